This is an optimization exercise on Yosys and OpenROAD, whose aim is small area, a short achievable clock period and few clock cycles per item, not a production implementation.
Only simulation tests tie the RTL to the original design; equivalence was not proved.
The runs stand in the order in which they began. Some may have run side by side, so a run need not build on the results above it, and the first need not be the original design.
Not every run is shown, and edits may drop behaviour that the tests do not exercise.
Power figures rest on the tool's default switching activity, not on a simulated workload.

==> design/flow/design.v <==
`timescale 1ns / 1ps
package rtol_pkg;
	localparam int MAX_REGIONS = 16;
	localparam int MAX_ENTRIES = 64;
	localparam int RIDX_W = (MAX_REGIONS > 1) ? $clog2(MAX_REGIONS) : 1;
	localparam int RCNT_W = $clog2(MAX_REGIONS + 1);
	localparam int ECNT_W = $clog2(MAX_ENTRIES + 1);
	localparam logic FUNC_LOOKUP = 1'b0;
	localparam logic FUNC_INSERT = 1'b1;
	localparam logic [1:0] STATUS_DONE    = 2'd0;
	localparam logic [1:0] STATUS_OVERLAP = 2'd1;
	localparam logic [1:0] STATUS_FULL    = 2'd2;
	typedef struct packed {
		logic [15:0] lo;
		logic [15:0] hi;
	} region_t;
	typedef struct packed {
		logic [RIDX_W-1:0] owner;
		logic [15:0]       hlo;
		logic [15:0]       hhi;
		logic [15:0]       pitch;
		logic [15:0]       yaw;
	} entry_t;
	typedef struct packed {
		logic              insert;
		logic [15:0]       dlo;
		logic [15:0]       dhi;
		logic [15:0]       hlo;
		logic [15:0]       hhi;
		logic [15:0]       pitch;
		logic [15:0]       yaw;
		logic              found;
		logic [RIDX_W-1:0] ridx;
		logic              hit;
	} token_t;
	localparam int REGION_W = 32;
	localparam int ENTRY_W  = RIDX_W + 64;
	localparam int TOKEN_W  = 103 + RIDX_W - 4;
endpackage
`timescale 1ns / 1ps
module range_table_offset_lookup (
	input  logic        clk,
	input  logic        arst_n,
	input  logic        in_valid,
	output logic        in_ready,
	input  logic        func,
	input  logic [15:0] dist_low,
	input  logic [15:0] dist_high,
	input  logic signed [15:0] height_low,
	input  logic signed [15:0] height_high,
	input  logic signed [15:0] pitch_in,
	input  logic signed [15:0] yaw_in,
	input  logic [15:0] query_dist,
	input  logic signed [15:0] query_height,
	output logic        out_valid,
	input  logic        out_ready,
	output logic [1:0]  status,
	output logic        hit,
	output logic signed [15:0] pitch_out,
	output logic signed [15:0] yaw_out
);
	localparam int NR = rtol_pkg::MAX_REGIONS;
	localparam int NE = rtol_pkg::MAX_ENTRIES;
	localparam int RW = rtol_pkg::RIDX_W;
	logic [NR-1:0][15:0]   rlo;
	logic [NR-1:0][15:0]   rhi;
	logic [NE-1:0][RW-1:0] eown;
	logic [NE-1:0][15:0]   ehlo;
	logic [NE-1:0][15:0]   ehhi;
	logic [NE-1:0][15:0]   epit;
	logic [NE-1:0][15:0]   eyaw;
	logic [NR-1:0]         rlive;    
	logic [NE-1:0]         elive;    
	logic [RW-1:0]         rcnt;     
	logic        v0, f0;
	logic [15:0] dlo0, dhi0, hlo0, hhi0, pit0, yaw0;
	logic          v1, f1;
	logic [15:0]   dlo1, hlo1, hhi1, pit1, yaw1;
	logic [NR-1:0] rf1;      
	logic [NE-1:0] hm1;      
	logic          found1;   
	logic [RW-1:0] ridx1;    
	logic          rmb1;     
	logic          hmb1;     
	logic [15:0]   dhi1;
	logic          lc;       
	logic          lnew;     
	logic [RW-1:0] lown;     
	logic [2:0] qcnt;
	logic       rdy;
	assign in_ready = rdy;
	always_ff @(posedge clk or negedge arst_n) begin
		if (!arst_n) begin
			v0 <= 1'b0;
		end else begin
			v0 <= in_valid && rdy;
		end
	end
	always_ff @(posedge clk) begin
		f0   <= func;
		dlo0 <= func ? dist_low : query_dist;
		dhi0 <= func ? dist_high : query_dist;
		hlo0 <= func ? height_low : query_height;
		hhi0 <= func ? height_high : query_height;
		pit0 <= pitch_in;
		yaw0 <= yaw_in;
	end
	logic [NR-1:0] rm, rfirst;
	logic [NE-1:0] hm;
	logic [RW-1:0] ridx;
	always_comb begin
		for (int r = 0; r < NR; r++) begin
			rm[r] = rlive[r] && (rlo[r] <= dhi0) && (dlo0 <= rhi[r]);
		end
		for (int r = 0; r < NR; r++) begin
			rfirst[r] = rm[r];
			for (int k = 0; k < r; k++) begin
				if (rm[k]) rfirst[r] = 1'b0;
			end
		end
		ridx = '0;
		for (int r = 0; r < NR; r++) begin
			if (rfirst[r]) ridx = ridx | RW'(r);
		end
		for (int e = 0; e < NE; e++) begin
			hm[e] = elive[e]
				&& ($signed(ehlo[e]) <= $signed(hhi0)) && ($signed(hlo0) <= $signed(ehhi[e]));
		end
	end
	always_ff @(posedge clk or negedge arst_n) begin
		if (!arst_n) begin
			v1 <= 1'b0;
		end else begin
			v1 <= v0;
		end
	end
	always_ff @(posedge clk) begin
		f1     <= f0;
		dlo1   <= dlo0;
		dhi1   <= dhi0;
		hlo1   <= hlo0;
		hhi1   <= hhi0;
		pit1   <= pit0;
		yaw1   <= yaw0;
		rf1    <= rfirst;
		hm1    <= hm;
		found1 <= |rm;
		ridx1  <= ridx;
		rmb1   <= v1 && f1 && (dlo1 <= dhi0) && (dlo0 <= dhi1);
		hmb1   <= v1 && f1 && ($signed(hlo1) <= $signed(hhi0)) && ($signed(hlo0) <= $signed(hhi1));
	end
	logic          rb;        
	logic          efound;
	logic [RW-1:0] eidx;
	logic          pend;      
	logic [NE-1:0] lslot;     
	logic [NE-1:0] em2;
	logic          any;
	logic [15:0]   mp, my;
	logic [1:0]    st;
	logic          commit;
	logic [NR-1:0] rslot;
	logic [NE-1:0] eslot;
	always_comb begin
		rb     = rmb1 && lnew;
		efound = found1 || rb;
		eidx   = found1 ? ridx1 : (rb ? lown : rcnt);
		pend   = hmb1 && lc && (found1 ? (lown == ridx1) : rb);
		for (int e = 0; e < NE; e++) begin
			lslot[e] = elive[e] && ((e == NE - 1) || !elive[(e + 1) % NE]);
		end
		for (int e = 0; e < NE; e++) begin
			em2[e] = (hm1[e] && rf1[eown[e]]) || (lslot[e] && pend);
		end
		any = |em2;
		mp = '0;
		my = '0;
		for (int e = 0; e < NE; e++) begin
			mp = mp | (epit[e] & {16{em2[e]}});
			my = my | (eyaw[e] & {16{em2[e]}});
		end
		st = rtol_pkg::STATUS_DONE;
		if (f1) begin
			if (efound) begin
				if (any) st = rtol_pkg::STATUS_OVERLAP;
				else if (elive[NE-1]) st = rtol_pkg::STATUS_FULL;
			end else if (rlive[NR-1] || elive[NE-1]) begin
				st = rtol_pkg::STATUS_FULL;
			end
		end
		commit = v1 && f1 && (st == rtol_pkg::STATUS_DONE);
		for (int r = 0; r < NR; r++) begin
			rslot[r] = !rlive[r] && ((r == 0) || rlive[(r + NR - 1) % NR]);
		end
		for (int e = 0; e < NE; e++) begin
			eslot[e] = !elive[e] && ((e == 0) || elive[(e + NE - 1) % NE]);
		end
	end
	always_ff @(posedge clk) begin
		for (int r = 0; r < NR; r++) begin
			if (v1 && f1 && rslot[r]) begin
				rlo[r] <= dlo1;
				rhi[r] <= dhi1;
			end
		end
		for (int e = 0; e < NE; e++) begin
			if (v1 && f1 && eslot[e]) begin
				eown[e] <= eidx;
				ehlo[e] <= hlo1;
				ehhi[e] <= hhi1;
				epit[e] <= pit1;
				eyaw[e] <= yaw1;
			end
		end
	end
	always_ff @(posedge clk or negedge arst_n) begin
		if (!arst_n) begin
			rlive <= '0;
			elive <= '0;
			rcnt  <= '0;
			lc    <= 1'b0;
			lnew  <= 1'b0;
			lown  <= '0;
		end else begin
			lc   <= commit;
			lnew <= commit && !efound;
			lown <= eidx;
			if (commit) begin
				elive <= {elive[NE-2:0], 1'b1};
			end
			if (commit && !efound) begin
				rlive <= {rlive[NR-2:0], 1'b1};
				rcnt  <= rcnt + RW'(1);
			end
		end
	end
	logic [34:0]      res;
	logic [2:0][34:0] bq;       
	logic [1:0]       bwp, brp;
	logic [1:0]       bcnt;
	logic             ov;       
	logic [34:0]      oreg;
	logic             take, load, from_b, to_b;
	assign res    = {st, !f1 && any, f1 ? 16'd0 : mp, f1 ? 16'd0 : my};
	assign take   = ov && out_ready;
	assign load   = !ov || take;                   
	assign from_b = load && (bcnt != 2'd0);        
	assign to_b   = v1 && !(load && bcnt == 2'd0);  
	assign qcnt   = {1'b0, bcnt} + {2'b0, ov};
	always_ff @(posedge clk) begin
		if (from_b) begin
			oreg <= bq[brp];
		end else if (load && v1) begin
			oreg <= res;
		end
		if (to_b) bq[bwp] <= res;
	end
	always_ff @(posedge clk or negedge arst_n) begin
		if (!arst_n) begin
			ov   <= 1'b0;
			bwp  <= '0;
			brp  <= '0;
			bcnt <= '0;
			rdy  <= 1'b0;
		end else begin
			ov   <= !load || from_b || v1;
			if (to_b) bwp <= (bwp == 2'd2) ? 2'd0 : bwp + 2'd1;
			if (from_b) brp <= (brp == 2'd2) ? 2'd0 : brp + 2'd1;
			bcnt <= bcnt + {1'b0, to_b} - {1'b0, from_b};
			rdy  <= ({1'b0, bcnt} + {2'b0, to_b} - {2'b0, from_b}
				+ {2'b0, !load || from_b || v1} + {2'b0, v0} + {2'b0, in_valid && rdy}) < 3'd4;
		end
	end
	assign out_valid = ov;
	assign {status, hit, pitch_out, yaw_out} = oreg;
endmodule
==> design/flow/run.sh <==
#!/bin/bash
# synth_recipe.tcl (not shown) runs the flow's synth.tcl, then flattens the netlist and writes it again
# the make line also repeats each setting of config.mk as NAME=value (left out here)
make -C /OpenROAD-flow-scripts/flow DESIGN_CONFIG=/design/flow/config.mk WORK_HOME=/design/flow/orfs CLKGATE_MAP_FILE= SYNTH_SCRIPT=/design/flow/synth_recipe.tcl finish
==> design/flow/config.mk <==
export PLATFORM = sky130hd
export DESIGN_NAME = range_table_offset_lookup
export DESIGN_NICKNAME = range_table_offset_lookup
export VERILOG_FILES = /design/flow/design.v
export SDC_FILE = /design/flow/constraint.sdc
export NUM_CORES = 4
export LEC_CHECK = 0
export CAP_MARGIN = 20
export CORE_MARGIN = 2
export CORE_UTILIZATION = 40
export SLEW_MARGIN = 20
==> design/flow/constraint.sdc <==
create_clock -name core_clock -period 8.0 [get_ports {clk}]
set_input_delay 1.6000 -clock core_clock [delete_from_list [all_inputs] [get_ports {clk}]]
set_output_delay 1.6000 -clock core_clock [all_outputs]
set_load 0.01 [all_outputs]
==> out/qor.yml, run 1 <==
grt_pass1_wl_mm: 1200
powerDensity_nw_per_um2: 240
post-route-drc-count: 0
cts_hold_buf: 0
place_area_um2: 264000
clock.fmax_mhz: 167
start_util_pct: 40.1
hold_violations: 0
syn-num-nets: 19775
drtPass1Iterations: 7
rsz0062_at_grt: "false"
fin_nets: 20643
slew_violations: 0
irDropWorstVdd_v: 0.000244
syn_area_per_cell_um2: 14.6
grt_pass1_vias: 154163
yosys_register_bits: 5385
grt_max_degree: 98
grt_antenna_before_repair: 82
critical_path.max_fanout: 54
numCtsBuffers: 586
regArea_um2: 159000
seq_area_frac_synth_pct: 63.9
fill_cells: 53920
drtAntennaViolNets: 0
cts_max_path_buffers: 4
yosys_warnings: 1
clkTransAtPathRegs_ns: 0.07
synth_edf_count: 5004
clock_skew_ns: 0.0720
die_h_um: 791
routed_wl_mm: 871
cts_resized: 0
drv_cap: 0
cts_tree: "built"
p_total_mw: 67.9
fp.dieW_um: 791
dieArea_um2: 626000
wl_per_cell_um: 32.8
syn_inst: 17007
p_leak_nw: 107
min_period_ns: 6.00
track_usage_pct: 27.1
worst_pin_slew_ns: 1.32
portBuffers: 169
pre_cts_ws_ns: 2.06
clkLatencyLatePin_ns: 1.15
cts.sink_count: 5385
synthToLayoutAreaGrowth_pct: 14.3
drt_iter0_drc: 22345
multi_input_comb_area_um2: 83600
setup_ws_ns: 2.00
place_congestion: 0.888
setup-tns-final_ns: 0
via_count: 160797
hp-class: "flop to flop"
final_design_area_no_fill_um2: 283000
slew_headroom_pct: 11.3
setup_violations: 0
rows: 289
htree_levels: 6
layout-drive-gt1-share_pct: 10.4
start_kind: "flop"
coreArea_um2: 618000
postCtsSetupBuffers: 0
status: "no timing/DRC/antenna violations"
synth.distinct_cells: 101
worst_setup_path_end_kind: "flop"
setup.worst_path.class: "flop to flop"
viasPerCell: 6.06
syn_area_um2: 248000
dp_hpwl_mm: 510
cp.arrival_ns: 6.99
synthArstFlopShare_pct: 1.86
root_buffer: "clkbuf_16"
io_pins: 170
yosys_most_used_dff: "edfxtp_1"
post-route-period-util_pct: 75.0
grt_overflow: 0
worstPathRequired_ns: 9.00
-- power breakdown --
part           internal (mW)  leakage, nW  total (mW)  switching, mW
Sequential              32.1         49.2        33.0          0.988
Combinational           2.44         48.8        7.44           5.01
Clock                   15.7         9.41        27.4           11.8
-- final timing paths --
| check | cells after the start | endpoint | from | slack [ns] |
|---|---|---|---|---|
| max reg2reg | 12 | elive[45] | found1 | 2.00 |
| max | 12 | elive[45] | found1 | 2.00 |
| min in group asynchronous | 1 | elive[41] | arst_n | 0.47 |
| min | 0 | pit1[15] | pit0[15] | 0.31 |
| min reg2reg | 0 | pit1[15] | pit0[15] | 0.31 |
| max in group asynchronous | 3 | brp[1] | arst_n | 5.99 |
-- metrics by stage --
step                      utilization (%)  hold WS (ns)  instances
after global routing                 45.8         0.324      26519
after floorplan                         -         0.310      17007
final                                45.8         0.305      26539
after CTS                            45.8         0.318      26507
after detailed placement             42.7         0.313      25431
after global placement               42.7         0.310      25426
-- synthesized netlist by cell type (35+ instances only) --
master	number	area (um^2)
edfxtp_1	5004	150000
a31oi_1	59	369
o2bb2ai_1	40	350
mux4_2	147	3310
inv_1	1445	5420
o21ai_0	455	2280
ha_1	2634	33000
mux2_2	61	687
a221oi_1	156	1370
dfrtp_1	100	2500
nand2b_1	275	1720
mux2i_1	284	2840
o211ai_1	64	480
buf_1	52	195
a211oi_1	35	263
nand3b_1	49	368
buf_2	77	385
and4_1	43	377
a222oi_1	170	1700
nand4_1	633	3960
nor2b_1	369	2310
nand3_1	321	1610
o21a_1	494	3710
a22o_1	196	1720
mux2_1	57	642
a21oi_1	592	2960
nor2_1	409	1540
nor3_1	97	485
dfxtp_1	281	5630
o221ai_1	47	412
nand2_1	603	2260
a22oi_1	482	3620
clkbuf_1	269	1010
a21o_1	405	3040
nor4_1	77	482
-- cell usage in the layout, fill, tap and decap left out, types with 57 or more instances in the layout --
| cell | netlist | routed |
|---|---|---|
| edfxtp_1 | 5004 | 5004 |
| ha_1 | 2634 | 2634 |
| inv_1 | 1445 | 1426 |
| nand4_1 | 633 | 633 |
| clkbuf_16 | 0 | 604 |
| nand2_1 | 603 | 601 |
| a21oi_1 | 592 | 592 |
| buf_4 | 4 | 504 |
| o21a_1 | 494 | 494 |
| a22oi_1 | 482 | 482 |
| o21ai_0 | 455 | 439 |
| a21o_1 | 405 | 405 |
| nor2b_1 | 369 | 368 |
| nor2_1 | 409 | 345 |
| nand3_1 | 321 | 321 |
| mux2i_1 | 284 | 283 |
| nand2b_1 | 275 | 275 |
| a22o_1 | 196 | 196 |
| dfxtp_1 | 281 | 184 |
| a222oi_1 | 170 | 170 |
| clkdlybuf4s50_1 | 0 | 167 |
| a221oi_1 | 156 | 155 |
| mux4_2 | 147 | 147 |
| clkbuf_1 | 269 | 133 |
| dfrtp_1 | 100 | 98 |
| clkinv_2 | 0 | 95 |
| nor3_1 | 97 | 94 |
| clkinv_1 | 2 | 94 |
| nor4_1 | 77 | 72 |
| o211ai_1 | 64 | 64 |
| nor2_4 | 1 | 64 |
| mux2_2 | 61 | 61 |
| a31oi_1 | 59 | 59 |
| dfxtp_4 | 0 | 59 |
| mux2_1 | 57 | 57 |
-- routing by layer --
metal	part of all wire (%)	global-route usage, %
met4	5.9	13.3
met5	0.019	0.136
met2	45	43.1
met3	10	5.48
met1	39	35.5
-- registers in the layout (all words and copies together) (netlist names), 35 cells and up --
register and count:
hm1 64, epit 1024, eyaw 1024, rlo 256, ehlo 1024, bq 105
rhi 256, ehhi 1024, oreg 35, eown 256, elive 64
-- cell type report --
cell class,count,area share (%)
Antenna cell,28,0.0247
Multi-Input combinational cell,9750,29.5
Tap cell,8148,3.60
Clock inverter,300,1.12
Timing Repair Buffer,705,2.16
Inverter,1447,1.93
Clock buffer,776,5.70
Sequential cell,5385,56.0
-- critical path, stage by stage, from the launching register on --
cell and delay (ns):
dfxtp_1 0.74, o32a_2 1.02, buf_12 0.29, buf_4 0.35, o211ai_1 0.16, buf_4 0.26
or4_1 0.50, nor3_1 0.26, nand4_1 0.35, nor2_4 0.49, a21o_4 0.67, buf_4 0.30
mux2_1 0.34
-- logic make-up after synthesis --
group / synth area share [%]
xor gates and xnor gates: 0.131
buffers and inverters: 2.96
adders and majority gates: 13.3
DFF: 63.9
muxes: 3.02
and+or+nand+nor: 6.66
AOI/OAI and AO/OA: 10.0
Testbench counts, summed over its fixed seeds: cycles 2,072, items 2,048.
==> run 2: changes to the inputs <==
--- a/design/flow/design.v
+++ b/design/flow/design.v
@@ -61,21 +61,36 @@
 );
-	localparam int NR = rtol_pkg::MAX_REGIONS;
-	localparam int NE = rtol_pkg::MAX_ENTRIES;
-	localparam int RW = rtol_pkg::RIDX_W;
-	logic [NR-1:0][15:0]   rlo;
+	localparam int NR    = rtol_pkg::MAX_REGIONS;
+	localparam int NE    = rtol_pkg::MAX_ENTRIES;
+	localparam int RW    = rtol_pkg::RIDX_W;
+	localparam int RL    = 4;             
+	localparam int NRING = NE / RL;
+	localparam int NPEND = 3;
+	localparam int NS    = NE + NPEND;    
+	localparam int EW    = RW + 64;       
+	function automatic logic le16(input logic [15:0] nx, input logic [15:0] y);
+		logic c;
+		c = 1'b1;
+		for (int i = 0; i < 16; i++) begin
+			c = (nx[i] & y[i]) | (nx[i] & c) | (y[i] & c);
+		end
+		le16 = c;
+	endfunction
+	logic [NR-1:0][15:0]   rnlo;     
 	logic [NR-1:0][15:0]   rhi;
-	logic [NE-1:0][RW-1:0] eown;
-	logic [NE-1:0][15:0]   ehlo;
-	logic [NE-1:0][15:0]   ehhi;
-	logic [NE-1:0][15:0]   epit;
-	logic [NE-1:0][15:0]   eyaw;
 	logic [NR-1:0]         rlive;    
-	logic [NE-1:0]         elive;    
 	logic [RW-1:0]         rcnt;     
+	logic [6:0]            ecnt;     
+	logic [NE-1:0][EW-1:0]    ent;
+	logic [NE-1:0]            ev;
+	logic [NPEND-1:0][EW-1:0] pen;
+	logic [NPEND-1:0]         pv;
+	logic [NS-1:0][EW-1:0] sd;
+	logic [NS-1:0]         sv;
+	assign sd = {pen, ent};
+	assign sv = {pv, ev};
 	logic        v0, f0;
-	logic [15:0] dlo0, dhi0, hlo0, hhi0, pit0, yaw0;
+	logic [15:0] nlo0, dhi0, slo0, shi0, pit0, yaw0;
 	logic          v1, f1;
-	logic [15:0]   dlo1, hlo1, hhi1, pit1, yaw1;
-	logic [NR-1:0] rf1;      
-	logic [NE-1:0] hm1;      
+	logic [15:0]   nlo1, dhi1, slo1, shi1, pit1, yaw1;
+	logic [NS-1:0] hm1;      
 	logic          found1;   
@@ -84,3 +99,2 @@
 	logic          hmb1;     
-	logic [15:0]   dhi1;
 	logic          lc;       
@@ -88,4 +102,4 @@
 	logic [RW-1:0] lown;     
-	logic [2:0] qcnt;
-	logic       rdy;
+	logic [31:0]   lpy;      
+	logic rdy;
 	assign in_ready = rdy;
@@ -100,6 +114,6 @@
 		f0   <= func;
-		dlo0 <= func ? dist_low : query_dist;
+		nlo0 <= ~(func ? dist_low : query_dist);
 		dhi0 <= func ? dist_high : query_dist;
-		hlo0 <= func ? height_low : query_height;
-		hhi0 <= func ? height_high : query_height;
+		slo0 <= {1'b0, 15'h7fff} ^ (func ? height_low : query_height);
+		shi0 <= {1'b1, 15'h0000} ^ (func ? height_high : query_height);
 		pit0 <= pitch_in;
@@ -108,3 +122,3 @@
 	logic [NR-1:0] rm, rfirst;
-	logic [NE-1:0] hm;
+	logic [NS-1:0] hm;
 	logic [RW-1:0] ridx;
@@ -112,3 +126,3 @@
 		for (int r = 0; r < NR; r++) begin
-			rm[r] = rlive[r] && (rlo[r] <= dhi0) && (dlo0 <= rhi[r]);
+			rm[r] = rlive[r] && le16(rnlo[r], dhi0) && le16(nlo0, rhi[r]);
 		end
@@ -124,5 +138,4 @@
 		end
-		for (int e = 0; e < NE; e++) begin
-			hm[e] = elive[e]
-				&& ($signed(ehlo[e]) <= $signed(hhi0)) && ($signed(hlo0) <= $signed(ehhi[e]));
+		for (int s = 0; s < NS; s++) begin
+			hm[s] = sv[s] && le16(sd[s][63:48], shi0) && le16(slo0, sd[s][47:32]);
 		end
@@ -138,9 +151,8 @@
 		f1     <= f0;
-		dlo1   <= dlo0;
+		nlo1   <= nlo0;
 		dhi1   <= dhi0;
-		hlo1   <= hlo0;
-		hhi1   <= hhi0;
+		slo1   <= slo0;
+		shi1   <= shi0;
 		pit1   <= pit0;
 		yaw1   <= yaw0;
-		rf1    <= rfirst;
 		hm1    <= hm;
@@ -148,4 +160,4 @@
 		ridx1  <= ridx;
-		rmb1   <= v1 && f1 && (dlo1 <= dhi0) && (dlo0 <= dhi1);
-		hmb1   <= v1 && f1 && ($signed(hlo1) <= $signed(hhi0)) && ($signed(hlo0) <= $signed(hhi1));
+		rmb1   <= v1 && f1 && le16(nlo1, dhi0) && le16(nlo0, dhi1);
+		hmb1   <= v1 && f1 && le16(slo1, shi0) && le16(slo0, shi1);
 	end
@@ -155,4 +167,4 @@
 	logic          pend;      
-	logic [NE-1:0] lslot;     
-	logic [NE-1:0] em2;
+	logic [NS-1:0] hmt;       
+	logic [NS-1:0] em2;
 	logic          any;
@@ -162,4 +174,11 @@
 	logic [NR-1:0] rslot;
-	logic [NE-1:0] eslot;
 	always_comb begin
+		for (int r = 0; r < NRING; r++) begin
+			for (int k = 0; k < RL; k++) begin
+				hmt[r*RL+k] = hm1[r*RL + (k + RL - 1) % RL];
+			end
+		end
+		for (int j = 0; j < NPEND; j++) begin
+			hmt[NE+j] = hm1[NE+j];
+		end
 		rb     = rmb1 && lnew;
@@ -168,14 +187,11 @@
 		pend   = hmb1 && lc && (found1 ? (lown == ridx1) : rb);
-		for (int e = 0; e < NE; e++) begin
-			lslot[e] = elive[e] && ((e == NE - 1) || !elive[(e + 1) % NE]);
-		end
-		for (int e = 0; e < NE; e++) begin
-			em2[e] = (hm1[e] && rf1[eown[e]]) || (lslot[e] && pend);
+		for (int s = 0; s < NS; s++) begin
+			em2[s] = hmt[s] && found1 && (sd[s][EW-1:64] == ridx1);
 		end
-		any = |em2;
-		mp = '0;
-		my = '0;
-		for (int e = 0; e < NE; e++) begin
-			mp = mp | (epit[e] & {16{em2[e]}});
-			my = my | (eyaw[e] & {16{em2[e]}});
+		any = (|em2) || pend;
+		mp = pend ? lpy[31:16] : 16'd0;
+		my = pend ? lpy[15:0] : 16'd0;
+		for (int s = 0; s < NS; s++) begin
+			mp = mp | (sd[s][31:16] & {16{em2[s]}});
+			my = my | (sd[s][15:0] & {16{em2[s]}});
 		end
@@ -185,4 +201,4 @@
 				if (any) st = rtol_pkg::STATUS_OVERLAP;
-				else if (elive[NE-1]) st = rtol_pkg::STATUS_FULL;
-			end else if (rlive[NR-1] || elive[NE-1]) begin
+				else if (ecnt[6]) st = rtol_pkg::STATUS_FULL;
+			end else if (rlive[NR-1] || ecnt[6]) begin
 				st = rtol_pkg::STATUS_FULL;
@@ -194,4 +210,39 @@
 		end
-		for (int e = 0; e < NE; e++) begin
-			eslot[e] = !elive[e] && ((e == 0) || elive[(e + NE - 1) % NE]);
+	end
+	logic [NRING-1:0] rfree, rsel;
+	logic             anyfree;
+	logic [NPEND-1:0] psel, palloc;
+	logic             pwait;
+	logic [EW-1:0]    newe, w;
+	logic             place, push;
+	logic [NPEND-1:0] pv_n;
+	always_comb begin
+		for (int r = 0; r < NRING; r++) begin
+			rfree[r] = !ev[r*RL + RL - 1];
+		end
+		anyfree = |rfree;
+		for (int r = 0; r < NRING; r++) begin
+			rsel[r] = rfree[r];
+			for (int k = 0; k < r; k++) begin
+				if (rfree[k]) rsel[r] = 1'b0;
+			end
+		end
+		pwait = |pv;
+		for (int j = 0; j < NPEND; j++) begin
+			psel[j] = pv[j];
+			palloc[j] = !pv[j];
+			for (int k = 0; k < j; k++) begin
+				if (pv[k]) psel[j] = 1'b0;
+				if (!pv[k]) palloc[j] = 1'b0;
+			end
+		end
+		newe = {eidx, slo1, shi1, pit1, yaw1};
+		w = newe;
+		for (int j = 0; j < NPEND; j++) begin
+			if (psel[j]) w = pen[j];
+		end
+		place = anyfree && (pwait || commit);
+		push  = commit && (pwait || !anyfree);
+		for (int j = 0; j < NPEND; j++) begin
+			pv_n[j] = (pv[j] && !(psel[j] && anyfree)) || (palloc[j] && push);
 		end
@@ -199,15 +250,32 @@
 	always_ff @(posedge clk) begin
-		for (int r = 0; r < NR; r++) begin
-			if (v1 && f1 && rslot[r]) begin
-				rlo[r] <= dlo1;
-				rhi[r] <= dhi1;
+		for (int r = 0; r < NRING; r++) begin
+			ent[r*RL] <= rsel[r] ? w : ent[r*RL + RL - 1];
+			for (int k = 1; k < RL; k++) begin
+				ent[r*RL+k] <= ent[r*RL+k-1];
+			end
+		end
+		for (int j = 0; j < NPEND; j++) begin
+			if (palloc[j]) pen[j] <= newe;
+		end
+		lpy <= {pit1, yaw1};
+	end
+	always_ff @(posedge clk or negedge arst_n) begin
+		if (!arst_n) begin
+			ev <= '0;
+			pv <= '0;
+		end else begin
+			for (int r = 0; r < NRING; r++) begin
+				ev[r*RL] <= (rsel[r] && place) || ev[r*RL + RL - 1];
+				for (int k = 1; k < RL; k++) begin
+					ev[r*RL+k] <= ev[r*RL+k-1];
+				end
 			end
+			pv <= pv_n;
 		end
-		for (int e = 0; e < NE; e++) begin
-			if (v1 && f1 && eslot[e]) begin
-				eown[e] <= eidx;
-				ehlo[e] <= hlo1;
-				ehhi[e] <= hhi1;
-				epit[e] <= pit1;
-				eyaw[e] <= yaw1;
+	end
+	always_ff @(posedge clk) begin
+		for (int r = 0; r < NR; r++) begin
+			if (rslot[r]) begin
+				rnlo[r] <= nlo1;
+				rhi[r] <= dhi1;
 			end
@@ -218,3 +286,3 @@
 			rlive <= '0;
-			elive <= '0;
+			ecnt  <= '0;
 			rcnt  <= '0;
@@ -228,3 +296,3 @@
 			if (commit) begin
-				elive <= {elive[NE-2:0], 1'b1};
+				ecnt <= ecnt + 7'd1;
 			end
@@ -248,3 +316,2 @@
 	assign to_b   = v1 && !(load && bcnt == 2'd0);  
-	assign qcnt   = {1'b0, bcnt} + {2'b0, ov};
 	always_ff @(posedge clk) begin
@@ -270,3 +337,4 @@
 			rdy  <= ({1'b0, bcnt} + {2'b0, to_b} - {2'b0, from_b}
-				+ {2'b0, !load || from_b || v1} + {2'b0, v0} + {2'b0, in_valid && rdy}) < 3'd4;
+				+ {2'b0, !load || from_b || v1} + {2'b0, v0} + {2'b0, in_valid && rdy}) < 3'd4
+				&& (pv_n == '0);
 		end
--- a/design/flow/config.mk
+++ b/design/flow/config.mk
@@ -9,3 +9,4 @@
 export CORE_MARGIN = 2
-export CORE_UTILIZATION = 40
+export CORE_UTILIZATION = 30
+export SETUP_SLACK_MARGIN = 4.2
 export SLEW_MARGIN = 20
==> run 2 against run 1 <==
- still clean on timing, DRC and antenna
- die area increased by 6.4%
- clock skew decreased by 0.00099 ns
- critical path depth decreased by 1
==> out/qor.yml, run 2 <==
yosys_most_used_dff: "dfxtp_1"  # was edfxtp_1
layout-drive-gt1-share_pct: 11.0  # was 10.4%
synth.distinct_cells: 97  # was 101
worstHoldPathCells: 0  # unchanged
syn_inst: 18575  # was 17007
via_count: 157056  # was 160797
status: "no timing/DRC/antenna violations"  # unchanged
place_congestion: 0.892  # was 0.888
synthArstFlopShare_pct: 1.96  # was 1.86%
routed_wl_mm: 736  # was 871 mm
intPower_mw: 51.5  # was 50.2 mW
grt_overflow: 0  # unchanged
power_switching_mw: 21.3  # was 17.8 mW
io_pins: 170  # unchanged
powerDensity_nw_per_um2: 315  # was 240 nW/um^2
yosys_register_bits: 5618  # was 5385
dp_cells: 26492  # was 25431
largest-register: "ent"
synth_top_area_share_pct: 47.7  # was 60.6%
critical_path.max_fanout: 30  # was 54
cts.sink_count: 5618  # was 5385
seqPwrFrac_pct: 48.8  # was 48.7%
grt_antenna_before_repair: 46  # was 82
root_buffer: "clkbuf_16"  # unchanged
swShare_pct: 29.3  # was 26.2%
drv_cap: 0  # unchanged
grt_max_degree: 137  # was 98
rrSetupSlack_ns: 4.06  # was 2.00 ns
rsz0062_at_grt: "true"  # was false
pre_cts_ws_ns: 2.95  # was 2.06 ns
viasPerCell: 5.68  # was 6.06
largest_reg_flops: 4352
coreArea_um2: 658000  # was 618000 um^2
clkLatencyLatePin_ns: 1.12  # was 1.15 ns
min_period_ns: 3.94  # was 6.00 ns
syn_area_per_cell_um2: 10.7  # was 14.6 um^2
final_cell_mix: "4677 x dfxtp_1, 1543 x nor2_1, 1271 x a21oi_1"  # was 5004 x edfxtp_1, 2634 x ha_1, 1426 x inv_1
start_kind: "flop"  # unchanged
synth.area.top_cells: "dfxtp_1 48%, edfxtp_1 12%, a21oi_1 3.2%, nor2_1 3.0%, o21ai_0 2.7%"  # was edfxtp_1 61%, ha_1 13%, dfxtp_1 2.3%, inv_1 2.2%, nand4_1 1.6%
grt_pass1_vias: 149090  # was 154163
worst_setup_path_end_kind: "flop"  # unchanged
drtAntennaViolNets: 0  # unchanged
hp-class: "flop to flop"  # unchanged
setup.worst_path.class: "flop to flop"  # unchanged
worstReg2RegStart: "nlo0[0]"  # was found1
pwr-share-clk_pct: 36.8  # was 40.4%
hold_violations: 0  # unchanged
synthToLayoutAreaGrowth_pct: 16.8  # was 14.3%
slew_violations: 0  # unchanged
syn-num-nets: 18720  # was 19775
fin_nets: 18602  # was 20643
r2r-end: "found1"  # was elive[45]
die_h_um: 816  # was 791 um
setup_violations: 0  # unchanged
reg2reg_depth: 11  # was 12
min_to: "ent[680]"  # was pit1[15]
synth_common_cells: "4720 x dfxtp_1, 1558 x nor2_1, 1274 x a21oi_1"  # was 5004 x edfxtp_1, 2634 x ha_1, 1445 x inv_1
irDropWorstVdd_v: 0.000275  # was 0.000244 V
start_util_pct: 30.1  # was 40.1%
drt_iter0_drc: 19660  # was 22345
htree_levels: 6  # unchanged
yosys_warnings: 1  # unchanged
post-route-period-util_pct: 49.2  # was 75.0%
synth_edf_count: 788  # was 5004
clock_skew_ns: 0.0711  # was 0.0720 ns
clkTransAtPathRegs_ns: 0.06  # was 0.07 ns
track_usage_pct: 20.7  # was 27.1%
slew_headroom_pct: 19.7  # was 11.3%
clock.fmax_mhz: 254  # was 167 MHz
p_leak_nw: 84.9  # was 107 nW
synth_largest_area_cell: "dfxtp_1"  # was edfxtp_1
grt_pass1_wl_mm: 1030  # was 1200 mm
dp_hpwl_mm: 440  # was 510 mm
layout_commonest_cell: "dfxtp_1"  # was edfxtp_1
reg_top3: "ent (4352), rhi (256), rnlo (256)"
worstPathRequired_ns: 8.71  # was 9.00 ns
rows: 298  # was 289
hp-start: "ent[612]"  # was pit0[15]
numCtsBuffers: 555  # was 586
fp.dieW_um: 816  # was 791 um
place_area_um2: 209000  # was 264000 um^2
dieArea_um2: 666000  # was 626000 um^2
cts_max_path_buffers: 4  # unchanged
yosysMostFrequentCell: "dfxtp_1"  # was edfxtp_1
worst_pin_slew_ns: 1.20  # was 1.32 ns
setup-tns-final_ns: 0  # unchanged
setup_ws_ns: 4.06  # was 2.00 ns
post-route-drc-count: 0  # unchanged
wl_per_cell_um: 26.6  # was 32.8 um
final_design_area_no_fill_um2: 231000  # was 283000 um^2
cts_hold_buf: 0  # unchanged
portBuffers: 169  # unchanged
seq_area_frac_synth_pct: 61.1  # was 63.9%
syn_area_um2: 198000  # was 248000 um^2
cts_tree: "built"  # unchanged
fin_cells: 27630  # was 26539
power_frac_comb_pct: 14.4  # was 11.0%
drtPass1Iterations: 10  # was 7
cp.arrival_ns: 4.65  # was 6.99 ns
==> run 2: power groups by stage <==
stage | sequential (mW) | clock, mW | combinational, mW
6_report | 35.5 | 26.8 | 10.5
3_5_place_dp | 36.2 | 0 | 9.54
4_1_cts | 35.4 | 27.0 | 10.1
2_1_floorplan | 34.8 | 0 | 6.37
5_1_grt | 35.9 | 28.1 | 11.2
3_3_place_gp | 36.1 | 0 | 9.39
==> run 2: cell type report <==
type / count / area (um^2)
diodes: 25 / 62.6
well taps: 8700 / 10900
fillers: 64449 / 427000
inverters: 291 / 1130
repair buffers: 655 / 7220
clock buffers: 808 / 16200
clock inverters: 197 / 2330
multi-input cells: 11336 / 72300
flip-flops and latches: 5618 / 121000
==> run 2: logic make-up (layout without fill, tap and decap cells) <==
| logic type | count (synthesis) | count (layout) | synth area share (%) |
|---|---|---|---|
| AO/OA/AOI/OAI | 6214 | 6214 | 21.7 |
| flip-flops | 5618 | 5618 | 61.1 |
| AND/OR/NAND/NOR | 4384 | 4388 | 10.1 |
| buffers and inverters | 1625 | 1951 | 3.39 |
| multiplexers | 308 | 308 | 1.62 |
| adder cells (fa/ha/maj) | 236 | 236 | 1.24 |
| XOR/XNOR | 190 | 190 | 0.856 |
| other | 0 | 25 | 0 |
==> run 2: timing repair <==
action / CTS / global route
endpoints found under the hold margin: 0 / 0
setup endpoints to repair: 1178 / 370
pin swaps: 12 / 32
gates cloned: 6 / 6
setup buffers: 53 / 38
gates resized for setup: 198 / 210
==> run 2: through the flow <==
stage               hold slack (ns)  total power, mW  util [%]
floorplan                     0.310             41.2         -
global placement              0.315             45.5      31.8
detailed placement            0.314             45.7      31.8
CTS                           0.314             72.5      34.9
global route                  0.313             75.2      35.1
finish                        0.295             72.8      35.1
==> run 2: how the worst max path moves through the flow <==
| stage | start | to | slack [ns] |
|---|---|---|---|
| CTS | shi0[10] | hm1[5] | 4.20 |
| global route | shi0[1] | hm1[54] | 4.09 |
| floorplan | out_ready | rdy | 3.48 |
| finish | nlo0[0] | found1 | 4.06 |
| detailed placement | ridx1[0] | ev[8] | 2.95 |
| global placement | ridx1[3] | rdy | 2.93 |
==> run 2: critical path, cell delays in order, from the launching register on <==
cell      delay, ns
dfxtp_1        0.30
buf_4          0.22
o31ai_4        0.31
a31oi_1        0.12
o32a_1         0.39
o21ai_2        0.19
a31oi_1        0.13
a211oi_2       0.46
nor2_2         0.12
or2_2          0.34
nor3_4         0.26
nand4_1        0.67
==> run 2: per-layer routing <==
layer	vias up	track usage, %	wire length [um]
li1	69409	-	-
met1	77158	27.0	295000
met2	8526	32.5	323000
met3	1949	4.53	77200
met4	14	10.3	41000
met5	-	0	92
Testbench counts for the RTL of run 2, summed over its fixed seeds: cycles 2,103, items 2,048.
==> run 3: changes to the inputs <==
--- a/design/flow/design.v
+++ b/design/flow/design.v
@@ -211,4 +211,4 @@
 	end
-	logic [NRING-1:0] rfree, rsel;
-	logic             anyfree;
+	logic [NRING-1:0] rfree, rsel, rsel_n;
+	logic             anyfree, anyfree_n;
 	logic [NPEND-1:0] psel, palloc;
@@ -220,9 +220,9 @@
 		for (int r = 0; r < NRING; r++) begin
-			rfree[r] = !ev[r*RL + RL - 1];
+			rfree[r] = !ev[r*RL + RL - 2];
 		end
-		anyfree = |rfree;
+		anyfree_n = |rfree;
 		for (int r = 0; r < NRING; r++) begin
-			rsel[r] = rfree[r];
+			rsel_n[r] = rfree[r];
 			for (int k = 0; k < r; k++) begin
-				if (rfree[k]) rsel[r] = 1'b0;
+				if (rfree[k]) rsel_n[r] = 1'b0;
 			end
@@ -275,2 +275,11 @@
 	end
+	always_ff @(posedge clk or negedge arst_n) begin
+		if (!arst_n) begin
+			rsel    <= NRING'(1);
+			anyfree <= 1'b1;
+		end else begin
+			rsel    <= rsel_n;
+			anyfree <= anyfree_n;
+		end
+	end
 	always_ff @(posedge clk) begin
@@ -305,20 +314,15 @@
 	logic [34:0]      res;
-	logic [2:0][34:0] bq;       
-	logic [1:0]       bwp, brp;
-	logic [1:0]       bcnt;
-	logic             ov;       
+	logic [3:0][34:0] q;
+	logic [1:0]       qwp, qrp, qrp_n;
+	logic [2:0]       qcnt, qleft;
+	logic             ov;
 	logic [34:0]      oreg;
-	logic             take, load, from_b, to_b;
-	assign res    = {st, !f1 && any, f1 ? 16'd0 : mp, f1 ? 16'd0 : my};
-	assign take   = ov && out_ready;
-	assign load   = !ov || take;                   
-	assign from_b = load && (bcnt != 2'd0);        
-	assign to_b   = v1 && !(load && bcnt == 2'd0);  
+	logic             take;
+	assign res   = {st, !f1 && any, f1 ? 16'd0 : mp, f1 ? 16'd0 : my};
+	assign take  = ov && out_ready;
+	assign qrp_n = qrp + {1'b0, take};
+	assign qleft = qcnt - {2'b0, take};             
 	always_ff @(posedge clk) begin
-		if (from_b) begin
-			oreg <= bq[brp];
-		end else if (load && v1) begin
-			oreg <= res;
-		end
-		if (to_b) bq[bwp] <= res;
+		if (v1) q[qwp] <= res;
+		oreg <= (qleft == 3'd0) ? res : q[qrp_n];
 	end
@@ -327,13 +331,12 @@
 			ov   <= 1'b0;
-			bwp  <= '0;
-			brp  <= '0;
-			bcnt <= '0;
+			qwp  <= '0;
+			qrp  <= '0;
+			qcnt <= '0;
 			rdy  <= 1'b0;
 		end else begin
-			ov   <= !load || from_b || v1;
-			if (to_b) bwp <= (bwp == 2'd2) ? 2'd0 : bwp + 2'd1;
-			if (from_b) brp <= (brp == 2'd2) ? 2'd0 : brp + 2'd1;
-			bcnt <= bcnt + {1'b0, to_b} - {1'b0, from_b};
-			rdy  <= ({1'b0, bcnt} + {2'b0, to_b} - {2'b0, from_b}
-				+ {2'b0, !load || from_b || v1} + {2'b0, v0} + {2'b0, in_valid && rdy}) < 3'd4
+			ov   <= (qleft != 3'd0) || v1;
+			if (v1) qwp <= qwp + 2'd1;
+			qrp  <= qrp_n;
+			qcnt <= qleft + {2'b0, v1};
+			rdy  <= ({1'b0, qleft} + {3'b0, v1} + {3'b0, v0} + {3'b0, in_valid && rdy}) < 4'd4
 				&& (pv_n == '0);
==> design/flow/flow/run.sh (new file) <==
#!/bin/bash
# The standard layout, with the port buffers made of buf_4 cells instead of the default delay
# buffer, so the paths to the outputs are not held back by a slow output buffer.
set -euo pipefail
bash standard.sh BUFFER_PORTS_ARGS="-buffer_cell sky130_fd_sc_hd__buf_4" finish > standard.log 2>&1
==> design/flow/standard.sh (new file) <==
#!/bin/bash
# synth_recipe.tcl (not shown) runs the flow's synth.tcl, then flattens the netlist and writes it again
# the make line also repeats each setting of config.mk as NAME=value (left out here)
make -C /OpenROAD-flow-scripts/flow DESIGN_CONFIG=/design/flow/config.mk WORK_HOME=/design/flow/orfs CLKGATE_MAP_FILE= SYNTH_SCRIPT=/design/flow/synth_recipe.tcl "${@:-finish}"
--- a/design/flow/config.mk
+++ b/design/flow/config.mk
@@ -10,3 +10,3 @@
 export CORE_UTILIZATION = 30
-export SETUP_SLACK_MARGIN = 4.2
+export SETUP_SLACK_MARGIN = 4.6
 export SLEW_MARGIN = 20
removed: design/flow/run.sh
==> run 3 against run 2 <==
- via count decreased by 3.9%
- count of clock-buffer cells in the layout is 20 higher
- sequential share of layout area grew 0.17 points
- die area fell by 3.3%
- clock skew fell by 0.024 ns
- sequential power barely moved
- global-route usage increased by 0.085 points
- critical path type unchanged
- critical endpoint is now ev[56]
- largest cell class unchanged
==> out/qor.yml, run 3 <==
syn-num-nets: 17591  # was 18720
multi_input_comb_area_um2: 67700  # was 72300 um^2
viasPerCell: 5.67  # was 5.68
cts_tree: "built"  # unchanged
drt_iter0_drc: 19844  # was 19660
grt_pass1_vias: 141433  # was 149090
dieArea_um2: 644000  # was 666000 um^2
min_period_ns: 3.62  # was 3.94 ns
grt_antenna_before_repair: 53  # was 46
p_leak_nw: 86.9  # was 84.9 nW
numCtsBuffers: 550  # was 555
worst_setup_path_end_kind: "flop"  # unchanged
clkTransAtPathRegs_ns: 0.06  # about the same
hold_violations: 0  # unchanged
critical_path.max_fanout: 16  # was 30
setup_violations: 0  # unchanged
yosys_register_bits: 5671  # was 5618
drtPass1Iterations: 14  # was 10
fill_cells: 61016  # was 64449
synthToLayoutAreaGrowth_pct: 21.6  # was 16.8%
yosys_most_used_dff: "dfxtp_1"  # unchanged
cts_max_path_buffers: 4  # unchanged
grt_overflow: 0  # unchanged
die_h_um: 803  # was 816 um
grt_pass1_wl_mm: 998  # was 1030 mm
largest-register: "ent"  # unchanged
syn_area_per_cell_um2: 11.0  # was 10.7 um^2
yosysMostFrequentCell: "dfxtp_1"  # unchanged
track_usage_pct: 20.8  # was 20.7%
synth_top_area_share_pct: 49.7  # was 47.7%
setup.worst_path.class: "flop to flop"  # unchanged
final_cell_mix: "4700 x dfxtp_1, 1660 x nor2_1, 1556 x a21oi_1"  # was 4677 x dfxtp_1, 1543 x nor2_1, 1271 x a21oi_1
syn_area_um2: 191000  # was 198000 um^2
worst_pin_slew_ns: 1.33  # was 1.20 ns
cts.sink_count: 5671  # was 5618
rsz0062_at_grt: "true"  # unchanged
drtAntennaViolNets: 0  # unchanged
io_pins: 170  # unchanged
start_util_pct: 30.1  # about the same
cts_hold_buf: 0  # unchanged
clkLatencyLatePin_ns: 1.11  # was 1.12 ns
htree_levels: 6  # unchanged
cp.arrival_ns: 4.63  # was 4.65 ns
clock.fmax_mhz: 276  # was 254 MHz
coreArea_um2: 636000  # was 658000 um^2
place_congestion: 0.906  # was 0.892
post-route-period-util_pct: 45.2  # was 49.2%
post-route-drc-count: 0  # unchanged
synth_largest_area_cell: "dfxtp_1"  # unchanged
portBuffers: 169  # unchanged
dp_hpwl_mm: 423  # was 440 mm
fp.dieW_um: 803  # was 816 um
largest_reg_flops: 4352  # unchanged
synthArstFlopShare_pct: 2.26  # was 1.96%
reg_top3: "ent (4352), rhi (256), rnlo (256)"  # unchanged
rows: 293  # was 298
grt_max_degree: 146  # was 137
worstPathRequired_ns: 9.01  # was 8.71 ns
regArea_um2: 122000  # was 121000 um^2
busiest_layer: "met2"  # unchanged
wl_per_cell_um: 27.4  # was 26.6 um
status: "no timing/DRC/antenna violations"  # unchanged
routed_wl_mm: 729  # was 736 mm
synth_edf_count: 788  # unchanged
powerDensity_nw_per_um2: 311  # was 315 nW/um^2
slew_headroom_pct: 11.0  # was 19.7%
via_count: 150854  # was 157056
grtUsageMet1_pct: 27.2  # was 27.0%
hold_slack_ns: 0.323  # was 0.295 ns
clock_skew_ns: 0.0475  # was 0.0711 ns
synth.area.top_cells: "dfxtp_1 50%, edfxtp_1 12%, a21oi_1 4.2%, nor2_1 3.3%, a22oi_1 2.5%"  # was dfxtp_1 48%, edfxtp_1 12%, a21oi_1 3.2%, nor2_1 3.0%, o21ai_0 2.7%
slew_violations: 0  # unchanged
grt_use_met3_pct: 4.79  # was 4.53%
setup-tns-final_ns: 0  # unchanged
globalRouteMet2Util_pct: 32.0  # was 32.5%
drv_cap: 0  # unchanged
layout_commonest_cell: "dfxtp_1"  # unchanged
fin_nets: 17854  # was 18602
synth.distinct_cells: 82  # was 97
synth_common_cells: "4755 x dfxtp_1, 1684 x nor2_1, 1593 x a21oi_1"  # was 4720 x dfxtp_1, 1558 x nor2_1, 1274 x a21oi_1
root_buffer: "clkbuf_16"  # unchanged
irDropWorstVdd_v: 0.000329  # was 0.000275 V
seq_area_frac_synth_pct: 63.8  # was 61.1%
syn_inst: 17445  # was 18575
hp-class: "flop to flop"  # unchanged
layout-drive-gt1-share_pct: 16.0  # was 11.0%
yosys_warnings: 1  # unchanged
start_kind: "flop"  # unchanged
==> run 3: cell types whose count changed after synthesis, moves of 112 or more <==
| cell | delta |
|---|---|
| a211o_1 | -117 |
| a21oi_1 | +319 |
| o21ai_0 | -375 |
| a2111oi_0 | -119 |
| a221oi_1 | +181 |
| clkbuf_1 | +158 |
| nor2_1 | +126 |
| nand2_1 | -401 |
| a31oi_1 | -129 |
| buf_2 | -208 |
| nor3_1 | -203 |
| maj3_1 | +157 |
| o211ai_1 | -112 |
==> run 3: where the power goes <==
group          total, mW  internal (mW)  switching (mW)  leakage (nW)
combinational       10.3           3.95            6.37          30.1
clock               26.6           15.0            11.6          9.06
sequential          35.4           32.6            2.78          47.7
total               72.3           51.6            20.7          86.9
==> run 3: timing repair <==
item | 4_1_cts | 5_1_grt
pin swaps | 107 | 310
setup buffers | 173 | 167
resized for setup | 648 | 720
gates cloned | 48 | 32
endpoints found under the setup margin | 553 | 272
==> run 3: worst paths after layout <==
kind                           start   endpoint  depth (start not counted)  slack (ns)
min                        ent[2478]  ent[2546]                          0        0.32
min in group asynchronous     arst_n     ev[61]                          1        0.46
min reg2reg                ent[2478]  ent[2546]                          0        0.32
max reg2reg                 ridx1[2]     ev[56]                         14        4.38
max                         ridx1[2]     ev[56]                         14        4.38
max in group asynchronous     arst_n    rsel[6]                          2        6.18
==> run 3: layer usage <==
metal  wire [um]  vias up  part of all wire, %
li1            -    65607                    -
met2      314000     9014                   43
met5          44        -               0.0060
met3       83200     2314                   11
met1      284000    73913                   39
met4       48200        6                  6.6
==> run 3: through the flow <==
step	total power, mW	util (%)	worst slack (ns)	instance area (um^2)	cells
CTS	71.5	35.7	4.47	227000	26359
finish	72.3	36.6	4.38	233000	26608
floorplan	40.5	-	4.60	191000	17445
detailed placement	44.6	31.8	3.01	202000	25139
global route	74.6	36.6	4.37	233000	26566
global placement	44.4	31.8	3.01	202000	25138
==> run 3: area by class of cell <==
class | instances | share of cell area [%]
Antenna cell | 46 | 0.0495
Clock buffer | 828 | 7.05
Clock inverter | 171 | 0.844
Inverter | 351 | 0.583
Multi-Input combinational cell | 10154 | 29.1
Sequential cell | 5671 | 52.5
Tap cell | 8407 | 4.52
Timing Repair Buffer | 978 | 5.30
Timing Repair inverter | 2 | 0.00645
==> run 3: cells by family after synthesis <==
| group | count (synthesis) | synth area share, % |
|---|---|---|
| compound gates | 5809 | 20.6 |
| xor+xnor | 203 | 0.929 |
| fa+ha+maj | 355 | 1.88 |
| buf+inv | 1621 | 3.25 |
| flops | 5671 | 63.8 |
| mux | 239 | 1.54 |
| simple gates | 3547 | 8.01 |
==> run 3: critical path: stages (launching register included) <==
cell	delay, ns
dfxtp_4	0.41
buf_12	0.15
buf_16	0.16
buf_12	0.14
xor2_1	0.18
nor4_2	0.08
buf_8	0.22
nor4_4	0.39
nand4_1	0.18
or4_4	0.60
a2111oi_4	0.24
buf_4	0.17
o41a_4	0.23
buf_12	0.19
a21o_1	0.14
Testbench counts for the RTL of run 3, summed over its fixed seeds: cycles 2,103, items 2,048.
==> run 4: changes to the inputs <==
--- a/design/flow/design.v
+++ b/design/flow/design.v
@@ -64,5 +64,5 @@
 	localparam int RW    = rtol_pkg::RIDX_W;
-	localparam int RL    = 4;             
+	localparam int RL    = 8;             
 	localparam int NRING = NE / RL;
-	localparam int NPEND = 3;
+	localparam int NPEND = 4;
 	localparam int NS    = NE + NPEND;    
@@ -218,2 +218,3 @@
 	logic [NPEND-1:0] pv_n;
+	logic             pv_two;    
 	always_comb begin
@@ -248,2 +249,8 @@
 		end
+		pv_two = 1'b0;
+		for (int j = 0; j < NPEND; j++) begin
+			for (int k = 0; k < j; k++) begin
+				if (pv_n[j] && pv_n[k]) pv_two = 1'b1;
+			end
+		end
 	end
@@ -341,3 +348,3 @@
 			rdy  <= ({1'b0, qleft} + {3'b0, v1} + {3'b0, v0} + {3'b0, in_valid && rdy}) < 4'd4
-				&& (pv_n == '0);
+				&& !pv_two;
 		end
--- a/design/flow/config.mk
+++ b/design/flow/config.mk
@@ -10,3 +10,3 @@
 export CORE_UTILIZATION = 30
-export SETUP_SLACK_MARGIN = 4.6
+export SETUP_SLACK_MARGIN = 4.7
 export SLEW_MARGIN = 20
==> run 4 against run 3 <==
- register-to-register slack lost 0.13 ns
- still clean on timing, DRC and antenna
- count of clock-buffer cells in the layout grew 22
- cell count shrank 6.1%
- critical endpoint is now hm1[31]
- routed wire length shrank 4.0%
- largest cell class unchanged
- via count shrank 8.4%
- clock skew grew 0.073 ns
- sequential power grew 3%
- largest power group unchanged
==> out/qor.yml, run 4 <==
status: "no timing/DRC/antenna violations"  # unchanged
dp_cells: 23348  # was 25139
r2r-end: "hm1[31]"  # was ev[56]
worstPathRequired_ns: 8.93  # was 9.01 ns
syn_area_um2: 189000  # was 191000 um^2
slew_violations: 0  # unchanged
cp_common_cell: "maj3_2"  # was buf_12
synth.distinct_cells: 87  # was 82
rrSetupSlack_ns: 4.25  # was 4.38 ns
numCtsBuffers: 586  # was 550
wl_per_cell_um: 28.1  # was 27.4 um
worst_pin_slew_ns: 1.37  # was 1.33 ns
start_kind: "flop"  # unchanged
seqPwrFrac_pct: 48.1  # was 49.0%
drv_cap: 0  # unchanged
min_period_ns: 3.75  # was 3.62 ns
reg_top3: "ent (4352), pen (272)"  # was ent (4352), rhi (256), rnlo (256)
clock.fmax_mhz: 266  # was 276 MHz
root_buffer: "clkbuf_16"  # unchanged
htree_levels: 6  # unchanged
hp-class: "flop to flop"  # unchanged
yosys_most_used_dff: "dfxtp_1"  # unchanged
p_total_mw: 76.1  # was 72.3 mW
hp-start: "pit0[7]"  # was ent[2478]
critical_path.max_fanout: 69  # was 16
synthToLayoutAreaGrowth_pct: 24.2  # was 21.6%
io_pins: 170  # unchanged
worst_setup_path_end_kind: "flop"  # unchanged
pre_cts_ws_ns: 3.05  # was 3.01 ns
synth.area.top_cells: "dfxtp_1 50%, edfxtp_1 14%, mux2_2 3.8%, maj3_1 3.4%, a22oi_1 2.7%"  # was dfxtp_1 50%, edfxtp_1 12%, a21oi_1 4.2%, nor2_1 3.3%, a22oi_1 2.5%
clkLatencyLatePin_ns: 1.16  # was 1.11 ns
setup-tns-final_ns: 0  # unchanged
intPower_mw: 54.3  # was 51.6 mW
power_switching_mw: 21.8  # was 20.7 mW
cts_max_path_buffers: 4  # unchanged
cts_hold_buf: 0  # unchanged
fp.dieW_um: 799  # was 803 um
yosysMostFrequentCell: "dfxtp_1"  # unchanged
max_stage_delay_ns: 0.41  # was 0.60 ns
track_usage_pct: 20.2  # was 20.8%
largest-register: "ent"  # unchanged
die_h_um: 799  # was 803 um
syn_inst: 15538  # was 17445
power_frac_comb_pct: 14.8  # was 14.3%
setup.worst_path.class: "flop to flop"  # unchanged
irDropWorstVdd_v: 0.000289  # was 0.000329 V
grt_pass1_vias: 130628  # was 141433
rsz0062_at_grt: "true"  # unchanged
worstHoldPathCells: 0  # unchanged
crit_chain: "buf_16 -> nand2_2 -> a31oi_1 -> maj3_2 -> maj3_2 -> maj3_2 -> maj3_2 -> a2bb2oi_1 -> maj3_1 -> maj3_2 -> o211ai_1 -> a21oi_2"  # was buf_12 -> buf_16 -> buf_12 -> xor2_1 -> nor4_2 -> buf_8 -> nor4_4 -> nand4_1 -> or4_4 -> a2111oi_4 -> buf_4 -> o41a_4 -> buf_12 -> a21o_1
synth_largest_area_cell: "dfxtp_1"  # unchanged
synthArstFlopShare_pct: 2.11  # was 2.26%
portBuffers: 169  # unchanged
layout-drive-gt1-share_pct: 24.0  # was 16.0%
cts_tree: "built"  # unchanged
dieArea_um2: 638000  # was 644000 um^2
syn_area_per_cell_um2: 12.2  # was 11.0 um^2
syn-num-nets: 15684  # was 17591
synth_top_area_share_pct: 50.3  # was 49.7%
swShare_pct: 28.7  # about the same
fin_nets: 16216  # was 17854
reg2reg_depth: 12  # was 14
dp_hpwl_mm: 402  # was 423 mm
final_cell_mix: "4694 x dfxtp_1, 875 x nand2_1, 856 x edfxtp_1"  # was 4700 x dfxtp_1, 1660 x nor2_1, 1556 x a21oi_1
slew_headroom_pct: 8.35  # was 11.0%
drt_iter0_drc: 18169  # was 19844
yosys_register_bits: 5733  # was 5671
rows: 291  # was 293
hold_violations: 0  # unchanged
place_congestion: 0.901  # was 0.906
drtPass1Iterations: 12  # was 14
seq_area_frac_synth_pct: 65.4  # was 63.8%
start_util_pct: 30.1  # about the same
crit_slowest_cell: "dfxtp_4"  # was or4_4
via_count: 138146  # was 150854
fill_cells: 59183  # was 61016
fin_cells: 24974  # was 26608
clkTransAtPathRegs_ns: 0.06  # about the same
pwr-share-clk_pct: 37.1  # was 36.8%
post-route-drc-count: 0  # unchanged
grt_antenna_before_repair: 51  # was 53
grt_max_degree: 139  # was 146
p_leak_nw: 86.9  # about the same
routed_wl_mm: 701  # was 729 mm
grt_overflow: 0  # unchanged
synth_edf_count: 856  # was 788
setup_violations: 0  # unchanged
post-route-period-util_pct: 46.9  # was 45.2%
cts.sink_count: 5733  # was 5671
cp.arrival_ns: 4.68  # was 4.63 ns
worstReg2RegStart: "shi0[2]"  # was ridx1[2]
synth_common_cells: "4756 x dfxtp_1, 881 x nand2_1, 856 x edfxtp_1"  # was 4755 x dfxtp_1, 1684 x nor2_1, 1593 x a21oi_1
grt_pass1_wl_mm: 951  # was 998 mm
layout_commonest_cell: "dfxtp_1"  # unchanged
clock_skew_ns: 0.120  # was 0.0475 ns
min_to: "pit1[7]"  # was ent[2546]
setup_ws_ns: 4.25  # was 4.38 ns
powerDensity_nw_per_um2: 324  # was 311 nW/um^2
yosys_warnings: 1  # unchanged
viasPerCell: 5.53  # was 5.67
largest_reg_flops: 4352  # unchanged
coreArea_um2: 628000  # was 636000 um^2
drtAntennaViolNets: 0  # unchanged
## run 4: cell types whose count changed after synthesis, moves of 90 or more
cell      change
maj3_1      +302
o22ai_1      -90
a211oi_1    -124
nor2_1     -1060
a22o_1      -122
nor3_1      -101
a21oi_1     -954
mux2_2      +536
a221oi_1    -137
clkbuf_1    -286
maj3_2      +197
inv_1       -129
a31oi_1     +189
## run 4: layer usage
metal  part of all wire [%]  routed length (um)  up-vias  GRT usage (%)
met5                  0.026                 183        -              0
met1                     39              274000    67896           26.4
met4                    7.2               50100       20           11.2
met3                     11               77200     2317           4.76
met2                     43              299000     8315           30.7
li1                       -                   -    59598              -
## run 4: worst max path at each step
stage / from / slack [ns] / cells past startpoint / endpoint
floorplan: out_ready / 4.67 / 7 / oreg[15]
global placement: ridx1[3] / 2.97 / 11 / ev[48]
detailed placement: ridx1[0] / 3.05 / 10 / ev[40]
CTS: shi0[0] / 4.25 / 13 / hm1[39]
global route: shi0[0] / 4.15 / 13 / hm1[39]
finish: shi0[2] / 4.25 / 12 / hm1[31]
## run 4: power by group through the flow
stage	sequential (mW)	clock, mW	combinational [mW]
detailed placement	37.1	0	8.84
global route	37.0	29.6	11.9
CTS	36.5	28.4	9.96
finish	36.6	28.2	11.2
global placement	37.1	0	8.71
floorplan	35.7	0	5.99
## run 4: area by class of cell
class	instances	area, um^2	area share [%]
Timing Repair Buffer	949	12300	5.23
Tap cell	8350	10400	4.44
Antenna cell	70	175	0.0745
Clock inverter	222	2740	1.16
Clock buffer	850	17200	7.32
Sequential cell	5733	124000	52.8
Timing Repair inverter	2	15.0	0.00639
Multi-Input combinational cell	8575	67200	28.6
Inverter	223	860	0.366
## run 4: logic make-up (layout without fill, tap and decap cells)
family	count (synthesis)	in the layout	share of synthesized area, %
XOR/XNOR	210	210	0.971
other	0	70	0
AO/OA/AOI/OAI	4385	4385	16.1
buffers and inverters	1230	2246	2.53
flip-flops	5733	5733	65.4
adder cells (fa/ha/maj)	854	854	4.67
multiplexers	775	775	4.75
AND/OR/NAND/NOR	2351	2351	5.58
## run 4: repair_timing
action,in CTS,in global routing
pin swaps,220,501
hold endpoints to repair,0,0
cloned,45,31
resized for setup,948,1001
setup buffers,177,222
setup endpoints to repair,956,501
## run 4: through the flow
step | hold WS [ns] | area (um^2) | util [%]
3_5_place_dp | 0.312 | 200000 | 31.9
6_report | 0.261 | 235000 | 37.4
4_1_cts | 0.303 | 227000 | 36.2
3_3_place_gp | 0.314 | 200000 | 31.9
5_1_grt | 0.311 | 235000 | 37.4
2_1_floorplan | 0.310 | 189000 | -
## run 4: critical path, delay by kind of cell, from the launching register on
family / cells / cell delay, ns
adder cells (fa/ha/maj): 6 / 2.00
AO/OA/AOI/OAI: 4 / 0.72
flip-flops: 1 / 0.41
buffers and inverters: 1 / 0.19
AND/OR/NAND/NOR: 1 / 0.17
Testbench counts for the RTL of run 4, summed over its fixed seeds: cycles 2,081, items 2,048.
==> run 5: changes to the inputs <==
--- a/design/flow/design.v
+++ b/design/flow/design.v
@@ -64,5 +64,5 @@
 	localparam int RW    = rtol_pkg::RIDX_W;
-	localparam int RL    = 8;             
+	localparam int RL    = 4;             
 	localparam int NRING = NE / RL;
-	localparam int NPEND = 4;
+	localparam int NPEND = 3;
 	localparam int NS    = NE + NPEND;    
@@ -218,3 +218,2 @@
 	logic [NPEND-1:0] pv_n;
-	logic             pv_two;    
 	always_comb begin
@@ -249,8 +248,2 @@
 		end
-		pv_two = 1'b0;
-		for (int j = 0; j < NPEND; j++) begin
-			for (int k = 0; k < j; k++) begin
-				if (pv_n[j] && pv_n[k]) pv_two = 1'b1;
-			end
-		end
 	end
@@ -348,3 +341,3 @@
 			rdy  <= ({1'b0, qleft} + {3'b0, v1} + {3'b0, v0} + {3'b0, in_valid && rdy}) < 4'd4
-				&& !pv_two;
+				&& (pv_n == '0);
 		end
--- a/design/flow/config.mk
+++ b/design/flow/config.mk
@@ -10,3 +10,5 @@
 export CORE_UTILIZATION = 30
-export SETUP_SLACK_MARGIN = 4.7
+export CTS_CLUSTER_DIAMETER = 150
+export CTS_CLUSTER_SIZE = 20
+export SETUP_SLACK_MARGIN = 4.6
 export SLEW_MARGIN = 20
==> run 5 against run 4 <==
- cell area shrank 5.6%
- flip-flop and latch count decreased by 62
- clock skew shrank 0.023 ns
- synthesized cell count grew 12%
- critical endpoint is now ev[12]
- cell count is 4.1% higher
- routed wire length grew 2.2%
- die area grew 1.1%
==> out/qor.yml, run 5 <==
status: "no timing/DRC/antenna violations"  # unchanged
die_h_um: 803  # was 799 um
coreArea_um2: 636000  # was 628000 um^2
syn_inst: 17445  # was 15538
worst-path-buf-inv: 5  # was 1
p_leak_nw: 81.6  # was 86.9 nW
min_period_ns: 3.66  # was 3.75 ns
synthToLayoutAreaGrowth_pct: 15.9  # was 24.2%
cts_hold_buf: 0  # unchanged
post-route-drc-count: 0  # unchanged
start_kind: "flop"  # unchanged
worst_setup_path_end_kind: "flop"  # unchanged
reg_top3: "ent (4352), rhi (256), rnlo (256)"  # was ent (4352), pen (272)
max_stage_delay_ns: 0.53  # was 0.41 ns
drtPass1Iterations: 10  # was 12
io_pins: 170  # unchanged
grt_pass1_vias: 137674  # was 130628
multi_input_comb_area_um2: 67300  # was 67200 um^2
root_buffer: "clkbuf_16"  # unchanged
htree_levels: 5  # was 6
powerDensity_nw_per_um2: 284  # was 324 nW/um^2
track_usage_pct: 20.5  # was 20.2%
critPathTopFamily: "buffers and inverters"  # was adder cells
post-route-period-util_pct: 45.8  # was 46.9%
drt_iter0_drc: 20948  # was 18169
cts.sink_count: 5671  # was 5733
dieArea_um2: 644000  # was 638000 um^2
place_congestion: 0.906  # was 0.901
grt_overflow: 0  # unchanged
portBuffers: 169  # unchanged
wl_per_cell_um: 27.5  # was 28.1 um
clock.fmax_mhz: 273  # was 266 MHz
seq_area_frac_synth_pct: 63.8  # was 65.4%
fin_cells: 25997  # was 24974
setup_violations: 0  # unchanged
hp-class: "flop to flop"  # unchanged
syn-num-nets: 17591  # was 15684
yosys_register_bits: 5671  # was 5733
synthArstFlopShare_pct: 2.26  # was 2.11%
setup.worst_path.class: "flop to flop"  # unchanged
yosysMostFrequentCell: "dfxtp_1"  # unchanged
final_design_area_no_fill_um2: 222000  # was 235000 um^2
cp.arrival_ns: 4.57  # was 4.68 ns
cts_max_path_buffers: 4  # unchanged
clkLatencyLatePin_ns: 1.08  # was 1.16 ns
worst_pin_slew_ns: 1.27  # was 1.37 ns
irDropWorstVdd_v: 0.000318  # was 0.000289 V
critical_path.max_fanout: 23  # was 69
start_util_pct: 30.1  # about the same
final_core_utilization_pct: 34.9  # was 37.4%
setup-tns-final_ns: 0  # unchanged
grt_antenna_before_repair: 52  # was 51
grt_max_degree: 146  # was 139
synth_edf_count: 788  # was 856
final_cell_mix: "4703 x dfxtp_1, 1657 x nor2_1, 1550 x a21oi_1"  # was 4694 x dfxtp_1, 875 x nand2_1, 856 x edfxtp_1
synth.distinct_cells: 82  # was 87
rows: 293  # was 291
syn_area_per_cell_um2: 11.0  # was 12.2 um^2
cts_tree: "built"  # unchanged
slew_violations: 0  # unchanged
clock_skew_ns: 0.0974  # was 0.120 ns
layout-drive-gt1-share_pct: 13.2  # was 24.0%
synth_top_area_share_pct: 49.7  # was 50.3%
fin_nets: 17544  # was 16216
yosys_warnings: 1  # unchanged
viasPerCell: 5.68  # was 5.53
syn_area_um2: 191000  # was 189000 um^2
dp_cells: 25139  # was 23348
drtAntennaViolNets: 0  # unchanged
place_area_um2: 202000  # was 200000 um^2
crit_chain: "buf_6 -> nand3_1 -> nor4_2 -> buf_12 -> buf_8 -> nor4_1 -> nand3_1 -> or4_4 -> a2111oi_4 -> buf_4 -> o41a_4 -> buf_12 -> a21o_1"  # was buf_16 -> nand2_2 -> a31oi_1 -> maj3_2 -> maj3_2 -> maj3_2 -> maj3_2 -> a2bb2oi_1 -> maj3_1 -> maj3_2 -> o211ai_1 -> a21oi_2
pre_cts_ws_ns: 3.01  # was 3.05 ns
grt_pass1_wl_mm: 981  # was 951 mm
rsz0062_at_grt: "true"  # unchanged
drv_cap: 0  # unchanged
numCtsBuffers: 325  # was 586
dp_hpwl_mm: 423  # was 402 mm
fill_cells: 62116  # was 59183
crit_slowest_cell: "dfxtp_4"  # unchanged
regArea_um2: 122000  # was 124000 um^2
slew_headroom_pct: 15.2  # was 8.35%
layout_commonest_cell: "dfxtp_1"  # unchanged
routed_wl_mm: 716  # was 701 mm
clkTransAtPathRegs_ns: 0.09  # was 0.06 ns
fp.dieW_um: 803  # was 799 um
via_count: 147697  # was 138146
synth.area.top_cells: "dfxtp_1 50%, edfxtp_1 12%, a21oi_1 4.2%, nor2_1 3.3%, a22oi_1 2.5%"  # was dfxtp_1 50%, edfxtp_1 14%, mux2_2 3.8%, maj3_1 3.4%, a22oi_1 2.7%
largest-register: "ent"  # unchanged
hold_violations: 0  # unchanged
synth_largest_area_cell: "dfxtp_1"  # unchanged
worstPathRequired_ns: 8.90  # was 8.93 ns
yosys_most_used_dff: "dfxtp_1"  # unchanged
largest_reg_flops: 4352  # unchanged
setup_ws_ns: 4.34  # was 4.25 ns
synth_common_cells: "4755 x dfxtp_1, 1684 x nor2_1, 1593 x a21oi_1"  # was 4756 x dfxtp_1, 881 x nand2_1, 856 x edfxtp_1
==> run 5: logic make-up (layout without fill, tap and decap cells) <==
family          after synthesis  after routing  synth area share, %
fa+ha+maj                   355            355                 1.88
xor+xnor                    203            203                0.929
buf+inv                    1621           1726                 3.25
simple gates               3547           3548                 8.01
flops                      5671           5671                 63.8
mux                         239            239                 1.54
other cells                   0             39                    0
compound gates             5809           5809                 20.6
==> run 5: repair_timing <==
| item | CTS | global route |
|---|---|---|
| resized for setup | 572 | 702 |
| pin swaps | 83 | 258 |
| setup buffers | 110 | 154 |
| gates cloned | 40 | 31 |
| hold endpoints to repair | 0 | 0 |
| setup endpoints to repair | 684 | 269 |
==> run 5: final cells by class <==
cell class,count,share of cell area (%)
Timing Repair inverter,3,0.0118
Inverter,351,0.611
Clock inverter,28,0.227
Sequential cell,5671,55.1
Clock buffer,452,3.90
Tap cell,8407,4.74
Timing Repair Buffer,892,5.01
Antenna cell,39,0.0440
Multi-Input combinational cell,10154,30.3
==> run 5: layer usage <==
layer	routed length, um	track usage [%]	vias to the layer above
met4	43800	9.94	10
met2	310000	31.9	8543
met3	78200	4.31	2032
li1	-	-	64580
met1	284000	27.0	72532
met5	66	0	-
==> run 5: through the flow <==
stage / hold WS [ns] / power (mW)
2_1_floorplan: 0.310 / 40.5
4_1_cts: 0.288 / 62.2
6_report: 0.274 / 63.0
5_1_grt: 0.283 / 65.1
3_5_place_dp: 0.312 / 44.6
3_3_place_gp: 0.316 / 44.4
==> run 5: final timing paths <==
path	startpoint	endpoint	slack [ns]	cells after the start
max	found1	ev[12]	4.34	13
min	pit0[1]	pit1[1]	0.27	0
max reg2reg	found1	ev[12]	4.34	13
min reg2reg	pit0[1]	pit1[1]	0.27	0
max in group asynchronous	arst_n	rsel[13]	6.14	2
min in group asynchronous	arst_n	ev[37]	0.53	1
==> run 5: worst reg2reg max path, stage by stage, from the launching register on <==
cell	delay [ns]
dfxtp_4	0.53
buf_6	0.31
nand3_1	0.17
nor4_2	0.30
buf_12	0.32
buf_8	0.34
nor4_1	0.12
nand3_1	0.12
or4_4	0.22
a2111oi_4	0.06
buf_4	0.18
o41a_4	0.43
buf_12	0.17
a21o_1	0.26
==> run 5: power by group <==
part           total (mW)  switching (mW)  internal [mW]  leakage [nW]
Clock                17.5            9.81           7.66          4.40
Combinational        10.2            6.29           3.87          29.5
Sequential           35.4            2.77           32.6          47.7
Testbench counts for the RTL of run 5, summed over its fixed seeds: cycles 2,103, items 2,048.
==> run 6: changes to the inputs <==
--- a/design/flow/config.mk
+++ b/design/flow/config.mk
@@ -9,3 +9,3 @@
 export CORE_MARGIN = 2
-export CORE_UTILIZATION = 30
+export CORE_UTILIZATION = 45
 export CTS_CLUSTER_DIAMETER = 150
==> run 6 against run 5 <==
- clock power about the same
- register-to-register slack worse by 0.02 ns
- sequential share of layout area is 0.43 points higher
- synthesized cell count did not move
- non-clock buffer count increased by 72
- first-iteration DRC count is 4.1% lower
- cell count fell by 10%
- cell area down 0.78%
- global-route usage grew 9.7 points
- count of clock-buffer cells in the layout grew 5
- die area is 33% lower
- critical endpoint is now ev[52]
==> out/qor.yml, run 6 <==
syn_area_per_cell_um2: 11.0  # unchanged
setup.worst_path.class: "flop to flop"  # unchanged
synthToLayoutAreaGrowth_pct: 15.0  # was 15.9%
cts_tree: "built"  # unchanged
fp.dieW_um: 656  # was 803 um
worstReg2RegStart: "ridx1[3]"  # was found1
drtPass1Iterations: 10  # unchanged
synthArstFlopShare_pct: 2.26  # unchanged
status: "no timing/DRC/antenna violations"  # unchanged
htree_levels: 5  # unchanged
die_h_um: 656  # was 803 um
rows: 239  # was 293
grt_antenna_before_repair: 33  # was 52
numCtsBuffers: 321  # was 325
post-route-drc-count: 0  # unchanged
grt_pass1_vias: 135440  # was 137674
dr.max_layer_used: "met5"  # unchanged
slew_violations: 0  # unchanged
seq_area_frac_synth_pct: 63.8  # unchanged
max_stage_delay_ns: 0.47  # was 0.53 ns
slew_headroom_pct: 19.7  # was 15.2%
critical_path.max_fanout: 20  # was 23
largest_reg_flops: 4352  # unchanged
clock.fmax_mhz: 272  # was 273 MHz
synth.distinct_cells: 82  # unchanged
dieArea_um2: 431000  # was 644000 um^2
layout-drive-gt1-share_pct: 14.5  # was 13.2%
r2r-end: "ev[52]"  # was ev[12]
final_cell_mix: "4706 x dfxtp_1, 1654 x nor2_1, 1540 x a21oi_1"  # was 4703 x dfxtp_1, 1657 x nor2_1, 1550 x a21oi_1
rrSetupSlack_ns: 4.32  # was 4.34 ns
worst_pin_slew_ns: 1.20  # was 1.27 ns
fin_cells: 23302  # was 25997
place_congestion: 0.907  # was 0.906
clkTransAtPathRegs_ns: 0.09  # about the same
final_design_area_no_fill_um2: 220000  # was 222000 um^2
reg_top3: "ent (4352), rhi (256), rnlo (256)"  # unchanged
syn_inst: 17445  # unchanged
critPathTopFamily: "buffers and inverters"  # unchanged
coreArea_um2: 424000  # was 636000 um^2
route.met2.wl_mm: 297  # was 310 mm
grt_pass1_wl_mm: 961  # was 981 mm
synth_edf_count: 788  # unchanged
min_to: "ent[4269]"  # was pit1[1]
crit_slowest_cell: "o41a_4"  # was dfxtp_4
cp_common_cell: "buf_12"
min_period_ns: 3.68  # was 3.66 ns
drtAntennaViolNets: 0  # unchanged
setup-tns-final_ns: 0  # unchanged
clock_skew_ns: 0.103  # was 0.0974 ns
worstPathRequired_ns: 8.88  # was 8.90 ns
fill_cells: 36688  # was 62116
worstHoldPathCells: 0  # unchanged
p_total_mw: 62.6  # was 63.0 mW
yosys_most_used_dff: "dfxtp_1"  # unchanged
drv_cap: 0  # unchanged
track_usage_pct: 30.2  # was 20.5%
worst_setup_path_end_kind: "flop"  # unchanged
wl_met1_mm: 284  # about the same
synth_largest_area_cell: "dfxtp_1"  # unchanged
dp_hpwl_mm: 408  # was 423 mm
irDropWorstVdd_v: 0.000352  # was 0.000318 V
p_leak_nw: 82.0  # was 81.6 nW
hold_violations: 0  # unchanged
powerDensity_nw_per_um2: 284  # about the same
start_kind: "flop"  # unchanged
syn_area_um2: 191000  # unchanged
yosys_warnings: 1  # unchanged
reg2reg_depth: 15  # was 13
dp_cells: 22377  # was 25139
cp.arrival_ns: 4.56  # was 4.57 ns
synth.area.top_cells: "dfxtp_1 50%, edfxtp_1 12%, a21oi_1 4.2%, nor2_1 3.3%, a22oi_1 2.5%"  # unchanged
cts.sink_count: 5671  # unchanged
crit_chain: "buf_8 -> buf_8 -> buf_16 -> buf_12 -> xor2_2 -> nor4_2 -> buf_12 -> nor4_4 -> nand3_1 -> or4_4 -> a2111oi_4 -> buf_4 -> o41a_4 -> buf_12 -> a21o_1"  # was buf_6 -> nand3_1 -> nor4_2 -> buf_12 -> buf_8 -> nor4_1 -> nand3_1 -> or4_4 -> a2111oi_4 -> buf_4 -> o41a_4 -> buf_12 -> a21o_1
synth_top_area_share_pct: 49.7  # unchanged
portBuffers: 169  # unchanged
yosys_register_bits: 5671  # unchanged
clkLatencyLatePin_ns: 1.03  # was 1.08 ns
hp-class: "flop to flop"  # unchanged
layout_commonest_cell: "dfxtp_1"  # unchanged
root_buffer: "clkbuf_16"  # unchanged
worst-path-buf-inv: 7  # was 5
rsz0062_at_grt: "true"  # unchanged
hp-start: "ent[4201]"  # was pit0[1]
routed_wl_mm: 692  # was 716 mm
synth_common_cells: "4755 x dfxtp_1, 1684 x nor2_1, 1593 x a21oi_1"  # unchanged
syn-num-nets: 17591  # unchanged
cts_hold_buf: 0  # unchanged
io_pins: 170  # unchanged
place_area_um2: 199000  # was 202000 um^2
cts_max_path_buffers: 4  # unchanged
viasPerCell: 6.32  # was 5.68
via_count: 147169  # was 147697
wl_per_cell_um: 29.7  # was 27.5 um
grt_max_degree: 111  # was 146
yosysMostFrequentCell: "dfxtp_1"  # unchanged
pre_cts_ws_ns: 2.94  # was 3.01 ns
setup_violations: 0  # unchanged
post-route-period-util_pct: 46.0  # was 45.8%
met3_length_mm: 71.4  # was 78.2 mm
grt_overflow: 0  # unchanged
setup_ws_ns: 4.32  # was 4.34 ns
start_util_pct: 45.2  # was 30.1%
largest-register: "ent"  # unchanged
fin_nets: 17610  # was 17544
drt_iter0_drc: 20090  # was 20948
[run 6: cell counts after synthesis]
No cell type changed its count.
[run 6: kinds of logic after synthesis]
kind of cell | synth area share, %
fa+ha+maj | 1.88
mux | 1.54
xor+xnor | 0.929
buf+inv | 3.25
compound gates | 20.6
simple gates | 8.01
flops | 63.8
[run 6: what timing repair did]
action / 4_1_cts / 5_1_grt
gates resized for setup: 666 / 887
endpoints found under the setup margin: 1211 / 308
setup buffers: 164 / 210
pin swaps: 124 / 410
gates cloned: 29 / 18
[run 6: area by class of cell]
type / count / area, um^2 / area share (%)
antenna: 22 / 55.1 / 0.0250
clock buffer: 457 / 8670 / 3.94
clock inverter: 19 / 290 / 0.132
inverter: 351 / 1350 / 0.613
multi-input combinational: 10153 / 68700 / 31.2
sequential: 5671 / 122000 / 55.5
tap: 5663 / 7090 / 3.22
timing repair buffer: 964 / 11700 / 5.32
timing repair inverter: 2 / 15.0 / 0.00682
[run 6: metrics by stage]
stage / util, % / hold WS [ns]
2_1_floorplan: - / 0.310
3_3_place_gp: 46.9 / 0.310
3_5_place_dp: 46.9 / 0.313
4_1_cts: 50.4 / 0.293
5_1_grt: 51.9 / 0.295
6_report: 52.0 / 0.270
[run 6: where the power goes]
group	internal [mW]	switching [mW]	leakage, nW
Sequential	32.6	2.80	47.7
Combinational	3.92	6.09	30.0
Clock	7.65	9.52	4.32
Total	44.2	18.4	82.0
[run 6: routing by layer]
layer / vias to the layer above / global-route usage (%)
met5: - / 0
met4: 14 / 13.7
met3: 1810 / 5.67
met2: 8061 / 45.9
met1: 72580 / 41.8
li1: 64704 / -
[run 6: how the worst max path moves through the flow]
stage,to,start,cells after the start,slack [ns]
after floorplan,oreg[10],out_ready,7,4.60
after global placement,ev[0],ridx1[3],11,2.95
after global routing,ecnt[3],ridx1[1],16,4.32
final,ev[52],ridx1[3],15,4.32
after CTS,ev[52],found1,14,4.40
after detailed placement,ev[48],ridx1[3],11,2.94

[what the ideal ports hide]
In the flow no input, the clock included, has a driving cell. The finished layouts below were timed again as built, in two steps.
Step 1: set_driving_cell puts a clkbuf_16 on clk and a buf_2 on each other input, an assumption about the parent block.
Step 2 adds t to the input delays and takes it off the output delays; t is the mean of the earliest and latest rising clock arrival at the registers after step 1. Input paths then give back, and output paths get back, about the clock's delay inside the block.
a / b / c = no drivers / after step 1 / after step 2; a / b = the first two.
run | t (ns) | setup WS [ns] | hold slack, ns | worst data-port slew with drivers (ns) | cell pins on the clock port's net
run 1 | 1.240 | 2.004 / 2.004 / 2.004 | 0.305 / 0.305 / 0.305 | 0.23 | 1
run 2 | 1.208 | 4.062 / 4.062 / 3.344 | 0.295 / 0.295 / 0.295 | 0.14 | 1
run 3 | 1.214 | 4.382 / 4.382 / 3.791 | 0.323 / 0.323 / 0.323 | 0.14 | 1
run 4 | 1.218 | 4.247 / 4.247 / 3.907 | 0.261 / 0.261 / 0.261 | 0.15 | 1
run 5 | 1.170 | 4.339 / 4.339 / 3.788 | 0.274 / 0.274 / 0.274 | 0.14 | 1
run 6 | 1.086 | 4.322 / 4.322 / 4.069 | 0.270 / 0.270 / 0.270 | 0.14 | 1
After both steps setup and hold are still met in every run listed. The setup slack of run 2, which loses most, moves by 0.000 ns with the drivers and by -0.718 ns with both steps.
